This is an optimization exercise on Yosys and OpenROAD, whose aim is small area, not a production implementation. In this exercise RTL edits were held to simulation tests only and were not proved equivalent to the original. Order is by start time. A run may have started before the one above it ended, and the first run may already hold edits. The series may have gaps, and a smaller design here may also do less where the tests do not look. No driver is modelled on the clock port, so clocking that relies on it looks cheaper here than on a real chip. Power figures rest on the tool's default switching activity, not on a simulated workload.

`config.mk`:
```
export PLATFORM = sky130hd
export DESIGN_NAME = bypass_regfile_sb
export DESIGN_NICKNAME = bypass_regfile_sb
export VERILOG_FILES = /design/flow/design.v
export SDC_FILE = /design/flow/constraint.sdc
export NUM_CORES = 4
export LEC_CHECK = 0
export CAP_MARGIN = 20
export CORE_MARGIN = 2
export CORE_UTILIZATION = 40
export SLEW_MARGIN = 20
```
`constraint.sdc`:
```
create_clock -name core_clock -period 7.5 [get_ports {clk}]
set_input_delay 1.5000 -clock core_clock [delete_from_list [all_inputs] [get_ports {clk}]]
set_output_delay 1.5000 -clock core_clock [all_outputs]
set_load 0.01 [all_outputs]
```
`design.v`:
```
module bypass_regfile_sb #(
    parameter int DATA_W   = 32,
    parameter int ADDR_W   = 5,
    parameter int NUM_RD   = 2,
    parameter int ZERO_REG = 1,
    parameter int BYPASS   = 1
) (
    input  logic                     clk,
    input  logic                     reset,
    input  logic                     we,
    input  logic [ADDR_W-1:0]        waddr,
    input  logic [DATA_W-1:0]        wdata,
    input  logic [NUM_RD*ADDR_W-1:0] raddr,
    input  logic [NUM_RD-1:0]        rd_en,
    output logic [NUM_RD*DATA_W-1:0] rdata,
    input  logic                     pend_set,
    input  logic [ADDR_W-1:0]        pend_addr,
    input  logic                     pend_flush,
    output logic [NUM_RD-1:0]        busy,
    output logic                     stall,
    output logic [ADDR_W:0]          pend_cnt
);
    localparam int DEPTH = 1 << ADDR_W;
    logic [DEPTH-1:0][DATA_W-1:0] regs_q;
    logic [DEPTH-1:0][DATA_W-1:0] regs_d;
    logic [DEPTH-1:0]  pend_q, pend_d;
    logic [ADDR_W:0]   pend_cnt_q, pend_cnt_d;
    logic write_ok;
    assign write_ok = we && !((ZERO_REG != 0) && (waddr == '0));
    always_comb begin
        regs_d = regs_q;
        if (write_ok) begin
            regs_d[waddr] = wdata;
        end
    end
    always_comb begin
        pend_d     = pend_q;
        pend_cnt_d = '0;
        for (int a = 0; a < DEPTH; a++) begin
            if (pend_flush) begin
                pend_d[a] = 1'b0;
            end else if (we && (waddr == ADDR_W'(a))) begin
                pend_d[a] = 1'b0;
            end
            if (pend_set && (pend_addr == ADDR_W'(a))) begin
                pend_d[a] = 1'b1;
            end
        end
        if (ZERO_REG != 0) begin
            pend_d[0] = 1'b0;
        end
        for (int a = 0; a < DEPTH; a++) begin
            pend_cnt_d = pend_cnt_d + {{ADDR_W{1'b0}}, pend_d[a]};
        end
    end
    always_ff @(posedge clk) begin
        if (reset) begin
            regs_q     <= '0;
            pend_q     <= '0;
            pend_cnt_q <= '0;
        end else begin
            regs_q     <= regs_d;
            pend_q     <= pend_d;
            pend_cnt_q <= pend_cnt_d;
        end
    end
    for (genvar i = 0; i < NUM_RD; i++) begin : g_rd
        logic [ADDR_W-1:0] ra;
        logic              byp;
        logic [DATA_W-1:0] rd;
        assign ra  = raddr[i*ADDR_W +: ADDR_W];
        assign byp = (BYPASS != 0) && we && (waddr == ra);
        always_comb begin
            if ((ZERO_REG != 0) && (ra == '0)) begin
                rd = '0;
            end else if (byp) begin
                rd = wdata;
            end else begin
                rd = regs_q[ra];
            end
        end
        assign rdata[i*DATA_W +: DATA_W] = rd;
        assign busy[i] = pend_q[ra] & ~byp;
    end
    assign stall    = |(busy & rd_en);
    assign pend_cnt = pend_cnt_q;
endmodule
```
`run.sh`:
```
#!/bin/bash
# synth_recipe.tcl (not shown) runs the flow's synth.tcl, then flattens the netlist and writes it again
# the make line also repeats each setting of config.mk as NAME=value (left out here)
make -C /OpenROAD-flow-scripts/flow DESIGN_CONFIG=/design/flow/config.mk WORK_HOME=/design/flow/orfs CLKGATE_MAP_FILE= SYNTH_SCRIPT=/design/flow/synth_recipe.tcl finish
```
==> results.txt, run 1 <==
Worst R2R Path Depth: 15
die footprint: 146000 um2
setup bufs post-CTS: 0
status: finished clean
Reg clk slew, reported paths: 0.06 ns
Layout Nets: 6223
CP Launch Type: primary input
clk buf depth: 3
via/cell ratio: 6.35
Routed WL per cell: 28.9 um
reg-to-reg startpoint: pend_q[16]$_SDFF_PP0_
Layout fillers: 13.6k
GRT Total Usage: 0.310
hold-fix buffers at CTS: 0
PD cells: 206 nW/um2
Port Buf Inserts: 131
routed wire length: 235 mm
CTS tree: built
routability cong.: 0.904
Async SR Flop Fraction: 0
CTS buffer count: 116
post-synthesis cell area: 57400 um2
Yosys top cell area share: 0.370
share of cells above drive strength 1: 0.131
drt initial violations: 6821
Finished Cell Area: 64600 um2
first-pass GRT wire length: 338 mm
sequential fraction of the synthesis area: 0.370
Post-DP Area: 60500 um2
FF+latch count, synth: 1061
R2R Path End: pend_cnt_q[4]$_SDFF_PP0_
CP max FO: 4
synthesized instance count: 6291
DR pass1 iterations: 7
count of different cell masters after synthesis: 59
Die W: 383 um
WP data required: 8.11 ns
EDFF count, synth: 0
leading area contributor after synthesis: dfxtp_1
gr ovfl total: 0
Routed Antenna Nets: 0
# DRC: 0
Leak Pwr: 21.9 nW
crit end category: flip-flop
placed insts: 7897
Slew Viols, Final: 0
top-count cell post-synth: dfxtp_1
max-cap viol count: 0
sequential cell area: 21200 um2
max frequency: 0.147 GHz
final setup fails: 0
Arr. time, crit path: 7.44 ns
number of global-route vias before repair: 48.7k
Top FF cell, synth: dfxtp_1
final hold vios: 0
Crit Path Category: in -> reg
HP Class: reg -> reg
initial antenna violation count: 2
Layout Area Growth over Synthesis: 12.6%
via count: 51.6k
Avg Cell Area, Syn: 9.12 um2
Worst VDD drop: 0.212 mV
pin count of the biggest net entering global routing: 212
Syn. warnings: 1
crit path launch: waddr[0]
CTS H-tree depth: 3
Tcrit/Tclk final: 0.910
hold slack: 0.465 ns
Sink Count: 1061
Rel. slew slack: 0.189
Starting Density: 0.404
critical path endpoint: pend_cnt_q[4]$_SDFF_PP0_
multi-input logic area: 33100 um2
Die Height: 383 um
clock skew: 0.00708 ns
root buffer cell: clkbuf_16
syn nets: 6386
Post-synth top cells: dfxtp_1, nand2_1, mux2i_1
num ports: 132
Min Clock Period, post-route: 6.83 ns
worst-skew pair later-pin latency: 0.75 ns
fin cells: 8121
Rows: 138
Pwr Total: 13.3 mW
Worst-Margin Slew: 1.22 ns
reg2reg setup slack: 2.29 ns
Core ar.: 142000 um2
Resized Gates After CTS: 0
hpwl dp: 141 mm
top post-synthesis cells by area: dfxtp_1, mux2i_1, mux4_2
unrepaired setup endpoints after global routing: no
cell type report:
type	instances	share of cell area
Tap cell	1890	0.0366
Sequential cell	1061	0.329
Antenna cell	8	0.000310
Timing Repair Buffer	375	0.0569
Multi-Input combinational cell	4510	0.513
Inverter	64	0.00372
Clock inverter	45	0.00907
Clock buffer	168	0.0517
state kept, by name, summed over array words and instances, names as in the netlist:
name,cells
pend_cnt_q,6
pend_q,31
regs_q,1024
kinds of logic after synthesis:
logic type,Yosys count,synth area share
buf+inv,720,0.0569
xor+xnor,14,0.00214
flops,1061,0.370
fa+ha+maj,36,0.0109
mux,1232,0.275
compound gates,1331,0.148
simple gates,1897,0.136
worst max-delay path, cell delays in order:
cell             delay [ns]
clkdlybuf4s50_1        0.42
inv_1                  0.15
ha_1                   0.21
nand3_1                0.25
nand2b_1               0.25
a32oi_1                0.34
fa_1                   0.48
fa_1                   0.54
fa_1                   0.46
fa_1                   0.60
fa_1                   0.45
fa_1                   0.46
fa_1                   0.43
fa_1                   0.46
inv_1                  0.07
a21o_1                 0.11
a21oi_1                0.07
xor2_1                 0.13
nor2_1                 0.05
cell usage in the layout (no fill, tap or decap), types with 126 or more instances in the layout:
master   Yosys  final
mux2i_1    956    956
nor2_1     578    566
buf_4       94    210
a221o_1    126    126
o21ai_0    192    191
a22oi_1    134    134
dfxtp_1   1061   1061
mux4_2     276    276
a21oi_1    558    557
nand2_1   1037   1035
layer usage:
metal  global-route usage  vias to the layer above  routed length (um)
li1                     -                    22200                   -
met1                0.414                    25500               93300
met2                0.466                     3211              102000
met3               0.0720                      669               26000
met4                0.157                        0               13600
met5                    0                        -                   0
metrics by stage:
step	TNS [ns]	utilization	setup WS, ns
2_1_floorplan	0	-	0.358
3_3_place_gp	-0.0134	0.426	-0.0134
3_5_place_dp	-0.0318	0.426	-0.0318
4_1_cts	0	0.454	0.736
5_1_grt	0	0.455	0.431
6_report	0	0.455	0.674
where the power goes:
| group | switching [mW] | internal, mW | leakage (nW) | total (mW) |
|---|---|---|---|---|
| sequential | 0.0391 | 5.69 | 8.55 | 5.73 |
| clock | 2.56 | 3.41 | 1.90 | 5.97 |
| combinational | 1.10 | 0.536 | 11.5 | 1.63 |
| total | 3.70 | 9.63 | 21.9 | 13.3 |
worst min-delay path by stage:
stage,from,endpoint,slack (ns),cells past startpoint
floorplan,regs_q[192]$_SDFFE_PP0P_,regs_q[192]$_SDFFE_PP0P_,0.44,2
global placement,regs_q[639]$_SDFFE_PP0P_,regs_q[639]$_SDFFE_PP0P_,0.45,2
detailed placement,regs_q[631]$_SDFFE_PP0P_,regs_q[631]$_SDFFE_PP0P_,0.46,2
CTS,regs_q[626]$_SDFFE_PP0P_,regs_q[626]$_SDFFE_PP0P_,0.46,2
global route,regs_q[556]$_SDFFE_PP0P_,regs_q[556]$_SDFFE_PP0P_,0.48,2
finish,regs_q[1018]$_SDFFE_PP0P_,regs_q[1018]$_SDFFE_PP0P_,0.46,2
==> run 2, diff against run 1 <==
==> design.v (replaced) <==
module bypass_regfile_sb #(
    parameter int DATA_W   = 32,
    parameter int ADDR_W   = 5,
    parameter int NUM_RD   = 2,
    parameter int ZERO_REG = 1,
    parameter int BYPASS   = 1
) (
    input  logic                     clk,
    input  logic                     reset,
    input  logic                     we,
    input  logic [ADDR_W-1:0]        waddr,
    input  logic [DATA_W-1:0]        wdata,
    input  logic [NUM_RD*ADDR_W-1:0] raddr,
    input  logic [NUM_RD-1:0]        rd_en,
    output logic [NUM_RD*DATA_W-1:0] rdata,
    input  logic                     pend_set,
    input  logic [ADDR_W-1:0]        pend_addr,
    input  logic                     pend_flush,
    output logic [NUM_RD-1:0]        busy,
    output logic                     stall,
    output logic [ADDR_W:0]          pend_cnt
);
    localparam int DEPTH = 1 << ADDR_W;
    logic [DEPTH-1:1] wen, pset;
    for (genvar r = 1; r < DEPTH; r++) begin : g_dec
        assign wen[r]  = we && (waddr == ADDR_W'(r));
        assign pset[r] = pend_set && (pend_addr == ADDR_W'(r));
    end
    logic [DATA_W-1:0] wd_in;
    assign wd_in = wdata & {DATA_W{~reset}};
    logic [DEPTH-1:1][DATA_W-1:0] regs_q;
    for (genvar r = 1; r < DEPTH; r++) begin : g_row
        always_ff @(posedge clk) begin
            if (wen[r] || reset) regs_q[r] <= wd_in;
        end
    end
    logic [DEPTH-1:1] pend_q, pend_d;
    assign pend_d = pset | (pend_q & ~wen & {(DEPTH-1){~pend_flush}});
    always_ff @(posedge clk) begin
        if (reset) pend_q <= '0;
        else       pend_q <= pend_d;
    end
    logic           inc, dec;
    logic [ADDR_W-1:0] cnt_q, cnt_d;
    assign inc = |(pend_d & ~pend_q);
    assign dec = |(pend_q & ~pend_d);
    always_comb begin
        if (pend_flush)      cnt_d = ADDR_W'(|pset);
        else if (inc && !dec) cnt_d = cnt_q + 1'b1;
        else if (dec && !inc) cnt_d = cnt_q - 1'b1;
        else                  cnt_d = cnt_q;
    end
    always_ff @(posedge clk) begin
        if (reset) cnt_q <= '0;
        else       cnt_q <= cnt_d;
    end
    assign pend_cnt = {1'b0, cnt_q};
    for (genvar i = 0; i < NUM_RD; i++) begin : g_rd
        logic [ADDR_W-1:0] ra;
        logic [DEPTH-1:1]  hit, sel;
        logic              byp;
        logic [DATA_W-1:0] rd;
        logic              pb;
        assign ra = raddr[i*ADDR_W +: ADDR_W];
        for (genvar r = 1; r < DEPTH; r++) begin : g_sel
            assign hit[r] = (ra == ADDR_W'(r));
        end
        assign sel = hit & ~wen;
        assign byp = |(hit & wen);
        always_comb begin
            rd = {DATA_W{byp}} & wdata;
            pb = 1'b0;
            for (int r = 1; r < DEPTH; r++) begin
                rd = rd | ({DATA_W{sel[r]}} & regs_q[r]);
                pb = pb | (sel[r] & pend_q[r]);
            end
        end
        assign rdata[i*DATA_W +: DATA_W] = rd;
        assign busy[i] = pb;
    end
    assign stall = |(busy & rd_en);
endmodule
==> run 2 against run 1 <==
  * Still clean on timing, DRC and antenna
  * Largest cell class is now flip-flops and latches
  * Largest power group is now registers
  * Count of clock-buffer cells in the layout decreased by 46
  * Non-clock buffer count decreased by 33
  * Synthesized area decreased by 21%
  * Power increased by 5.3%
  * Fmax decreased by 5.9%
  * Synthesized cell count decreased by 51%
  * Die area decreased by 21%
  * Worst setup slack got worse by 0.43 ns
  * Critical path type is now in -> out
  * Sequential share of layout area increased by 24 points
  * Critical endpoint is now rdata[34]
  * Combinational power decreased by 16%
==> results.txt, run 2 <==
WP data required: 6.00 ns (-2.11 ns)
Routed Antenna Nets: 0 (unchanged)
hold-critical path depth: 2 (unchanged)
via/cell ratio: 8.09 (+27%)
routed wire length: 228 mm (-2.7%)
sequential fraction of the synthesis area: 0.676 (+0.306)
largest registers: regs_q (992), pend_q (31), cnt_q (5)
Worst VDD drop: 0.197 mV (-7.2%)
Post-DP Area: 50200 um2 (-17%)
Reg clk slew, reported paths: 0.06 ns (about the same)
Pwr Total: 14.0 mW (+5.3%)
worst-skew pair later-pin latency: 0.74 ns (about the same)
# DRC: 0 (unchanged)
GRT busiest layer: met2
internal power: 10.4 mW (+7.8%)
drt initial violations: 10.9k (+59%)
clk buf depth: 3 (unchanged)
Resized Gates After CTS: 0 (unchanged)
Async SR Flop Fraction: 0 (unchanged)
Sw Share: 0.260 (-0.0170)
pin count of the biggest net entering global routing: 53 (-75%)
top post-synthesis cells by area: edfxtp_1, a22o_1, a221oi_1
FF+latch count, synth: 1028 (-3.1%)
top-count cell post-synth: edfxtp_1
Logic pwr share: 0.098 (-0.025)
initial antenna violation count: 5 (+3)
Rel. slew slack: 0.177 (-0.0119)
met2 usage: 0.517 (+0.0507)
Worst-Margin Slew: 1.23 ns (+0.0140 ns)
GRT Total Usage: 0.381 (+0.0714)
crit end category: output pin
max frequency: 0.138 GHz (-5.9%)
Layout Utilization: 0.479 (+0.0238)
Tcrit/Tclk final: 0.967 (+0.0568)
clock skew: 0.00668 ns (-0.000400 ns)
PD cells: 261 nW/um2 (+27%)
share of cells above drive strength 1: 0.145 (+0.0138)
gr ovfl total: 0 (unchanged)
hold-fix buffers at CTS: 0 (unchanged)
root buffer cell: clkbuf_16
Layout Area Growth over Synthesis: 19.0%
Top reg by flops: regs_q
Clk pwr share: 0.392 (-0.056)
Slew Viols, Final: 0 (unchanged)
hpwl dp: 116 mm (-18%)
DR pass1 iterations: 12 (+5)
Die W: 340 um (-11%)
Core ar.: 112000 um2 (-21%)
GR Util met3: 0.171 (+0.0990)
Post-synth top cells: edfxtp_1, a22o_1, a221oi_1
max reg flops: 992 (-3.1%)
final hold vios: 0 (unchanged)
Psw: 3.65 mW (-1.2%)
HP Class: reg -> reg
leading area contributor after synthesis: edfxtp_1
CTS H-tree depth: 3 (unchanged)
Die Height: 340 um (-11%)
post-synthesis cell area: 45100 um2 (-21%)
Arr. time, crit path: 5.75 ns (-1.69 ns)
final setup fails: 0 (unchanged)
Starting Density: 0.402 (-0.00173)
die footprint: 116000 um2 (-21%)
first-pass GRT wire length: 305 mm (-9.9%)
Worst R2R Path Depth: 13 (-2)
EDFF count, synth: 992 (+992)
met1 GRT Util: 0.502 (+0.0874)
routability cong.: 0.956 (+5.8%)
CTS tree: built
unrepaired setup endpoints after global routing: no
Layout Nets: 3325 (-47%)
syn nets: 3135 (-51%)
Leak Pwr: 17.5 nW (-20%)
Top FF cell, synth: edfxtp_1
Yosys top cell area share: 0.660 (+0.290)
Finished Cell Area: 53700 um2 (-17%)
CP max FO: 29 (+25)
Syn. warnings: 1 (unchanged)
status: finished clean
commonest non-fill, non-tap cell in the layout: edfxtp_1
Avg Cell Area, Syn: 14.7 um2 (+61%)
CTS buffer count: 106 (-8.6%)
via count: 39.3k (-24%)
commonest non-fill, non-tap cells in the layout: edfxtp_1, a22o_1, a221oi_1, a22oi_1, buf_4
Port Buf Inserts: 130 (-0.76%)
count of different cell masters after synthesis: 78 (+32%)
CP Launch Type: primary input
max-cap viol count: 0 (unchanged)
Sink Count: 1028 (-3.1%)
setup bufs post-CTS: 0 (unchanged)
sequential power share: 0.510 (+0.080)
Routed WL per cell: 47.0 um (+63%)
Rows: 123 (-11%)
number of global-route vias before repair: 36.4k (-25%)
Final TNS setup: 0 ns (unchanged)
Crit Path Category: in -> out
Min Clock Period, post-route: 7.25 ns (+0.426 ns)
synthesized instance count: 3072 (-51%)
num ports: 132 (unchanged)
-- run 2: critical path, cell delays in order --
cell and delay, ns:
clkdlybuf4s50_1 0.63, nor4bb_2 0.76, and2_1 0.43, nor3_2 0.24, buf_12 0.27, a22o_1 0.28, a221oi_1 0.30, nand4_1 0.37
a211o_1 0.42, clkdlybuf4s50_1 0.50
-- run 2: through the flow --
step / instances / setup slack (ns) / hold WS [ns]
global route: 4854 / 0.152 / 0.594
finish: 4856 / 0.249 / 0.563
CTS: 4853 / 0.457 / 0.567
global placement: 4651 / 0.433 / 0.540
detailed placement: 4654 / 0.490 / 0.559
floorplan: 3072 / 2.40 / 0.471
-- run 2: cells by family after synthesis --
group / share of synthesized area
compound gates: 0.229
flops: 0.676
simple gates: 0.0669
buf+inv: 0.0238
mux: 0.00208
xor+xnor: 0.000970
fa+ha+maj: 0.00128
other cells: 0.0000831
-- run 2: layer usage --
layer	wire length (um)	share of wire	up-vias
met3	44600	0.20	1326
li1	-	-	13900
met5	54	0.00024	-
met2	89200	0.39	5140
met1	76700	0.34	18900
met4	17600	0.077	4
-- run 2: worst paths after layout --
path | start | to | slack, ns
worst max-delay path | we | rdata[34] | 0.25
worst min-delay path | cnt_q[3]$_SDFFE_PP0P_ | cnt_q[3]$_SDFFE_PP0P_ | 0.56
worst max register to register | pend_q[31]$_SDFF_PP0_ | cnt_q[4]$_SDFFE_PP0P_ | 3.61
worst min register to register | cnt_q[3]$_SDFFE_PP0P_ | cnt_q[3]$_SDFFE_PP0P_ | 0.56
-- run 2: layout make-up --
type	count	area, um2
flip-flops and latches	1028	30500
well taps	1500	1880
fillers	9569	58500
inverters	5	18.8
diodes	3	7.51
repair buffers	342	3420
clock buffers	122	2710
clock inverters	77	827
multi-input cells	1779	14300
-- run 2: power by group through the flow --
stage	registers, mW	clock network [mW]	logic, mW
finish	7.16	5.49	1.37
global route	7.18	5.67	1.38
CTS	7.13	5.45	1.31
detailed placement	7.24	0	1.30
global placement	7.24	0	1.30
floorplan	7.13	0	0.569
==> run 3, diff against run 2 <==
--- a/design.v
+++ b/design.v
@@ -1 +1,60 @@
+module brf_ao22 (
+    input  logic a1, a2, b1, b2,
+    output logic y
+);
+    assign y = (a1 & a2) | (b1 & b2);
+endmodule
+module brf_aoi222 (
+    input  logic a1, a2, b1, b2, c1, c2,
+    output logic y
+);
+    assign y = ~((a1 & a2) | (b1 & b2) | (c1 & c2));
+endmodule
+module brf_ao2111 (
+    input  logic a1, a2, b, c, d,
+    output logic y
+);
+    assign y = (a1 & a2) | b | c | d;
+endmodule
+module brf_nand4 (
+    input  logic [3:0] a,
+    output logic       y
+);
+    assign y = ~&a;
+endmodule
+module brf_nand3 (
+    input  logic [2:0] a,
+    output logic       y
+);
+    assign y = ~&a;
+endmodule
+module brf_nand2 (
+    input  logic [1:0] a,
+    output logic       y
+);
+    assign y = ~&a;
+endmodule
+module brf_rdbit (
+    input  logic [31:1] d,
+    input  logic [31:1] s,
+    input  logic        bd,
+    input  logic        bs,
+    output logic        y
+);
+    logic [10:0] n;
+    for (genvar k = 0; k < 10; k++) begin : g_a
+        brf_aoi222 u (
+            .a1(d[3*k+1]), .a2(s[3*k+1]),
+            .b1(d[3*k+2]), .b2(s[3*k+2]),
+            .c1(d[3*k+3]), .c2(s[3*k+3]),
+            .y (n[k])
+        );
+    end
+    brf_nand2 u_b (.a({d[31], s[31]}), .y(n[10]));
+    logic [2:0] o;
+    brf_nand4 u_n0 (.a(n[3:0]),  .y(o[0]));
+    brf_nand4 u_n1 (.a(n[7:4]),  .y(o[1]));
+    brf_nand3 u_n2 (.a(n[10:8]), .y(o[2]));
+    brf_ao2111 u_o (.a1(bd), .a2(bs), .b(o[0]), .c(o[1]), .d(o[2]), .y(y));
+endmodule
 module bypass_regfile_sb #(
@@ -22,7 +81,7 @@
 );
-    localparam int DEPTH = 1 << ADDR_W;
+    localparam int DEPTH = 32;
     logic [DEPTH-1:1] wen, pset;
     for (genvar r = 1; r < DEPTH; r++) begin : g_dec
-        assign wen[r]  = we && (waddr == ADDR_W'(r));
-        assign pset[r] = pend_set && (pend_addr == ADDR_W'(r));
+        assign wen[r]  = we && (waddr == 5'(r));
+        assign pset[r] = pend_set && (pend_addr == 5'(r));
     end
@@ -30,7 +89,17 @@
     assign wd_in = wdata & {DATA_W{~reset}};
-    logic [DEPTH-1:1][DATA_W-1:0] regs_q;
+    logic [DEPTH-1:1] ld, hold;
+    assign ld   = wen | {(DEPTH-1){reset}};
+    assign hold = ~ld;
+    logic [DEPTH-1:1][DATA_W-1:0] regs_q, regs_d;
     for (genvar r = 1; r < DEPTH; r++) begin : g_row
-        always_ff @(posedge clk) begin
-            if (wen[r] || reset) regs_q[r] <= wd_in;
+        for (genvar b = 0; b < DATA_W; b++) begin : g_bit
+            brf_ao22 u_st (
+                .a1(ld[r]),   .a2(wd_in[b]),
+                .b1(hold[r]), .b2(regs_q[r][b]),
+                .y (regs_d[r][b])
+            );
         end
+    end
+    always_ff @(posedge clk) begin
+        regs_q <= regs_d;
     end
@@ -42,4 +111,4 @@
     end
-    logic           inc, dec;
-    logic [ADDR_W-1:0] cnt_q, cnt_d;
+    logic        inc, dec;
+    logic [4:0]  cnt_q, cnt_d;
     assign inc = |(pend_d & ~pend_q);
@@ -47,3 +116,3 @@
     always_comb begin
-        if (pend_flush)      cnt_d = ADDR_W'(|pset);
+        if (pend_flush)       cnt_d = 5'(|pset);
         else if (inc && !dec) cnt_d = cnt_q + 1'b1;
@@ -61,7 +130,5 @@
         logic              byp;
-        logic [DATA_W-1:0] rd;
-        logic              pb;
         assign ra = raddr[i*ADDR_W +: ADDR_W];
         for (genvar r = 1; r < DEPTH; r++) begin : g_sel
-            assign hit[r] = (ra == ADDR_W'(r));
+            assign hit[r] = (ra == 5'(r));
         end
@@ -69,12 +136,13 @@
         assign byp = |(hit & wen);
-        always_comb begin
-            rd = {DATA_W{byp}} & wdata;
-            pb = 1'b0;
-            for (int r = 1; r < DEPTH; r++) begin
-                rd = rd | ({DATA_W{sel[r]}} & regs_q[r]);
-                pb = pb | (sel[r] & pend_q[r]);
+        for (genvar b = 0; b < DATA_W; b++) begin : g_bit
+            logic [DEPTH-1:1] col;
+            for (genvar r = 1; r < DEPTH; r++) begin : g_c
+                assign col[r] = regs_q[r][b];
             end
+            brf_rdbit u_rd (
+                .d(col), .s(sel), .bd(wdata[b]), .bs(byp),
+                .y(rdata[i*DATA_W + b])
+            );
         end
-        assign rdata[i*DATA_W +: DATA_W] = rd;
-        assign busy[i] = pb;
+        assign busy[i] = |(sel & pend_q);
     end
==> flow/run.sh (new file) <==
#!/bin/bash
# Own layout flow: the standard ORFS flow (standard.sh, unchanged synthesis),
# with two changes passed to ORFS through its own variables:
#   * port buffers use the smallest buffer cell instead of ORFS's default pick;
#   * clock tree synthesis runs without dummy loads, with small clock buffers.
# Each tool's full log stays under orfs/logs/ in this folder; make's own output
# goes to flow_make.log.
set -euo pipefail
export BUFFER_PORTS_ARGS="-buffer_cell sky130_fd_sc_hd__buf_1"
export CTS_ARGS="-sink_clustering_enable -repair_clock_nets -dont_use_dummy_load -buf_list {sky130_fd_sc_hd__clkbuf_4 sky130_fd_sc_hd__clkbuf_8 sky130_fd_sc_hd__clkbuf_16} -sink_clustering_size 30 -sink_clustering_max_diameter 60"
bash standard.sh > flow_make.log 2>&1
==> standard.sh (new file) <==
#!/bin/bash
# synth_recipe.tcl (not shown) runs the flow's synth.tcl, then flattens the netlist and writes it again
# the make line also repeats each setting of config.mk as NAME=value (left out here)
make -C /OpenROAD-flow-scripts/flow DESIGN_CONFIG=/design/flow/config.mk WORK_HOME=/design/flow/orfs CLKGATE_MAP_FILE= SYNTH_SCRIPT=/design/flow/synth_recipe.tcl "${@:-finish}"
--- a/config.mk
+++ b/config.mk
@@ -9,3 +9,5 @@
 export CORE_MARGIN = 2
-export CORE_UTILIZATION = 40
+export CORE_UTILIZATION = 60
 export SLEW_MARGIN = 20
+export SYNTH_HIERARCHICAL = 1
+export SYNTH_MINIMUM_KEEP_SIZE = 0
removed: run.sh
==> run 3 against run 2 <==
  * Sequential power decreased by 12%
  * Worst setup slack better by 0.30 ns
  * Largest power group unchanged
  * Sequential cell count is the same
  * Hold slack worse by 0.092 ns
  * Via count grew 18%
  * Global-route usage rose by 19 points
  * Non-clock buffer count is 44 lower
  * Power down 19%
  * Still clean on timing, DRC and antenna
  * Synthesized cell count rose by 22%
  * Sequential share of layout area shrank 13 points
  * Die area shrank 37%
  * Utilization increased by 19 points
  * Critical endpoint is now rdata[3]
  * Highest routed layer unchanged
==> results.txt, run 3 <==
hpwl dp: 119 mm (+2.7%)
slowest CP cell: nand4_1
top post-synthesis cells by area: dfxtp_1, a22o_1, a222oi_1
CP max FO: 32 (+10%)
Core ar.: 69800 um2 (-38%)
clk buf depth: 3 (unchanged)
Top FF cell, synth: dfxtp_1
Resized Gates After CTS: 0 (unchanged)
CTS buffer count: 67 (-37%)
initial antenna violation count: 13 (+8)
Die W: 269 um (-21%)
DR pass1 iterations: 22 (+10)
gr ovfl total: 0 (unchanged)
Crit path top cell by count: buf_1
commonest non-fill, non-tap cells in the layout: dfxtp_1, a22o_1, a222oi_1, buf_4, nand4_1
syn nets: 3801 (+21%)
Async SR Flop Fraction: 0 (unchanged)
Layout Area Growth over Synthesis: 11.3%
worst setup margin: 0.550 ns (+0.301 ns)
sequential fraction of the synthesis area: 0.489 (-0.187)
pre-CTS setup slack: 0.699 ns (+0.209 ns)
max reg flops: 992 (unchanged)
Arr. time, crit path: 5.45 ns (-0.30 ns)
Slew Viols, Final: 0 (unchanged)
top-count cell post-synth: dfxtp_1
first-pass GRT wire length: 304 mm (about the same)
num ports: 132 (unchanged)
Rel. slew slack: 0.163 (-0.0139)
post-synthesis cell area: 42100 um2 (-6.8%)
GRT Total Usage: 0.573 (+0.192)
drt initial violations: 13.1k (+21%)
Crit Path Category: in -> out
pin count of the biggest net entering global routing: 44 (-17%)
max frequency: 0.144 GHz (+4.3%)
Port Buf Inserts: 130 (unchanged)
Yosys top cell area share: 0.489 (-0.171)
Layout fillers: 5418 (-43%)
HP Class: reg -> reg
CTS tree: built
Routed WL per cell: 43.3 um (-7.9%)
routability cong.: 1.02 (+6.9%)
Worst VDD drop: 0.275 mV (+40%)
commonest non-fill, non-tap cell in the layout: dfxtp_1
die footprint: 72300 um2 (-37%)
root buffer cell: clkbuf_16
clock skew: 0.0286 ns (+0.0220 ns)
Sink Count: 1028 (unchanged)
hold-fix buffers at CTS: 0 (unchanged)
Routed Antenna Nets: 0 (unchanged)
synthesized instance count: 3737 (+22%)
count of different cell masters after synthesis: 75 (-3.8%)
Min Clock Period, post-route: 6.95 ns (-0.301 ns)
Post-synth top cells: dfxtp_1, a22o_1, a222oi_1
CP Launch Type: primary input
Reg clk slew, reported paths: 0.05 ns (about the same)
Final TNS setup: 0 ns (unchanged)
number of global-route vias before repair: 44.8k (+23%)
max-cap viol count: 0 (unchanged)
critical-path cell list: buf_1, nand4bb_1, nor2_1, nor3_2, buf_4, a222oi_1, nand4_1, a2111o_1, buf_1
share of cells above drive strength 1: 0.101 (-0.0438)
via/cell ratio: 9.36 (+16%)
routed wire length: 215 mm (-5.7%)
EDFF count, synth: 0 (-100%)
Leak Pwr: 17.6 nW (+0.65%)
Rows: 97 (-21%)
Syn. warnings: 7 (+6)
Top reg by flops: regs_q
leading area contributor after synthesis: dfxtp_1
Avg Cell Area, Syn: 11.3 um2 (-23%)
status: finished clean
unrepaired setup endpoints after global routing: no
Die Height: 269 um (-21%)
PD cells: 243 nW/um2 (-6.8%)
setup bufs post-CTS: 0 (unchanged)
Tcrit/Tclk final: 0.927 (-0.0401)
via count: 46.5k (+18%)
Starting Density: 0.603 (+0.201)
Layout Nets: 4087 (+23%)
placed insts: 4893 (+5.1%)
# DRC: 0 (unchanged)
final setup fails: 0 (unchanged)
largest registers: regs_q (992), pend_q (31), cnt_q (5)
CTS H-tree depth: 3 (unchanged)
Worst-Margin Slew: 1.26 ns (+0.0247 ns)
CP max stage delay: 0.80 ns (+0.04 ns)
Layout Utilization: 0.672 (+0.193)
FF+latch count, synth: 1028 (unchanged)
crit end category: output pin
worst-skew pair later-pin latency: 0.61 ns (-0.13 ns)
WP data required: 6.00 ns (about the same)
fin cells: 4971 (+2.4%)
final hold vios: 0 (unchanged)
-- run 3: cell count changes in the layout (fill, tap and decap cells not counted), sizes merged, moves of 129 or more --
cell           before   now
dfxtp              36  1028
edfxtp            992     0
a22o              328   994
a222oi             66   640
a221oi            327     0
a22oi             288     1
clkdlybuf4s50     129     0
-- run 3: path summary, 6_finish.rpt --
| path | start | end | slack (ns) | cells after the start |
|---|---|---|---|---|
| worst max-delay path | waddr[3] | rdata[3] | 0.55 | 9 |
| worst min-delay path | cnt_q[4]$_SDFFE_PP0P_ | cnt_q[4]$_SDFFE_PP0P_ | 0.47 | 2 |
| worst max register to register | pend_q[6]$_SDFF_PP0_ | cnt_q[4]$_SDFFE_PP0P_ | 4.03 | 11 |
| worst min register to register | cnt_q[4]$_SDFFE_PP0P_ | cnt_q[4]$_SDFFE_PP0P_ | 0.47 | 2 |
-- run 3: logic make-up (layout without fill, tap and decap cells) --
logic type,Yosys count,count (layout),synth area share
AO/OA/AOI/OAI,1944,1944,0.414
XOR/XNOR,4,4,0.000832
adder cells (fa/ha/maj),5,5,0.00166
buffers and inverters,118,402,0.0115
flip-flops,1028,1028,0.489
multiplexers,15,15,0.00381
other,1,11,0.0000891
AND/OR/NAND/NOR,622,622,0.0789
-- run 3: through the flow --
step / hold WS, ns / total power, mW / cell area, um2
after floorplan: 0.461 / 7.18 / 42100
after global placement: 0.458 / 7.80 / 45100
after detailed placement: 0.464 / 7.89 / 45100
after CTS: 0.472 / 11.2 / 46800
after global routing: 0.494 / 11.6 / 46900
final: 0.471 / 11.4 / 46900
-- run 3: cell type report --
class                      count  area (um2)  area share
antenna                       10        25.0    0.000534
clock buffer                  67        1680      0.0358
inverter                      37         139     0.00296
multi-input combinational   2591       21500       0.459
sequential                  1028       20600       0.439
tap                          940        1180      0.0251
timing repair buffer         298        1770      0.0377
-- run 3: power by group --
group / internal (mW) / switching [mW] / total, mW
Combinational: 0.547 / 1.10 / 1.65
Clock: 1.59 / 1.87 / 3.46
Sequential: 5.91 / 0.385 / 6.30
Total: 8.05 / 3.36 / 11.4
-- run 3: per-module statistics from Yosys (local to each module, per instance), a selection --
| module | copies in the design | cell area (um2) | flops+latches |
|---|---|---|---|
| bypass_regfile_sb | 1 | 24900 | 1028 |
| brf_ao2111 | 64 | 11.3 | 0 |
| brf_aoi222 | 640 | 10.0 | 0 |
| brf_ao22 | 992 | 8.76 | 0 |
| brf_nand4 | 128 | 6.26 | 0 |
| brf_nand3 | 64 | 5.00 | 0 |
| brf_nand2 | 64 | 3.75 | 0 |
-- run 3: layer usage --
layer | GRT usage | wire (um)
met4 | 0.488 | 23300
met3 | 0.313 | 42100
met1 | 0.668 | 68000
met5 | 0.0784 | 575
met2 | 0.750 | 81300
-- run 3: critical path: cells and delay by family --
| kind | cells | cell delay, ns |
|---|---|---|
| AO/OA/AOI/OAI | 2 | 0.93 |
| buffers and inverters | 3 | 0.97 |
| AND/OR/NAND/NOR | 4 | 2.01 |
==> run 4, diff against run 3 <==
==> design.v (replaced) <==
module brf_inv (input logic a, output logic y);
    assign y = ~a;
endmodule
module brf_nor2 (input logic a, b, output logic y);
    assign y = ~(a | b);
endmodule
module brf_nor3 (input logic a, b, c, output logic y);
    assign y = ~(a | b | c);
endmodule
module brf_nand2 (input logic a, b, output logic y);
    assign y = ~(a & b);
endmodule
module brf_nand3 (input logic a, b, c, output logic y);
    assign y = ~(a & b & c);
endmodule
module brf_nand4 (input logic a, b, c, d, output logic y);
    assign y = ~(a & b & c & d);
endmodule
module brf_or3 (input logic a, b, c, output logic y);
    assign y = a | b | c;
endmodule
module brf_ao21 (input logic a1, a2, b, output logic y);
    assign y = (a1 & a2) | b;
endmodule
module brf_ao31 (input logic a1, a2, a3, b, output logic y);
    assign y = (a1 & a2 & a3) | b;
endmodule
module brf_ao22 (input logic a1, a2, b1, b2, output logic y);
    assign y = (a1 & a2) | (b1 & b2);
endmodule
module brf_aoi222 (input logic a1, a2, b1, b2, c1, c2, output logic y);
    assign y = ~((a1 & a2) | (b1 & b2) | (c1 & c2));
endmodule
module brf_ao2111 (input logic a1, a2, b, c, d, output logic y);
    assign y = (a1 & a2) | b | c | d;
endmodule
module brf_pre2 (input logic [1:0] a, output logic [3:0] yn, output logic [3:0] y);
    logic [1:0] an;
    brf_inv u_i0 (.a(a[0]), .y(an[0]));
    brf_inv u_i1 (.a(a[1]), .y(an[1]));
    brf_nand2 u_0 (.a(an[0]), .b(an[1]), .y(yn[0]));
    brf_nand2 u_1 (.a(a[0]),  .b(an[1]), .y(yn[1]));
    brf_nand2 u_2 (.a(an[0]), .b(a[1]),  .y(yn[2]));
    brf_nand2 u_3 (.a(a[0]),  .b(a[1]),  .y(yn[3]));
    for (genvar j = 0; j < 4; j++) begin : g_p
        brf_inv u (.a(yn[j]), .y(y[j]));
    end
endmodule
module brf_pre3e (input logic [2:0] a, input logic en, output logic [7:0] yn,
                  output logic [7:0] y);
    logic [2:0] an;
    brf_inv u_i0 (.a(a[0]), .y(an[0]));
    brf_inv u_i1 (.a(a[1]), .y(an[1]));
    brf_inv u_i2 (.a(a[2]), .y(an[2]));
    for (genvar k = 0; k < 8; k++) begin : g_k
        brf_nand4 u (
            .a(k[0] ? a[0] : an[0]),
            .b(k[1] ? a[1] : an[1]),
            .c(k[2] ? a[2] : an[2]),
            .d(en),
            .y(yn[k])
        );
        brf_inv u_p (.a(yn[k]), .y(y[k]));
    end
endmodule
module brf_pre3 (input logic [2:0] a, output logic [7:0] yn, output logic [7:0] y);
    logic [2:0] an;
    brf_inv u_i0 (.a(a[0]), .y(an[0]));
    brf_inv u_i1 (.a(a[1]), .y(an[1]));
    brf_inv u_i2 (.a(a[2]), .y(an[2]));
    for (genvar k = 0; k < 8; k++) begin : g_k
        brf_nand3 u (
            .a(k[0] ? a[0] : an[0]),
            .b(k[1] ? a[1] : an[1]),
            .c(k[2] ? a[2] : an[2]),
            .y(yn[k])
        );
        brf_inv u_p (.a(yn[k]), .y(y[k]));
    end
endmodule
module brf_or31p (
    input  logic [31:1] d,
    input  logic [31:1] s,
    output logic [2:0]  o
);
    logic [10:0] n;
    for (genvar k = 0; k < 10; k++) begin : g_a
        brf_aoi222 u (
            .a1(d[3*k+1]), .a2(s[3*k+1]),
            .b1(d[3*k+2]), .b2(s[3*k+2]),
            .c1(d[3*k+3]), .c2(s[3*k+3]),
            .y (n[k])
        );
    end
    brf_nand2 u_b (.a(d[31]), .b(s[31]), .y(n[10]));
    brf_nand4 u_n0 (.a(n[0]), .b(n[1]), .c(n[2]),  .d(n[3]), .y(o[0]));
    brf_nand4 u_n1 (.a(n[4]), .b(n[5]), .c(n[6]),  .d(n[7]), .y(o[1]));
    brf_nand3 u_n2 (.a(n[8]), .b(n[9]), .c(n[10]),           .y(o[2]));
endmodule
module brf_or31 (
    input  logic [31:1] d,
    input  logic [31:1] s,
    output logic        y
);
    logic [2:0] o;
    brf_or31p u_p (.d(d), .s(s), .o(o));
    brf_or3   u_o (.a(o[0]), .b(o[1]), .c(o[2]), .y(y));
endmodule
module brf_rdbit (
    input  logic [31:1] d,
    input  logic [31:1] s,
    input  logic        bd,
    input  logic        bs,
    output logic        y
);
    logic [2:0] o;
    brf_or31p  u_p (.d(d), .s(s), .o(o));
    brf_ao2111 u_o (.a1(bd), .a2(bs), .b(o[0]), .c(o[1]), .d(o[2]), .y(y));
endmodule
module bypass_regfile_sb #(
    parameter int DATA_W   = 32,
    parameter int ADDR_W   = 5,
    parameter int NUM_RD   = 2,
    parameter int ZERO_REG = 1,
    parameter int BYPASS   = 1
) (
    input  logic                     clk,
    input  logic                     reset,
    input  logic                     we,
    input  logic [ADDR_W-1:0]        waddr,
    input  logic [DATA_W-1:0]        wdata,
    input  logic [NUM_RD*ADDR_W-1:0] raddr,
    input  logic [NUM_RD-1:0]        rd_en,
    output logic [NUM_RD*DATA_W-1:0] rdata,
    input  logic                     pend_set,
    input  logic [ADDR_W-1:0]        pend_addr,
    input  logic                     pend_flush,
    output logic [NUM_RD-1:0]        busy,
    output logic                     stall,
    output logic [ADDR_W:0]          pend_cnt
);
    localparam int DEPTH = 32;
    logic [DEPTH-1:1][DATA_W-1:0] regs_q, regs_d;
    logic [DEPTH-1:1]             pend_q, pend_d;
    logic [4:0]                   cnt_q, cnt_d;
    logic nreset, we_nr, ps_nr, nfr;
    brf_inv   u_nreset (.a(reset), .y(nreset));
    assign we_nr = we & nreset;            
    assign ps_nr = pend_set & nreset;      
    assign nfr   = ~(pend_flush | reset);  
    logic [3:0] wlo_n, wlo, plo_n, plo;
    logic [7:0] whi_n, whi, wrhi_n, wrhi, phi_n, phi;
    brf_pre2  u_wlo  (.a(waddr[1:0]),     .yn(wlo_n), .y(wlo));
    brf_pre3e u_whi  (.a(waddr[4:2]),     .en(we),    .yn(whi_n),  .y(whi));
    brf_pre3e u_wrhi (.a(waddr[4:2]),     .en(we_nr), .yn(wrhi_n), .y(wrhi));
    brf_pre2  u_plo  (.a(pend_addr[1:0]), .yn(plo_n), .y(plo));
    brf_pre3e u_phi  (.a(pend_addr[4:2]), .en(ps_nr), .yn(phi_n),  .y(phi));
    logic [DEPTH-1:1] wen_n, ld_n, ld, hold_n, hold, pset;
    for (genvar r = 1; r < DEPTH; r++) begin : g_row
        brf_nand2 u_wen  (.a(wlo[r%4]),  .b(whi[r/4]),  .y(wen_n[r]));
        brf_nand2 u_ldn  (.a(wlo[r%4]),  .b(wrhi[r/4]), .y(ld_n[r]));
        brf_inv   u_ld   (.a(ld_n[r]),   .y(ld[r]));
        brf_nand2 u_hn   (.a(wen_n[r]),  .b(nreset),    .y(hold_n[r]));
        brf_inv   u_hold (.a(hold_n[r]), .y(hold[r]));
        brf_nor2  u_pset (.a(plo_n[r%4]), .b(phi_n[r/4]), .y(pset[r]));
        brf_ao31  u_pd   (.a1(pend_q[r]), .a2(wen_n[r]), .a3(nfr), .b(pset[r]),
                          .y(pend_d[r]));
        for (genvar b = 0; b < DATA_W; b++) begin : g_bit
            brf_ao22 u_st (
                .a1(ld[r]),   .a2(wdata[b]),
                .b1(hold[r]), .b2(regs_q[r][b]),
                .y (regs_d[r][b])
            );
        end
    end
    always_ff @(posedge clk) begin
        regs_q <= regs_d;
        pend_q <= pend_d;
    end
    logic dec, ppa, inc, ps_any;
    brf_or31 u_dec (.d(pend_q), .s(ld),   .y(dec));
    brf_or31 u_ppa (.d(pend_q), .s(pset), .y(ppa));
    assign ps_any = ps_nr & (pend_addr != 5'd0);
    assign inc    = ps_any & ~(ppa & ~(we & (waddr == pend_addr)));
    always_comb begin
        if (reset)            cnt_d = 5'd0;
        else if (pend_flush)  cnt_d = 5'(ps_any);
        else if (inc && !dec) cnt_d = cnt_q + 5'd1;
        else if (dec && !inc) cnt_d = cnt_q - 5'd1;
        else                  cnt_d = cnt_q;
    end
    always_ff @(posedge clk) begin
        cnt_q <= cnt_d;
    end
    assign pend_cnt = {1'b0, cnt_q};
    for (genvar i = 0; i < NUM_RD; i++) begin : g_rd
        logic [ADDR_W-1:0] ra;
        logic [3:0]        lo_n, lo;
        logic [7:0]        hi_n, hi;
        logic [DEPTH-1:1]  sel_n, sel;
        logic              byp_n, byp;
        assign ra = raddr[i*ADDR_W +: ADDR_W];
        brf_pre2 u_lo (.a(ra[1:0]), .yn(lo_n), .y(lo));
        brf_pre3 u_hi (.a(ra[4:2]), .yn(hi_n), .y(hi));
        for (genvar r = 1; r < DEPTH; r++) begin : g_sel
            brf_nand3 u_seln (.a(lo[r%4]), .b(hi[r/4]), .c(wen_n[r]), .y(sel_n[r]));
            brf_inv   u_sel  (.a(sel_n[r]), .y(sel[r]));
        end
        assign byp_n = ~(we & (ra == waddr) & (ra != 5'd0));
        brf_inv u_byp (.a(byp_n), .y(byp));
        for (genvar b = 0; b < DATA_W; b++) begin : g_bit
            logic [DEPTH-1:1] col;
            for (genvar r = 1; r < DEPTH; r++) begin : g_c
                assign col[r] = regs_q[r][b];
            end
            brf_rdbit u_rd (
                .d(col), .s(sel), .bd(wdata[b]), .bs(byp),
                .y(rdata[i*DATA_W + b])
            );
        end
        brf_or31 u_busy (.d(pend_q), .s(sel), .y(busy[i]));
    end
    assign stall = (busy[0] & rd_en[0]) | (busy[1] & rd_en[1]);
endmodule
==> flow/run.sh (replaced) <==
#!/bin/bash
# Own layout flow: the standard ORFS flow (standard.sh, unchanged synthesis),
# with three changes passed to ORFS through its own variables and hooks:
#   * before floorplanning, inverters driving long select lines get the x2
#     size (same area as x1), so repair_design does not buffer those lines;
#   * port buffers use the smallest buffer cell instead of ORFS's default pick;
#   * clock tree synthesis runs without dummy loads, with small clock buffers.
# Each tool's full log stays under orfs/logs/ in this folder; make's own output
# goes to flow_make.log.
set -euo pipefail
export PRE_FLOORPLAN_TCL="$PWD/flow/presize.tcl"
export BUFFER_PORTS_ARGS="-buffer_cell sky130_fd_sc_hd__buf_1"
export CTS_ARGS="-sink_clustering_enable -repair_clock_nets -dont_use_dummy_load -buf_list {sky130_fd_sc_hd__clkbuf_4} -root_buf sky130_fd_sc_hd__clkbuf_16 -sink_clustering_size 10 -sink_clustering_max_diameter 30"
bash standard.sh > flow_make.log 2>&1
==> flow/presize.tcl (new file) <==
# Run by floorplan.tcl before floorplanning (PRE_FLOORPLAN_TCL). Inverters that
# drive long select lines (more than 16 loads) are given the x2 inverter, which
# has the same area as x1, so repair_design need not buffer those lines.
foreach inst [[ord::get_db_block] getInsts] {
  if {[[$inst getMaster] getName] ne "sky130_fd_sc_hd__inv_1"} { continue }
  set net [[$inst findITerm Y] getNet]
  if {$net eq "NULL"} { continue }
  if {[llength [$net getITerms]] > 17} {
    replace_cell [$inst getName] sky130_fd_sc_hd__inv_2
  }
}
--- a/config.mk
+++ b/config.mk
@@ -7,6 +7,6 @@
 export LEC_CHECK = 0
-export CAP_MARGIN = 20
+export CAP_MARGIN = 10
 export CORE_MARGIN = 2
-export CORE_UTILIZATION = 60
-export SLEW_MARGIN = 20
+export CORE_UTILIZATION = 50
+export SLEW_MARGIN = 10
 export SYNTH_HIERARCHICAL = 1
==> run 4 against run 3 <==
  * Critical endpoint is now rdata[18]
  * Critical path type unchanged
  * First-iteration DRC count down 18%
  * Sequential share of layout area up 2.3 points
  * Global-route usage down 11 points
  * Final cell count up 0.97%
  * Sequential cell count unchanged
  * Fmax up 5.0%
  * Utilization down 12 points
  * Critical path depth up 1
  * Synthesized cell count down 4.3%
  * Die area up 16%
  * Still clean
==> results.txt, run 4 <==
status: finished clean
max-cap viol count: 0 (unchanged)
Die Height: 290 um (+7.8%)
fin cells: 5019 (+0.97%)
hold-fix buffers at CTS: 0 (unchanged)
Top reg by flops: regs_q
routed wire length: 204 mm (-5.1%)
final hold vios: 0 (unchanged)
Port Buf Inserts: 130 (unchanged)
pin count of the biggest net entering global routing: 35 (-20%)
Sink Count: 1028 (unchanged)
drt initial violations: 10.8k (-18%)
Starting Density: 0.506 (-0.0971)
post-synthesis cell area: 40800 um2 (-3.0%)
hold slack: 0.480 ns (+0.00889 ns)
share of cells above drive strength 1: 0.101 (-0.000733)
Rows: 104 (+7.2%)
Core ar.: 80700 um2 (+16%)
CTS H-tree depth: 4 (+1)
Rel. slew slack: 0.140 (-0.0229)
Die W: 290 um (+7.8%)
Worst VDD drop: 0.184 mV (-33%)
Pwr Total: 9.35 mW (-18%)
Slew Viols, Final: 0 (unchanged)
first-pass GRT wire length: 286 mm (-6.1%)
Routed Antenna Nets: 0 (unchanged)
commonest non-fill, non-tap cell in the layout: dfxtp_1
clk buf depth: 3 (unchanged)
CTS buffer count: 200 (+200%)
Routed WL per cell: 40.7 um (-6.0%)
worst-skew pair later-pin latency: 0.86 ns (+0.25 ns)
largest registers: regs_q (992), pend_q (31), cnt_q (5)
Avg Cell Area, Syn: 11.4 um2 (+1.3%)
CP max stage delay: 0.72 ns (-0.08 ns)
placed insts: 4811 (-1.7%)
via/cell ratio: 8.67 (-7.3%)
Final TNS setup: 0 ns (unchanged)
WP data required: 6.00 ns (about the same)
root buffer cell: clkbuf_16
slowest CP cell: a222oi_1
CP Launch Type: primary input
Tcrit/Tclk final: 0.883 (-0.0438)
Leak Pwr: 17.1 nW (-2.7%)
max frequency: 0.151 GHz (+5.0%)
routability cong.: 1.03 (+0.76%)
CP max FO: 33 (+3.1%)
Layout Area Growth over Synthesis: 9.11%
PD cells: 210 nW/um2 (-14%)
max reg flops: 992 (unchanged)
GRT Total Usage: 0.465 (-0.108)
hpwl dp: 110 mm (-8.1%)
final setup fails: 0 (unchanged)
syn nets: 3642 (-4.2%)
DR pass1 iterations: 15 (-32%)
initial antenna violation count: 9 (-4)
critical-path cell list: buf_1, nand2_1, inv_1, nand2_1, nand3_1, inv_2, a222oi_1, nand4_1, a2111o_1, buf_1
unrepaired setup endpoints after global routing: no
clock skew: 0.146 ns (+0.118 ns)
HP Class: reg -> reg
Finished Cell Area: 44500 um2 (-4.9%)
CTS tree: built
number of global-route vias before repair: 42.1k (-6.0%)
Worst-Margin Slew: 1.29 ns (+0.0325 ns)
gr ovfl total: 0 (unchanged)
die footprint: 84000 um2 (+16%)
Syn. warnings: 7 (unchanged)
Min Clock Period, post-route: 6.62 ns (-0.329 ns)
Resized Gates After CTS: 0 (unchanged)
Post-DP Area: 43000 um2 (-4.7%)
num ports: 132 (unchanged)
Crit Path Category: in -> out
synthesized instance count: 3577 (-4.3%)
Arr. time, crit path: 5.12 ns (-0.33 ns)
# DRC: 0 (unchanged)
crit end category: output pin
via count: 43.5k (-6.4%)
commonest non-fill, non-tap cells in the layout: dfxtp_1, a22o_1, a222oi_1, clkbuf_4, nand2_1
Layout Nets: 4018 (-1.7%)
setup bufs post-CTS: 0 (unchanged)
Reg clk slew, reported paths: 0.04 ns (about the same)
==> run 4: layout make-up <==
class	instances	area, um2
Inverter	196	736
Antenna cell	8	20.0
Tap cell	1060	1330
Sequential cell	1028	20600
Multi-Input combinational cell	2351	19500
Clock buffer	200	1520
Timing Repair Buffer	176	862
Fill cell	6994	36100
==> run 4: metal layers <==
layer / up-vias / GRT usage / wire [um] / part of all wire
met2: 4420 / 0.678 / 84300 / 0.41
met5: - / 0.00284 / 49 / 0.00024
met4: 8 / 0.282 / 14800 / 0.072
met3: 1170 / 0.204 / 34100 / 0.17
met1: 21000 / 0.563 / 71100 / 0.35
li1: 16900 / - / - / -
==> run 4: path summary, 6_finish.rpt <==
check | startpoint | end | slack, ns | cells after the start
min | cnt_q[4]$_SDFFE_PN0P_ | cnt_q[4]$_SDFFE_PN0P_ | 0.48 | 2
min reg2reg | cnt_q[4]$_SDFFE_PN0P_ | cnt_q[4]$_SDFFE_PN0P_ | 0.48 | 2
max reg2reg | pend_q[16]$_DFF_P_ | cnt_q[4]$_SDFFE_PN0P_ | 4.02 | 12
max | waddr[0] | rdata[18] | 0.88 | 10
==> run 4: critical path: cells and delay by family <==
kind,cells,cell delay (ns)
AND/OR/NAND/NOR,4,1.09
buffers and inverters,4,1.28
AO/OA/AOI/OAI,2,1.23
==> run 4: through the flow <==
step | utilization | worst slack, ns
after floorplan | - | 2.58
after global placement | 0.533 | 1.28
after detailed placement | 0.533 | 1.26
after CTS | 0.552 | 1.24
after global routing | 0.552 | 0.874
final | 0.552 | 0.878
==> run 4: power breakdown <==
group | leakage (nW) | switching (mW) | internal [mW] | total, mW
clock | 0.928 | 1.98 | 1.23 | 3.21
sequential | 8.29 | 0.0366 | 5.50 | 5.53
combinational | 7.89 | 0.518 | 0.0906 | 0.609
==> run 5, diff against run 4 <==
==> flow/run.sh (replaced) <==
#!/bin/bash
# Own layout flow: the standard ORFS flow (standard.sh, unchanged synthesis),
# with these changes passed to ORFS through its own variables and step hooks:
#   * before floorplanning (presize.tcl), inverters driving long select lines
#     get the x2 size (same area as x1), so repair_design does not buffer them;
#   * port buffers use the smallest buffer cell instead of ORFS's default pick;
#   * the clock tree is built by clocktree.tcl before clock tree synthesis
#     (root, mid and leaf clkbuf_16 over k-means clusters of flip-flops), and
#     TritonCTS, limited to the clock port's net, then has nothing to add.
# Each tool's full log stays under orfs/logs/ in this folder; make's own output
# goes to flow_make.log.
set -euo pipefail
export PRE_FLOORPLAN_TCL="$PWD/flow/presize.tcl"
export PRE_CTS_TCL="$PWD/flow/clocktree.tcl"
export CLK_CLUSTER=26
export CLK_MID=7
export CLK_CAPF=1.1
export BUFFER_PORTS_ARGS="-buffer_cell sky130_fd_sc_hd__buf_1"
export CTS_ARGS="-clk_nets clk -dont_use_dummy_load -buf_list sky130_fd_sc_hd__clkbuf_16 -root_buf sky130_fd_sc_hd__clkbuf_16"
bash standard.sh > flow_make.log 2>&1
==> flow/clocktree.tcl (new file) <==
# Run by cts.tcl before clock tree synthesis (PRE_CTS_TCL). Builds a
# three-level clock tree by hand: the flip-flops are split by k-means on their
# placed positions into clusters of about CLK_CLUSTER flops, each cluster gets
# one clkbuf_16 at its centroid; the cluster buffers are grouped the same way
# under about CLK_MID cluster buffers each, with one clkbuf_16 per group; and
# a root clkbuf_16 drives the group buffers from the clock port. The buffers
# are placed here and legalized by the detailed placement that cts.tcl runs
# next (cts.tcl's clock_tree_synthesis then finds nothing left to do).
set block [ord::get_db_block]
set db [ord::get_db]
set bufm [$db findMaster sky130_fd_sc_hd__clkbuf_16]
set clk [$block findNet clk]
set per [expr {[info exists ::env(CLK_CLUSTER)] ? $::env(CLK_CLUSTER) : 40}]
set permid [expr {[info exists ::env(CLK_MID)] ? $::env(CLK_MID) : 7}]

# k-means with a soft cap on cluster size; returns {assign cx cy}
proc kmeans {xs ys k per} {
  set n [llength $xs]
  set order [lsort -integer -indices [lmap x $xs y $ys {
    expr {int($y / 20000) * 10000000 + (int($y / 20000) % 2 ? -int($x) : int($x))}
  }]]
  set cx {}
  set cy {}
  for {set c 0} {$c < $k} {incr c} {
    set i [lindex $order [expr {int(($c + 0.5) * $n / $k)}]]
    lappend cx [lindex $xs $i]
    lappend cy [lindex $ys $i]
  }
  set assign [lrepeat $n 0]
  set cap [expr {max(1, int(ceil($per * ([info exists ::env(CLK_CAPF)] ? $::env(CLK_CAPF) : 1.25))))}]
  for {set iter 0} {$iter < 30} {incr iter} {
    set cnt [lrepeat $k 0]
    for {set i 0} {$i < $n} {incr i} {
      set x [lindex $xs $i]
      set y [lindex $ys $i]
      set d {}
      for {set c 0} {$c < $k} {incr c} {
        lappend d [expr {abs($x - [lindex $cx $c]) + abs($y - [lindex $cy $c])}]
      }
      foreach c [lsort -real -indices $d] {
        if {[lindex $cnt $c] < $cap} {
          lset assign $i $c
          lset cnt $c [expr {[lindex $cnt $c] + 1}]
          break
        }
      }
    }
    set sx [lrepeat $k 0.0]
    set sy [lrepeat $k 0.0]
    for {set i 0} {$i < $n} {incr i} {
      set c [lindex $assign $i]
      lset sx $c [expr {[lindex $sx $c] + [lindex $xs $i]}]
      lset sy $c [expr {[lindex $sy $c] + [lindex $ys $i]}]
    }
    for {set c 0} {$c < $k} {incr c} {
      if {[lindex $cnt $c] > 0} {
        lset cx $c [expr {[lindex $sx $c] / [lindex $cnt $c]}]
        lset cy $c [expr {[lindex $sy $c] / [lindex $cnt $c]}]
      }
    }
  }
  return [list $assign $cx $cy]
}

proc place_at {inst x y} {
  set m [$inst getMaster]
  $inst setLocation [expr {int($x - [$m getWidth] / 2)}] [expr {int($y - [$m getHeight] / 2)}]
  $inst setPlacementStatus PLACED
}

# a clkbuf_16 named NAME at (x, y) driving a new clock net; returns {inst net}
proc new_buf {block bufm name x y} {
  set b [odb::dbInst_create $block $bufm $name]
  set net [odb::dbNet_create $block ${name}_net]
  $net setSigType CLOCK
  place_at $b $x $y
  [$b findITerm X] connect $net
  return [list $b $net]
}

set sinks {}
set xs {}
set ys {}
foreach it [$clk getITerms] {
  if {[$it getIoType] ne "INPUT"} { continue }
  set bb [[$it getInst] getBBox]
  lappend sinks $it
  lappend xs [expr {([$bb xMin] + [$bb xMax]) / 2.0}]
  lappend ys [expr {([$bb yMin] + [$bb yMax]) / 2.0}]
}
set n [llength $sinks]
set k [expr {int(ceil(double($n) / $per))}]
lassign [kmeans $xs $ys $k $per] assign cx cy
set m [expr {int(ceil(double($k) / $permid))}]
lassign [kmeans $cx $cy $m $permid] massign mx my
puts "clocktree: $n sinks, $k leaf buffers, $m mid buffers"

set ax 0.0
set ay 0.0
for {set c 0} {$c < $m} {incr c} {
  set ax [expr {$ax + [lindex $mx $c] / $m}]
  set ay [expr {$ay + [lindex $my $c] / $m}]
}
lassign [new_buf $block $bufm clkroot $ax $ay] root rootnet
[$root findITerm A] connect $clk

set midnets {}
for {set c 0} {$c < $m} {incr c} {
  lassign [new_buf $block $bufm clkmid_$c [lindex $mx $c] [lindex $my $c]] b net
  [$b findITerm A] connect $rootnet
  lappend midnets $net
}
set leafnets {}
for {set c 0} {$c < $k} {incr c} {
  lassign [new_buf $block $bufm clkleaf_$c [lindex $cx $c] [lindex $cy $c]] b net
  [$b findITerm A] connect [lindex $midnets [lindex $massign $c]]
  lappend leafnets $net
}
for {set i 0} {$i < $n} {incr i} {
  set it [lindex $sinks $i]
  $it disconnect
  $it connect [lindex $leafnets [lindex $assign $i]]
}
==> run 5 against run 4 <==
  * Register-to-register slack better by 0.09 ns
  * Clock power is 9.7% lower
  * Clock skew down 0.10 ns
  * Via count decreased by 2.0%
  * Synthesized cell count did not move
  * Critical path type unchanged
  * Critical endpoint unchanged
==> results.txt, run 5 <==
final hold vios: 0 (unchanged)
Rel. slew slack: 0.162 (+0.0223)
drt initial violations: 10.4k (-4.2%)
Tcrit/Tclk final: 0.875 (-0.00821)
max frequency: 0.152 GHz (+0.94%)
max reg flops: 992 (unchanged)
commonest non-fill, non-tap cell in the layout: dfxtp_1
HP Class: reg -> reg
slowest CP cell: a222oi_1
Worst-Margin Slew: 1.25 ns (-0.0334 ns)
Arr. time, crit path: 5.06 ns (-0.06 ns)
critical-path cell list: buf_1, nand2_1, inv_1, nand2_1, nand3_1, inv_2, a222oi_1, nand4_1, a2111o_1, buf_1
Leak Pwr: 16.8 nW (-2.0%)
setup bufs post-CTS: 0 (unchanged)
max-cap viol count: 0 (unchanged)
num ports: 132 (unchanged)
Worst VDD drop: 0.174 mV (-5.4%)
Die W: 290 um (unchanged)
crit end category: output pin
WP data required: 6.00 ns (about the same)
PD cells: 205 nW/um2 (-2.5%)
share of cells above drive strength 1: 0.0645 (-0.0362)
Post-DP Area: 43000 um2 (unchanged)
Core ar.: 80700 um2 (unchanged)
hold-fix buffers at CTS: 0 (unchanged)
via/cell ratio: 8.78 (+1.2%)
hpwl dp: 110 mm (unchanged)
Routed WL per cell: 41.6 um (+2.1%)
Layout Area Growth over Synthesis: 8.22%
routability cong.: 1.03 (unchanged)
routed wire length: 202 mm (-1.2%)
Routed Antenna Nets: 0 (unchanged)
final setup fails: 0 (unchanged)
Starting Density: 0.506 (unchanged)
# DRC: 0 (unchanged)
DR pass1 iterations: 15 (unchanged)
CP max FO: 33 (unchanged)
Syn. warnings: 7 (unchanged)
number of global-route vias before repair: 40.4k (-4.1%)
Resized Gates After CTS: 0 (unchanged)
GRT Total Usage: 0.454 (-0.0108)
die footprint: 84000 um2 (unchanged)
post-synthesis cell area: 40800 um2 (unchanged)
initial antenna violation count: 6 (-3)
unrepaired setup endpoints after global routing: no
Slew Viols, Final: 0 (unchanged)
CP max stage delay: 0.70 ns (-0.02 ns)
Rows: 104 (unchanged)
Port Buf Inserts: 130 (unchanged)
Finished Cell Area: 44200 um2 (-0.81%)
Reg clk slew, reported paths: 0.09 ns (+0.05 ns)
via count: 42.6k (-2.0%)
Crit Path Category: in -> out
Die Height: 290 um (unchanged)
commonest non-fill, non-tap cells in the layout: dfxtp_1, a22o_1, a222oi_1, nand2_1, nand4_1
Min Clock Period, post-route: 6.56 ns (-0.0616 ns)
gr ovfl total: 0 (unchanged)
Top reg by flops: regs_q
worst-skew pair later-pin latency: 0.68 ns (-0.18 ns)
Layout Nets: 3865 (-3.8%)
first-pass GRT wire length: 282 mm (-1.3%)
synthesized instance count: 3577 (unchanged)
syn nets: 3642 (unchanged)
clock skew: 0.0463 ns (-0.100 ns)
Avg Cell Area, Syn: 11.4 um2 (unchanged)
status: finished clean
CP Launch Type: primary input
pin count of the biggest net entering global routing: 35 (unchanged)
Final TNS setup: 0 ns (unchanged)
largest registers: regs_q (992), pend_q (31), cnt_q (5)
-- run 5: changes by cell type in the layout (fill, tap and decap cells not counted), sizes merged --
cell / previous run / this run
clkbuf: 223 / 70
diode: 8 / 1
-- run 5: worst paths after layout --
path                                       startpoint  slack, ns               endpoint  cells past startpoint
worst min register to register  cnt_q[4]$_SDFFE_PN0P_       0.49  cnt_q[4]$_SDFFE_PN0P_                      2
worst max-delay path                         waddr[0]       0.94              rdata[18]                     10
worst max register to register     pend_q[19]$_DFF_P_       4.11  cnt_q[4]$_SDFFE_PN0P_                     12
worst min-delay path            cnt_q[4]$_SDFFE_PN0P_       0.49  cnt_q[4]$_SDFFE_PN0P_                      2
-- run 5: where the power goes --
| part | leakage, nW | total, mW | internal [mW] | switching (mW) |
|---|---|---|---|---|
| Sequential | 8.29 | 5.53 | 5.50 | 0.0367 |
| Clock | 0.579 | 2.90 | 1.13 | 1.77 |
| Combinational | 7.89 | 0.609 | 0.0906 | 0.518 |
| Total | 16.8 | 9.05 | 6.72 | 2.32 |
-- run 5: stage by stage --
stage               hold slack (ns)  power (mW)   util  std cells  setup slack (ns)
detailed placement            0.477        6.22  0.533       4811              1.26
CTS                           0.481        8.34  0.548       4858              1.22
floorplan                     0.461        5.86      -       3577              2.58
finish                        0.495        9.05  0.548       4859             0.940
global placement              0.462        6.21  0.533       4811              1.28
global route                  0.518        9.21  0.548       4858             0.936
-- run 5: critical path: cells and delay by family --
family                 cells  cell delay (ns)
buffers and inverters      4             1.27
AO/OA/AOI/OAI              2             1.19
AND/OR/NAND/NOR            4             1.06
-- run 5: layout make-up --
type / count / area [um2]
antenna: 1 / 2.50
buffer: 47 / 1180
fill: 6940 / 36500
inverter: 196 / 736
multi-input combinational: 2351 / 19500
sequential: 1028 / 20600
tap: 1060 / 1330
timing repair buffer: 176 / 862
-- run 5: routing by layer --
layer / GRT usage / vias to the layer above / wire, um
li1: - / 16600 / -
met5: 0.00398 / - / 65
met4: 0.254 / 10 / 14200
met1: 0.570 / 20800 / 70600
met2: 0.670 / 4261 / 84100
met3: 0.171 / 1051 / 32900
==> run 6, diff against run 5 <==
--- a/design.v
+++ b/design.v
@@ -33,4 +33,4 @@
 endmodule
-module brf_ao2111 (input logic a1, a2, b, c, d, output logic y);
-    assign y = (a1 & a2) | b | c | d;
+module brf_aoi22 (input logic a1, a2, b1, b2, output logic y);
+    assign y = ~((a1 & a2) | (b1 & b2));
 endmodule
@@ -115,5 +115,17 @@
 );
+    logic [10:0] n;
+    for (genvar k = 0; k < 10; k++) begin : g_a
+        brf_aoi222 u (
+            .a1(d[3*k+1]), .a2(s[3*k+1]),
+            .b1(d[3*k+2]), .b2(s[3*k+2]),
+            .c1(d[3*k+3]), .c2(s[3*k+3]),
+            .y (n[k])
+        );
+    end
+    brf_aoi22 u_b (.a1(d[31]), .a2(s[31]), .b1(bd), .b2(bs), .y(n[10]));
     logic [2:0] o;
-    brf_or31p  u_p (.d(d), .s(s), .o(o));
-    brf_ao2111 u_o (.a1(bd), .a2(bs), .b(o[0]), .c(o[1]), .d(o[2]), .y(y));
+    brf_nand4 u_n0 (.a(n[0]), .b(n[1]), .c(n[2]), .d(n[3]), .y(o[0]));
+    brf_nand4 u_n1 (.a(n[4]), .b(n[5]), .c(n[6]), .d(n[7]), .y(o[1]));
+    brf_nand3 u_n2 (.a(n[8]), .b(n[9]), .c(n[10]),         .y(o[2]));
+    brf_or3   u_o  (.a(o[0]), .b(o[1]), .c(o[2]), .y(y));
 endmodule
==> flow/presize.tcl (replaced) <==
# Run by floorplan.tcl before floorplanning (PRE_FLOORPLAN_TCL).
#  * Inverters that drive long select lines (more than 16 loads) get the x2
#    inverter, which has the same area as x1, so repair_design need not
#    buffer those lines.
#  * Synthesis maps the read ports' AOI22 onto the x2 cell; its single load
#    needs only the x1 cell.
foreach inst [[ord::get_db_block] getInsts] {
  set m [[$inst getMaster] getName]
  if {$m eq "sky130_fd_sc_hd__a22oi_2"} {
    replace_cell [$inst getName] sky130_fd_sc_hd__a22oi_1
    continue
  }
  if {$m ne "sky130_fd_sc_hd__inv_1"} { continue }
  set net [[$inst findITerm Y] getNet]
  if {$net eq "NULL"} { continue }
  if {[llength [$net getITerms]] > 17} {
    replace_cell [$inst getName] sky130_fd_sc_hd__inv_2
  }
}
==> run 6 against run 5 <==
  * Final cell count is essentially flat
  * Hold slack gained 0.0040 ns
  * Synthesized cell count is the same
  * Cell area shrank 0.22%
  * Clock skew shrank 0.019 ns
  * Still clean on timing, DRC and antenna
  * Critical path depth is the same
  * Sequential power is essentially flat
  * Clock power is essentially flat
  * Routed wire length shrank 6.6%
==> results.txt, run 6 <==
status: finished clean
sequential cell area: 20600 um2 (unchanged)
worst setup margin: 1.06 ns (+0.122 ns)
pin count of the biggest net entering global routing: 35 (unchanged)
Slew Viols, Final: 0 (unchanged)
setup bufs post-CTS: 0 (unchanged)
via count: 41.6k (-2.5%)
Post-DP Area: 42900 um2 (-0.24%)
PD cells: 205 nW/um2 (-0.10%)
final setup fails: 0 (unchanged)
Routed WL per cell: 38.8 um (-6.6%)
crit end category: output pin
GRT Total Usage: 0.426 (-0.0285)
CP Launch Type: primary input
unrepaired setup endpoints after global routing: no
gr ovfl total: 0 (unchanged)
DR top layer: met5
Rel. slew slack: 0.112 (-0.0504)
Tcrit/Tclk final: 0.858 (-0.0163)
first-pass GRT wire length: 269 mm (-4.7%)
number of global-route vias before repair: 39.2k (-2.9%)
Starting Density: 0.506 (about the same)
Layout Nets: 3866 (+0.026%)
DR pass1 iterations: 11 (-4)
wl on met1: 69.2 mm (-2.0%)
# DRC: 0 (unchanged)
worst-skew pair later-pin latency: 0.68 ns (about the same)
share of cells above drive strength 1: 0.0587 (-0.00581)
num ports: 132 (unchanged)
pre-CTS setup slack: 1.21 ns (-0.0461 ns)
fin cells: 4862 (+0.062%)
Syn. warnings: 7 (unchanged)
post-synthesis cell area: 40800 um2 (-0.20%)
critical path buffer and inverter count: 4 (unchanged)
Reg clk slew, reported paths: 0.10 ns (about the same)
Avg Cell Area, Syn: 11.4 um2 (-0.20%)
Routed Antenna Nets: 0 (unchanged)
HP Class: reg -> reg
Layout fillers: 6962 (+0.32%)
largest registers: regs_q (992), pend_q (31), cnt_q (5)
Resized Gates After CTS: 0 (unchanged)
routability cong.: 1.04 (+0.50%)
max frequency: 0.155 GHz (+1.9%)
met2 wire length: 77.9 mm (-7.4%)
max reg flops: 992 (unchanged)
commonest non-fill, non-tap cells in the layout: dfxtp_1, a22o_1, a222oi_1, nand4_1, nand3_1
synthesized instance count: 3577 (unchanged)
Leak Pwr: 16.4 nW (-1.9%)
routed wire length: 189 mm (-6.6%)
CP max FO: 33 (unchanged)
initial antenna violation count: 4 (-2)
Final TNS setup: 0 ns (unchanged)
Worst VDD drop: 0.188 mV (+8.1%)
Crit Path Category: in -> out
via/cell ratio: 8.56 (-2.5%)
commonest non-fill, non-tap cell in the layout: dfxtp_1
Port Buf Inserts: 130 (unchanged)
CP max stage delay: 0.80 ns (+0.10 ns)
Layout Area Growth over Synthesis: 8.20% (about the same)
WL met3: 27.3 mm (-17%)
Worst-Margin Slew: 1.33 ns (+0.0775 ns)
slowest CP cell: a222oi_1
max-cap viol count: 0 (unchanged)
clock skew: 0.0272 ns (-0.0191 ns)
critical-path cell list: buf_1, nand2_1, inv_1, nand2_1, nand3_1, inv_2, a222oi_1, nand4_1, or3_1, buf_1
multi-input logic area: 19400 um2 (-0.41%)
hold-fix buffers at CTS: 0 (unchanged)
Core ar.: 80500 um2 (-0.16%)
final hold vios: 0 (unchanged)
Die W: 289 um (about the same)
WP data required: 6.00 ns (about the same)
drt initial violations: 10.0k (-3.4%)
placed insts: 4812 (+0.021%)
Rows: 104 (unchanged)
Arr. time, crit path: 4.94 ns (-0.12 ns)
Min Clock Period, post-route: 6.44 ns (-0.122 ns)
Die Height: 289 um (about the same)
syn nets: 3642 (unchanged)
hpwl dp: 109 mm (-0.65%)
die footprint: 83800 um2 (-0.19%)
Top reg by flops: regs_q
cell family with most CP delay: buffers and inverters
Finished Cell Area: 44100 um2 (-0.22%)
Pwr Total: 9.02 mW (-0.32%)
-- run 6: metrics by stage --
step / util / hold WS (ns)
detailed placement: 0.533 / 0.476
CTS: 0.547 / 0.484
floorplan: - / 0.461
global route: 0.547 / 0.514
finish: 0.547 / 0.499
global placement: 0.533 / 0.465
-- run 6: tightest hold or removal path, cell delays in order, from the launching register on --
cell     delay (ns)
dfxtp_1        0.34
nand2_1        0.06
mux2i_1        0.06
-- run 6: path summary, 6_finish.rpt --
kind	from	endpoint	slack, ns	cells past startpoint
setup reg to reg	pend_q[1]$_DFF_P_	cnt_q[3]$_SDFFE_PN0P_	3.92	12
hold reg to reg	cnt_q[4]$_SDFFE_PN0P_	cnt_q[4]$_SDFFE_PN0P_	0.50	2
hold / removal	cnt_q[4]$_SDFFE_PN0P_	cnt_q[4]$_SDFFE_PN0P_	0.50	2
setup / recovery	waddr[0]	rdata[5]	1.06	10
-- run 6: layer usage --
metal,vias up,track usage
met3,711,0.113
met5,-,0.00511
met2,3927,0.626
met1,20400,0.559
li1,16600,-
met4,2,0.255
-- run 6: final cells by class --
class / count / area share
Antenna cell: 3 / 0.000170
Buffer: 47 / 0.0267
Inverter: 196 / 0.0167
Multi-Input combinational cell: 2351 / 0.441
Sequential cell: 1028 / 0.467
Tap cell: 1060 / 0.0301
Timing Repair Buffer: 177 / 0.0191
-- run 6: power breakdown --
part           switching, mW  leakage, nW  internal [mW]  total, mW
Clock                   1.77        0.579           1.13       2.90
Sequential            0.0368         8.29           5.50       5.53
Combinational          0.491         7.56         0.0916      0.583
==> run 7, diff against run 6 <==
--- a/flow/run.sh
+++ b/flow/run.sh
@@ -4,3 +4,4 @@
 #   * before floorplanning (presize.tcl), inverters driving long select lines
-#     get the x2 size (same area as x1), so repair_design does not buffer them;
+#     get the x2 size (same area as x1), so repair_design does not buffer them,
+#     and the read ports' AOI22 gets the x1 size;
 #   * port buffers use the smallest buffer cell instead of ORFS's default pick;
@@ -8,3 +9,6 @@
 #     (root, mid and leaf clkbuf_16 over k-means clusters of flip-flops), and
-#     TritonCTS, limited to the clock port's net, then has nothing to add.
+#     TritonCTS, limited to the clock port's net, then has nothing to add;
+#   * after clock tree synthesis, clockinv.tcl turns the mid and leaf buffers
+#     into inverters (two inverting levels, so the flip-flops see the same
+#     clock edge).
 # Each tool's full log stays under orfs/logs/ in this folder; make's own output
@@ -14,5 +18,7 @@
 export PRE_CTS_TCL="$PWD/flow/clocktree.tcl"
-export CLK_CLUSTER=26
-export CLK_MID=7
+export POST_CTS_TCL="$PWD/flow/clockinv.tcl"
+export CLK_CLUSTER=24
+export CLK_MID=4
 export CLK_CAPF=1.1
+export CLK_INV_CELL=sky130_fd_sc_hd__inv_12
 export BUFFER_PORTS_ARGS="-buffer_cell sky130_fd_sc_hd__buf_1"
==> flow/clockinv.tcl (new file) <==
# Run by cts.tcl after clock tree synthesis (POST_CTS_TCL), once clocktree.tcl
# has built the clock tree from clkbuf_16 cells. The leaf and mid cells
# (clkleaf_*, clkmid_*) are replaced by inverters of CLK_INV_CELL: two
# inverting levels keep the clock's polarity at the flip-flops, and an
# inverter drives a given load with less area than a clock buffer. (Inverters
# cannot be put in before cts.tcl's repair_clock_inverters, which would clone
# them next to every flip-flop.) The new cells are legalized here.
set block [ord::get_db_block]
set db [ord::get_db]
set invm [$db findMaster $::env(CLK_INV_CELL)]
set n 0
foreach inst [$block getInsts] {
  set name [$inst getName]
  if {![string match clkleaf_* $name] && ![string match clkmid_* $name]} { continue }
  set innet [[$inst findITerm A] getNet]
  set outnet [[$inst findITerm X] getNet]
  set bb [$inst getBBox]
  set x [expr {([$bb xMin] + [$bb xMax]) / 2}]
  set y [$bb yMin]
  odb::dbInst_destroy $inst
  set new [odb::dbInst_create $block $invm $name]
  [$new findITerm A] connect $innet
  [$new findITerm Y] connect $outnet
  $new setLocation [expr {$x - [$invm getWidth] / 2}] $y
  $new setPlacementStatus PLACED
  incr n
}
puts "clockinv: $n clock buffers replaced by [$invm getName]"
detailed_placement
check_placement -verbose
estimate_parasitics -placement
==> run 7 against run 6 <==
  * Still clean on timing, DRC and antenna
  * Clock power is 9.3% lower
  * Fmax is 0.23% lower
  * Final cell count is 0.16% higher
  * Worst setup slack worse by 0.015 ns
  * Global-route usage is 0.061 points higher
  * Critical endpoint unchanged
==> results.txt, run 7 <==
Routed WL per cell: 38.8 um (about the same)
# DRC: 0 (unchanged)
Die W: 289 um (unchanged)
reg-to-reg startpoint: pend_q[1]$_DFF_P_
max frequency: 0.155 GHz (-0.23%)
PD cells: 200 nW/um2 (-2.4%)
pre-CTS setup slack: 1.21 ns (unchanged)
Avg Cell Area, Syn: 11.4 um2 (unchanged)
Worst VDD drop: 0.217 mV (+15%)
number of global-route vias before repair: 39.2k (+0.018%)
die footprint: 83800 um2 (unchanged)
Worst R2R Path Depth: 12 (unchanged)
syn nets: 3642 (unchanged)
DR pass1 iterations: 15 (+4)
routed wire length: 189 mm (+0.15%)
hold-critical path endpoint: cnt_q[4]$_SDFFE_PN0P_
routability cong.: 1.04 (unchanged)
hold slack: 0.499 ns (+0.000640 ns)
Tcrit/Tclk final: 0.860 (+0.00201)
Reg clk slew, reported paths: 0.10 ns (about the same)
max reg flops: 992 (unchanged)
hpwl dp: 109 mm (unchanged)
critical-path cell list: buf_1, nand2_1, inv_1, nand2_1, nand3_1, inv_2, a222oi_1, nand4_1, or3_1, buf_1
Rel. slew slack: 0.175 (+0.0629)
Layout Area Growth over Synthesis: 7.53%
Starting Density: 0.506 (unchanged)
Layout Nets: 3874 (+0.21%)
Min Clock Period, post-route: 6.45 ns (+0.0151 ns)
crit end category: output pin
Top reg by flops: regs_q
Leak Pwr: 16.3 nW (-1.1%)
hold-critical path depth: 2 (unchanged)
final hold vios: 0 (unchanged)
share of cells above drive strength 1: 0.0607 (+0.00198)
CP Launch Type: primary input
Crit Path Category: in -> out
Arr. time, crit path: 4.95 ns (about the same)
WP data required: 6.00 ns (about the same)
synthesized instance count: 3577 (unchanged)
Final TNS setup: 0 ns (unchanged)
worst-skew pair later-pin latency: 0.72 ns (+0.04 ns)
min-delay src: cnt_q[4]$_SDFFE_PN0P_
num ports: 132 (unchanged)
drt initial violations: 10.2k (+1.6%)
unrepaired setup endpoints after global routing: no
Worst-Margin Slew: 1.24 ns (-0.0943 ns)
Core ar.: 80500 um2 (unchanged)
commonest non-fill, non-tap cells in the layout: dfxtp_1, a22o_1, a222oi_1, nand4_1, nand3_1
HP Class: reg -> reg
first-pass GRT wire length: 269 mm (+0.16%)
Slew Viols, Final: 0 (unchanged)
slowest CP cell: a222oi_1
Port Buf Inserts: 130 (unchanged)
via/cell ratio: 8.55 (about the same)
CP max stage delay: 0.87 ns (+0.07 ns)
Syn. warnings: 7 (unchanged)
worst setup margin: 1.05 ns (-0.0151 ns)
R2R Path End: cnt_q[3]$_SDFFE_PN0P_
Rows: 104 (unchanged)
largest registers: regs_q (992), pend_q (31), cnt_q (5)
final setup fails: 0 (unchanged)
Routed Antenna Nets: 0 (unchanged)
Die Height: 289 um (unchanged)
reg2reg setup slack: 4.01 ns (+0.09 ns)
post-synthesis cell area: 40800 um2 (unchanged)
max-cap viol count: 0 (unchanged)
initial antenna violation count: 5 (+1)
gr ovfl total: 0 (unchanged)
pin count of the biggest net entering global routing: 35 (unchanged)
GRT Total Usage: 0.426 (+0.000610)
commonest non-fill, non-tap cell in the layout: dfxtp_1
via count: 41.6k (+0.089%)
status: finished clean
CP max FO: 33 (unchanged)
clock skew: 0.0693 ns (+0.0421 ns)
run 7: through the flow:
step	std cells	area, um2	utilization	power [mW]
finish	4870	43800	0.544	8.75
global route	4867	43800	0.544	8.94
detailed placement	4812	42900	0.533	6.20
global placement	4812	42900	0.533	6.19
floorplan	3577	40800	-	5.86
run 7: worst max-delay path, delay by kind of cell:
family | cells | cell delay, ns
buf+inv | 4 | 1.24
simple gates | 5 | 1.30
compound gates | 1 | 0.87
run 7: layout make-up:
class                      instances  area, um2
antenna                            3       7.51
buffer                             1       25.0
fill                            7021      36700
inverter                         250       1610
multi-input combinational       2351      19400
sequential                      1028      20600
tap                             1060       1330
timing repair buffer             177        841
run 7: worst max path at each step:
stage / startpoint / slack, ns / to
6_report: waddr[0] / 1.05 / rdata[5]
3_5_place_dp: waddr[0] / 1.21 / rdata[5]
3_3_place_gp: waddr[1] / 1.26 / rdata[5]
5_1_grt: waddr[0] / 1.03 / rdata[37]
2_1_floorplan: waddr[0] / 2.58 / stall
run 7: layer usage:
metal | vias to the layer above | global-route usage | part of all wire
met3 | 792 | 0.108 | 0.15
met2 | 4024 | 0.623 | 0.41
li1 | 16600 | - | -
met1 | 20200 | 0.562 | 0.36
met5 | - | 0.00511 | 0.00029
met4 | 6 | 0.268 | 0.080
run 7: where the power goes:
group | leakage (nW) | internal, mW | switching [mW] | total [mW]
logic | 7.56 | 0.0916 | 0.492 | 0.583
clock network | 0.406 | 0.390 | 2.24 | 2.63
registers | 8.29 | 5.50 | 0.0367 | 5.53
total | 16.3 | 5.98 | 2.77 | 8.75
==> run 8, diff against run 7 <==
--- a/flow/run.sh
+++ b/flow/run.sh
@@ -7,2 +7,5 @@
 #   * port buffers use the smallest buffer cell instead of ORFS's default pick;
+#   * after global placement (unbuffer.tcl), a buf_4 that repair put right
+#     after a small inverter or port buffer is folded into that driver,
+#     which is sized up instead;
 #   * the clock tree is built by clocktree.tcl before clock tree synthesis
@@ -19,3 +22,4 @@
 export POST_CTS_TCL="$PWD/flow/clockinv.tcl"
-export CLK_CLUSTER=24
+export POST_GLOBAL_PLACE_TCL="$PWD/flow/unbuffer.tcl"
+export CLK_CLUSTER=22
 export CLK_MID=4
==> flow/unbuffer.tcl (new file) <==
# Run by global_place.tcl after global placement (POST_GLOBAL_PLACE_TCL).
# Where the timing-driven placement's repair put a buf_4 right after a small
# inverter or port buffer whose only load is that buf_4, the buf_4 is removed
# and the driver takes its loads, sized up instead (inv_1/inv_2 to inv_4,
# buf_1/clkbuf_2 to buf_4): one cell of less area doing the same job.
# repair_design and detailed placement run after this step as usual.
set block [ord::get_db_block]
set db [ord::get_db]
array set upsize {
  sky130_fd_sc_hd__inv_1    sky130_fd_sc_hd__inv_4
  sky130_fd_sc_hd__inv_2    sky130_fd_sc_hd__inv_4
  sky130_fd_sc_hd__buf_1    sky130_fd_sc_hd__buf_4
  sky130_fd_sc_hd__clkbuf_2 sky130_fd_sc_hd__buf_4
}
set n 0
foreach inst [$block getInsts] {
  if {[[$inst getMaster] getName] ne "sky130_fd_sc_hd__buf_4"} { continue }
  set innet [[$inst findITerm A] getNet]
  set outnet [[$inst findITerm X] getNet]
  if {$innet eq "NULL" || $outnet eq "NULL"} { continue }
  if {[llength [$innet getBTerms]] > 0 || [llength [$outnet getBTerms]] > 0} { continue }
  set its [$innet getITerms]
  if {[llength $its] != 2} { continue }
  set drv ""
  foreach t $its {
    if {[$t isOutputSignal]} { set drv [$t getInst] }
  }
  if {$drv eq ""} { continue }
  set dm [[$drv getMaster] getName]
  if {![info exists upsize($dm)]} { continue }
  # move the buffer's loads to the driver's net, drop the buffer
  set loads {}
  foreach t [$outnet getITerms] {
    if {![$t isOutputSignal]} { lappend loads $t }
  }
  odb::dbInst_destroy $inst
  foreach t $loads {
    $t disconnect
    $t connect $innet
  }
  odb::dbNet_destroy $outnet
  replace_cell [$drv getName] $upsize($dm)
  incr n
}
puts "unbuffer: $n buffers removed"
==> run 8 against run 7 <==
  * Sequential share of layout area is 0.081 points higher
  * Critical path depth is the same
  * Synthesized area stayed put
  * Clock power up 4%
  * Final cell count shrank 0.66%
  * Global-route usage increased by 0.12 points
  * Utilization decreased by 0.093 points
  * Critical path type unchanged
==> results.txt, run 8 <==
Top reg by flops: regs_q
HP Class: reg -> reg
largest registers: regs_q (992), pend_q (31), cnt_q (5)
CP max stage delay: 0.78 ns (-0.09 ns)
Avg Cell Area, Syn: 11.4 um2 (unchanged)
Layout Area Growth over Synthesis: 7.35%
PD cells: 202 nW/um2 (+1.2%)
synthesized instance count: 3577 (unchanged)
Die W: 289 um (unchanged)
num ports: 132 (unchanged)
Arr. time, crit path: 4.99 ns (+0.04 ns)
gr ovfl total: 0 (unchanged)
Min Clock Period, post-route: 6.49 ns (+0.0376 ns)
pin count of the biggest net entering global routing: 35 (unchanged)
unrepaired setup endpoints after global routing: no
Finished Cell Area: 43700 um2 (-0.17%)
Syn. warnings: 7 (unchanged)
initial antenna violation count: 6 (+1)
final setup fails: 0 (unchanged)
Die Height: 289 um (unchanged)
Layout Nets: 3841 (-0.85%)
max-cap viol count: 0 (unchanged)
Routed Antenna Nets: 0 (unchanged)
Leak Pwr: 16.2 nW (-0.43%)
Post-DP Area: 42700 um2 (-0.37%)
critical-path cell list: buf_1, nand2_1, inv_1, nand2_1, nand3_1, inv_2, a222oi_1, nand4_1, or3_1, buf_1
clock skew: 0.0717 ns (+0.00242 ns)
worst setup margin: 1.01 ns (-0.0376 ns)
syn nets: 3642 (unchanged)
Worst VDD drop: 0.358 mV (+64%)
Starting Density: 0.506 (unchanged)
reg2reg setup slack: 3.97 ns (-0.04 ns)
Reg clk slew, reported paths: 0.10 ns (about the same)
routed wire length: 189 mm (+0.13%)
die footprint: 83800 um2 (unchanged)
R2R Path End: cnt_q[3]$_SDFFE_PN0P_
hpwl dp: 109 mm (-0.23%)
multi-input logic area: 19400 um2 (unchanged)
max reg flops: 992 (unchanged)
final hold vios: 0 (unchanged)
reg-to-reg startpoint: pend_q[1]$_DFF_P_
via/cell ratio: 8.62 (+0.79%)
pre-CTS setup slack: 1.27 ns (+0.0579 ns)
CP Launch Type: primary input
WP data required: 6.00 ns (about the same)
status: finished clean
number of global-route vias before repair: 39.2k (-0.15%)
hold-critical path endpoint: cnt_q[4]$_SDFFE_PN0P_
Tcrit/Tclk final: 0.865 (+0.00502)
Final TNS setup: 0 ns (unchanged)
Routed WL per cell: 39.1 um (+0.79%)
drt initial violations: 10.2k (-0.11%)
worst-skew pair later-pin latency: 0.75 ns (+0.03 ns)
Layout fillers: 7026 (+0.071%)
hold-critical path depth: 2 (unchanged)
GRT Total Usage: 0.427 (+0.00122)
commonest non-fill, non-tap cells in the layout: dfxtp_1, a22o_1, a222oi_1, nand4_1, nand3_1
post-synthesis cell area: 40800 um2 (unchanged)
via count: 41.7k (+0.12%)
Crit Path Category: in -> out
first-pass GRT wire length: 270 mm (+0.23%)
min-delay src: cnt_q[4]$_SDFFE_PN0P_
Rel. slew slack: 0.146 (-0.0294)
Worst-Margin Slew: 1.28 ns (+0.0441 ns)
slowest CP cell: a222oi_1
Port Buf Inserts: 130 (unchanged)
DR pass1 iterations: 14 (-1)
Rows: 104 (unchanged)
# DRC: 0 (unchanged)
Slew Viols, Final: 0 (unchanged)
share of cells above drive strength 1: 0.0591 (-0.00159)
crit end category: output pin
max frequency: 0.154 GHz (-0.58%)
commonest non-fill, non-tap cell in the layout: dfxtp_1
Worst R2R Path Depth: 12 (unchanged)
sequential cell area: 20600 um2 (unchanged)
CP max FO: 33 (unchanged)
Core ar.: 80500 um2 (unchanged)
-- run 8: metal layers --
layer | share of wire | vias to the layer above | track usage
met5 | 0.00018 | - | 0.00398
met1 | 0.36 | 20300 | 0.564
met2 | 0.41 | 4122 | 0.613
met3 | 0.15 | 722 | 0.122
met4 | 0.078 | 6 | 0.269
li1 | - | 16500 | -
-- run 8: report_power, final --
part	total, mW	switching, mW	internal [mW]
clock network	2.73	2.31	0.423
registers	5.53	0.0368	5.50
logic	0.578	0.490	0.0884
total	8.84	2.83	6.01
-- run 8: worst max-delay path, delay by kind of cell --
kind                   cells  cell delay [ns]
buffers and inverters      4             1.27
AOI/OAI and AO/OA          1             0.78
and+or+nand+nor            5             1.42
-- run 8: layout make-up --
class / count / area share
inverters: 255 / 0.0395
well taps: 1060 / 0.0303
repair buffers: 139 / 0.0148
multi-input cells: 2351 / 0.444
plain buffers: 1 / 0.000572
diodes: 4 / 0.000229
flip-flops and latches: 1028 / 0.470
-- run 8: worst max path at each step --
stage,start,to,slack (ns),depth (start not counted)
after floorplan,waddr[0],stall,2.58,10
after global placement,waddr[1],rdata[5],1.26,10
after detailed placement,waddr[0],rdata[5],1.27,10
after global routing,waddr[0],rdata[53],0.93,10
final,waddr[1],rdata[5],1.01,10
-- run 8: metrics by stage --
step | total power [mW] | utilization | hold slack [ns] | cells
floorplan | 5.86 | - | 0.461 | 3577
global placement | 6.19 | 0.533 | 0.465 | 4812
detailed placement | 6.20 | 0.531 | 0.477 | 4774
global route | 9.04 | 0.543 | 0.517 | 4834
finish | 8.84 | 0.543 | 0.495 | 4838
==> run 9, diff against run 8 <==
--- a/flow/run.sh
+++ b/flow/run.sh
@@ -14,3 +14,4 @@
 #   * after clock tree synthesis, clockinv.tcl turns the mid and leaf buffers
-#     into inverters (two inverting levels, so the flip-flops see the same
+#     into inverters (inv_12 leaves, inv_6 mids; two inverting levels, so the
+#     flip-flops see the same
 #     clock edge).
@@ -27,2 +28,3 @@
 export CLK_INV_CELL=sky130_fd_sc_hd__inv_12
+export CLK_MID_INV_CELL=sky130_fd_sc_hd__inv_6
 export BUFFER_PORTS_ARGS="-buffer_cell sky130_fd_sc_hd__buf_1"
--- a/flow/clockinv.tcl
+++ b/flow/clockinv.tcl
@@ -2,3 +2,4 @@
 # has built the clock tree from clkbuf_16 cells. The leaf and mid cells
-# (clkleaf_*, clkmid_*) are replaced by inverters of CLK_INV_CELL: two
+# (clkleaf_*, clkmid_*) are replaced by inverters (leaf cells by CLK_INV_CELL,
+# mid cells by CLK_MID_INV_CELL, default the same): two
 # inverting levels keep the clock's polarity at the flip-flops, and an
@@ -10,2 +11,4 @@
 set invm [$db findMaster $::env(CLK_INV_CELL)]
+set midinv [expr {[info exists ::env(CLK_MID_INV_CELL)] ? $::env(CLK_MID_INV_CELL) : $::env(CLK_INV_CELL)}]
+set midm [$db findMaster $midinv]
 set n 0
@@ -20,6 +23,7 @@
   odb::dbInst_destroy $inst
-  set new [odb::dbInst_create $block $invm $name]
+  set m [expr {[string match clkmid_* $name] ? $midm : $invm}]
+  set new [odb::dbInst_create $block $m $name]
   [$new findITerm A] connect $innet
   [$new findITerm Y] connect $outnet
-  $new setLocation [expr {$x - [$invm getWidth] / 2}] $y
+  $new setLocation [expr {$x - [$m getWidth] / 2}] $y
   $new setPlacementStatus PLACED
@@ -27,3 +31,3 @@
 }
-puts "clockinv: $n clock buffers replaced by [$invm getName]"
+puts "clockinv: $n clock buffers replaced by [$invm getName] (leaves), [$midm getName] (mids)"
 detailed_placement
==> run 9 against run 8 <==
  * Final cell count is the same
  * First-iteration DRC count up 1.1%
  * Worst setup slack lost 0.085 ns
  * Power is 1.4% lower
  * Cell area fell by 0.21%
  * Sequential cell count unchanged
  * Synthesized cell count stayed put
  * Critical endpoint is now rdata[53]
==> results.txt, run 9 <==
worst-skew pair later-pin latency: 0.67 ns (-0.08 ns)
routed wire length: 189 mm (about the same)
initial antenna violation count: 6 (unchanged)
commonest non-fill, non-tap cells in the layout: dfxtp_1, a22o_1, a222oi_1, nand4_1, nand3_1
worst setup margin: 0.924 ns (-0.0853 ns)
Die Height: 289 um (unchanged)
Worst VDD drop: 0.260 mV (-27%)
Die W: 289 um (unchanged)
pin count of the biggest net entering global routing: 35 (unchanged)
Leak Pwr: 16.2 nW (-0.21%)
Worst-Margin Slew: 1.25 ns (-0.0300 ns)
DR pass1 iterations: 14 (unchanged)
slowest CP cell: nand4_1
syn nets: 3642 (unchanged)
CP max stage delay: 0.62 ns (-0.16 ns)
Avg Cell Area, Syn: 11.4 um2 (unchanged)
Sw Share: 0.316 (-0.00494)
Reg clk slew, reported paths: 0.10 ns (about the same)
Routed WL per cell: 39.1 um (about the same)
post-synthesis cell area: 40800 um2 (unchanged)
multi-input logic area: 19400 um2 (unchanged)
Logic pwr share: 0.066 (about the same)
max frequency: 0.152 GHz (-1.3%)
cell family with most CP delay: simple AND/OR/NAND/NOR gates
pre-CTS setup slack: 1.27 ns (unchanged)
die footprint: 83800 um2 (unchanged)
critical path buffer and inverter count: 4 (unchanged)
final setup fails: 0 (unchanged)
sequential cell area: 20600 um2 (unchanged)
Routed Antenna Nets: 0 (unchanged)
sequential power share: 0.635 (+0.009)
Arr. time, crit path: 5.08 ns (+0.09 ns)
Rows: 104 (unchanged)
critical-path cell list: buf_1, nand2_1, inv_1, nand2_1, nand3_1, inv_2, a222oi_1, nand4_1, or3_1, buf_1
Final TNS setup: 0 ns (unchanged)
final hold vios: 0 (unchanged)
GR Util met3: 0.123 (+0.000236)
commonest non-fill, non-tap cell in the layout: dfxtp_1
num ports: 132 (unchanged)
CP max FO: 33 (unchanged)
PD cells: 200 nW/um2 (-1.2%)
Psw: 2.75 mW (-3.0%)
first-pass GRT wire length: 270 mm (about the same)
CP Launch Type: primary input
GRT Total Usage: 0.427 (about the same)
GRT busiest layer: met2
largest registers: regs_q (992), pend_q (31), cnt_q (5)
Core ar.: 80500 um2 (unchanged)
Layout Area Growth over Synthesis: 7.13%
Slew Viols, Final: 0 (unchanged)
met2 usage: 0.614 (+0.00113)
drt initial violations: 10.3k (+1.1%)
# DRC: 0 (unchanged)
via count: 41.7k (-0.017%)
Rel. slew slack: 0.166 (+0.0200)
max reg flops: 992 (unchanged)
Layout Nets: 3841 (unchanged)
clock skew: 0.0712 ns (-0.000476 ns)
Port Buf Inserts: 130 (unchanged)
via/cell ratio: 8.62 (about the same)
status: finished clean
number of global-route vias before repair: 39.2k (-0.041%)
WP data required: 6.00 ns (about the same)
crit end category: output pin
Clk pwr share: 0.298 (-0.011)
Starting Density: 0.506 (unchanged)
Top reg by flops: regs_q
share of cells above drive strength 1: 0.0591 (unchanged)
Layout fillers: 7034 (+0.11%)
gr ovfl total: 0 (unchanged)
internal power: 5.96 mW (-0.72%)
Min Clock Period, post-route: 6.58 ns (+0.0853 ns)
Tcrit/Tclk final: 0.877 (+0.0114)
HP Class: reg -> reg
unrepaired setup endpoints after global routing: no
Crit Path Category: in -> out
hpwl dp: 109 mm (unchanged)
Syn. warnings: 7 (unchanged)
synthesized instance count: 3577 (unchanged)
max-cap viol count: 0 (unchanged)
met1 GRT Util: 0.564 (about the same)
## run 9: worst paths after layout
path / from / end / slack, ns / cells after the start
setup reg to reg: pend_q[1]$_DFF_P_ / cnt_q[3]$_SDFFE_PN0P_ / 3.97 / 12
setup / recovery: waddr[0] / rdata[53] / 0.92 / 10
hold reg to reg: cnt_q[4]$_SDFFE_PN0P_ / cnt_q[4]$_SDFFE_PN0P_ / 0.49 / 2
hold / removal: cnt_q[4]$_SDFFE_PN0P_ / cnt_q[4]$_SDFFE_PN0P_ / 0.49 / 2
## run 9: layer usage
metal,part of all wire,wire [um]
met5,0.00016,31
met4,0.078,14700
met3,0.15,28800
met2,0.41,76900
met1,0.36,68700
## run 9: stage by stage
stage | hold slack [ns] | power [mW] | util | cells | area [um2]
3_5_place_dp | 0.477 | 6.20 | 0.531 | 4774 | 42700
5_1_grt | 0.518 | 8.94 | 0.542 | 4834 | 43600
6_report | 0.494 | 8.71 | 0.542 | 4838 | 43700
2_1_floorplan | 0.461 | 5.86 | - | 3577 | 40800
3_3_place_gp | 0.465 | 6.19 | 0.533 | 4812 | 42900
## run 9: worst register-to-register path: stages, from the launching register on
cell	delay, ns
dfxtp_1	0.37
a222oi_1	0.57
nand4_1	0.29
or3_1	0.41
o21ai_0	0.19
and2_2	0.23
ha_1	0.20
inv_1	0.13
ha_1	0.30
a21o_1	0.11
a21oi_1	0.08
or4b_1	0.47
nand3_1	0.08
## run 9: power groups by stage
stage	logic, mW	clock network [mW]	registers (mW)
6_report	0.579	2.60	5.53
3_3_place_gp	0.535	0	5.65
3_5_place_dp	0.542	0	5.66
5_1_grt	0.580	2.82	5.54
2_1_floorplan	0.216	0	5.65
## run 9: cell type report
class                      count  share of cell area
sequential                  1028               0.471
buffer                         1            0.000573
inverter                     255              0.0375
multi-input combinational   2351               0.445
antenna                        4            0.000229
tap                         1060              0.0304
timing repair buffer         139              0.0149

==> static timing again, ports no longer ideal <==
Ports are ideal in the flow. The routed layouts listed here were re-timed in OpenROAD.
Step 1 assumes that a clkbuf_16 drives the clock port and a buf_2 every other input.
Step 2 times the ports against the registers' clock, not the clock port: input delays grow and output delays shrink by t, the midpoint of the rising clock arrivals with the driver on.
a / b / c = ideal ports / drivers / drivers and shift; a / b = the first two.
run	t, ns	setup WS [ns]	cell pins on the clock port's net
run 1	0.824	0.674 / 0.727 / -0.097	1
run 2	0.806	0.249 / 0.221 / 0.221	1
run 3	0.696	0.550 / 0.518 / 0.518	1
run 4	0.867	0.878 / 0.854 / 0.854	1
run 5	0.732	0.940 / 0.915 / 0.915	1
run 6	0.723	1.062 / 1.037 / 1.037	1
run 7	0.774	1.047 / 1.022 / 1.022	1
run 8	0.801	1.009 / 0.985 / 0.985	1
run 9	0.729	0.924 / 0.898 / 0.898	1
With both steps, setup timing fails in run 1, where it was met with ideal ports. The setup slack of run 1, which loses most, moves by +0.053 ns with the drivers and by -0.771 ns with both steps.
